This design comes from an exercise in tuning for small area on the open sky130 flow, not from production work.
RTL that was checked went through simulation tests only; none was proved equivalent to the original.
The runs stand in the order in which they began. Some may have run side by side, so a run need not build on the results above it, and the first need not be the original design.
Some runs may be left out. An edit can pass the tests and still lose a function that they never use.
No functional check of the RTL was part of run 1.
Power is estimated from default activity; no workload was simulated.

===== flow/config.mk =====
export PLATFORM = sky130hd
export DESIGN_NAME = cfg_extract_top
export DESIGN_NICKNAME = cfg_extract_top
export VERILOG_FILES = /design/flow/design.v
export SDC_FILE = /design/flow/constraint.sdc
export NUM_CORES = 4
export LEC_CHECK = 0
export CAP_MARGIN = 20
export CORE_AREA = 10 10 470 470
export DIE_AREA = 0 0 480 480
export SLEW_MARGIN = 20

===== flow/constraint.sdc =====
create_clock -name core_clock -period 5.0 [get_ports {axis_clk}]
set_input_delay 1.0000 -clock core_clock [delete_from_list [all_inputs] [get_ports {axis_clk}]]
set_output_delay 1.0000 -clock core_clock [all_outputs]
set_load 0.01 [all_outputs]

===== flow/design.v =====
package cfg_extract_pkg;
    localparam int DATA_W    = 256;
    localparam int KEEP_W    = DATA_W / 8;       
    localparam int ORDER_W   = 16;
    localparam int LANES     = DATA_W / ORDER_W;  
    localparam int NUM_SEG   = 4;                
    localparam int SEG_IDX_W = $clog2(NUM_SEG);
    localparam int CFG_W     = NUM_SEG * DATA_W;
    localparam logic [SEG_IDX_W-1:0] LAST_SEG = SEG_IDX_W'(NUM_SEG - 1);
    localparam int MOD_ID_W   = 4;
    localparam int MOD_ID_LSB = 112;
    localparam logic [MOD_ID_W-1:0] CFG_MODULE_ID = 4'd15;
    localparam int STATE_W = 3;
    localparam logic [STATE_W-1:0] ST_HDR1     = 3'd0;  
    localparam logic [STATE_W-1:0] ST_HDR2     = 3'd1;  
    localparam logic [STATE_W-1:0] ST_LOAD     = 3'd2;
    localparam logic [STATE_W-1:0] ST_FWD      = 3'd3;
    localparam logic [STATE_W-1:0] ST_FWD_TAIL = 3'd4;  
    localparam logic [STATE_W-1:0] ST_FLUSH    = 3'd5;
    typedef union packed {
        struct packed {
            logic [DATA_W-MOD_ID_LSB-MOD_ID_W-1:0] rsvd_hi;
            logic [MOD_ID_W-1:0]                   mod_id;
            logic [MOD_ID_LSB-1:0]                 rsvd_lo;
        } hdr;
        logic [LANES-1:0][ORDER_W-1:0] lane;   
    } beat_u;
endpackage
`timescale 1ns/100ps
module cfg_rx_fsm (
    input  logic                                    axis_clk,
    input  logic                                    aresetn,
    input  cfg_extract_pkg::beat_u                  i_tdata,
    input  logic                                    i_tvalid,
    input  logic                                    i_tlast,
    output logic                                    o_seg_wr,
    output logic [cfg_extract_pkg::SEG_IDX_W-1:0]   o_seg_sel,
    output logic                                    o_commit,
    output logic                                    o_pass
);
    logic [cfg_extract_pkg::STATE_W-1:0]    state;
    logic [cfg_extract_pkg::STATE_W-1:0]    state_nxt;
    logic [cfg_extract_pkg::SEG_IDX_W-1:0]  seg_cnt;     
    logic                                   first_beat;
    logic                                   id_match;
    logic                                   last_seg;
    assign first_beat = i_tvalid && (state == cfg_extract_pkg::ST_HDR1 ||
                                     state == cfg_extract_pkg::ST_FWD_TAIL);
    assign id_match   = (i_tdata.hdr.mod_id == cfg_extract_pkg::CFG_MODULE_ID);
    assign last_seg   = (seg_cnt == cfg_extract_pkg::LAST_SEG);
    always_comb begin
        state_nxt = state;
        case (state)
            cfg_extract_pkg::ST_HDR1: begin
                if (first_beat)
                    state_nxt = cfg_extract_pkg::ST_HDR2;
            end
            cfg_extract_pkg::ST_HDR2: begin
                if (i_tvalid) begin
                    if (id_match)    
                        state_nxt = i_tlast ? cfg_extract_pkg::ST_HDR1 : cfg_extract_pkg::ST_LOAD;
                    else
                        state_nxt = i_tlast ? cfg_extract_pkg::ST_FWD_TAIL
                                            : cfg_extract_pkg::ST_FWD;
                end
            end
            cfg_extract_pkg::ST_LOAD: begin
                if (i_tvalid) begin
                    if (last_seg)    
                        state_nxt = i_tlast ? cfg_extract_pkg::ST_HDR1 : cfg_extract_pkg::ST_FLUSH;
                    else if (i_tlast)
                        state_nxt = cfg_extract_pkg::ST_HDR1;    
                end
            end
            cfg_extract_pkg::ST_FWD: begin
                if (i_tvalid && i_tlast)
                    state_nxt = cfg_extract_pkg::ST_FWD_TAIL;
            end
            cfg_extract_pkg::ST_FWD_TAIL: begin
                state_nxt = first_beat ? cfg_extract_pkg::ST_HDR2 : cfg_extract_pkg::ST_HDR1;
            end
            cfg_extract_pkg::ST_FLUSH: begin
                if (i_tvalid && i_tlast)
                    state_nxt = cfg_extract_pkg::ST_HDR1;
            end
            default: state_nxt = cfg_extract_pkg::ST_HDR1;
        endcase
    end
    always_ff @(posedge axis_clk) begin
        if (!aresetn) begin
            state   <= cfg_extract_pkg::ST_HDR1;
            seg_cnt <= '0;
        end else begin
            state <= state_nxt;
            if (state != cfg_extract_pkg::ST_LOAD)
                seg_cnt <= '0;
            else if (i_tvalid)
                seg_cnt <= seg_cnt + 1'b1;   
        end
    end
    assign o_seg_wr  = (state == cfg_extract_pkg::ST_LOAD) && i_tvalid;
    assign o_seg_sel = seg_cnt;
    assign o_commit  = o_seg_wr && last_seg && i_tlast;
    assign o_pass = (state == cfg_extract_pkg::ST_HDR2 && i_tvalid && !id_match) ||
                    state == cfg_extract_pkg::ST_FWD ||
                    state == cfg_extract_pkg::ST_FWD_TAIL;
endmodule
`timescale 1ns/100ps
module cfg_table_store (
    input  logic                                    axis_clk,
    input  logic                                    aresetn,
    input  cfg_extract_pkg::beat_u                  i_tdata,
    input  logic                                    i_seg_wr,
    input  logic [cfg_extract_pkg::SEG_IDX_W-1:0]   i_seg_sel,
    input  logic                                    i_commit,
    output logic [cfg_extract_pkg::CFG_W-1:0]       o_cfg_info,
    output logic                                    o_cfg_update
);
    logic [cfg_extract_pkg::LANES-1:0][cfg_extract_pkg::ORDER_W-1:0]   swapped;
    logic [cfg_extract_pkg::NUM_SEG-1:0][cfg_extract_pkg::DATA_W-1:0]  shadow;
    logic [cfg_extract_pkg::NUM_SEG-1:0][cfg_extract_pkg::DATA_W-1:0]  table_nxt;
    always_comb begin
        for (int k = 0; k < cfg_extract_pkg::LANES; k++) begin
            swapped[k] = {i_tdata.lane[k][cfg_extract_pkg::ORDER_W/2-1:0],
                          i_tdata.lane[k][cfg_extract_pkg::ORDER_W-1:cfg_extract_pkg::ORDER_W/2]};
        end
    end
    always_ff @(posedge axis_clk) begin
        if (i_seg_wr)
            shadow[i_seg_sel] <= swapped;
    end
    always_comb begin
        table_nxt = shadow;
        if (i_seg_wr)
            table_nxt[i_seg_sel] = swapped;
    end
    always_ff @(posedge axis_clk) begin
        if (!aresetn) begin
            o_cfg_info   <= '0;
            o_cfg_update <= 1'b0;
        end else begin
            o_cfg_update <= i_commit;    
            if (i_commit)
                o_cfg_info <= table_nxt;
        end
    end
endmodule
`timescale 1ns/100ps
module ctrl_bypass (
    input  logic                                axis_clk,
    input  logic                                aresetn,
    input  logic [cfg_extract_pkg::DATA_W-1:0]  i_tdata,
    input  logic [cfg_extract_pkg::KEEP_W-1:0]  i_tkeep,
    input  logic                                i_tvalid,
    input  logic                                i_tlast,
    input  logic                                i_pass,
    output logic [cfg_extract_pkg::DATA_W-1:0]  o_tdata,
    output logic [cfg_extract_pkg::KEEP_W-1:0]  o_tkeep,
    output logic                                o_tvalid,
    output logic                                o_tlast
);
    logic [cfg_extract_pkg::DATA_W-1:0] s1_data;
    logic [cfg_extract_pkg::KEEP_W-1:0] s1_keep;
    logic                               s1_valid;
    logic                               s1_last;
    always_ff @(posedge axis_clk) begin
        if (!aresetn) begin
            s1_valid <= 1'b0;
            s1_last  <= 1'b0;
        end else begin
            s1_valid <= i_tvalid;    
            s1_last  <= i_tlast;
        end
    end
    always_ff @(posedge axis_clk) begin
        s1_data <= i_tdata;
        s1_keep <= i_tkeep;
    end
    always_ff @(posedge axis_clk) begin
        if (!aresetn) begin
            o_tvalid <= 1'b0;
            o_tlast  <= 1'b0;
        end else begin
            o_tvalid <= i_pass && s1_valid;
            o_tlast  <= i_pass && s1_last;
        end
    end
    always_ff @(posedge axis_clk) begin
        o_tdata <= i_pass ? s1_data : '0;    
        o_tkeep <= i_pass ? s1_keep : '0;
    end
endmodule
`timescale 1ns/100ps
module cfg_extract_top (
    input  logic                                axis_clk,
    input  logic                                aresetn,
    input  logic [cfg_extract_pkg::DATA_W-1:0]  i_ctrl_tdata,
    input  logic [cfg_extract_pkg::KEEP_W-1:0]  i_ctrl_tkeep,
    input  logic                                i_ctrl_tvalid,
    input  logic                                i_ctrl_tlast,
    output logic [cfg_extract_pkg::DATA_W-1:0]  o_ctrl_tdata,
    output logic [cfg_extract_pkg::KEEP_W-1:0]  o_ctrl_tkeep,
    output logic                                o_ctrl_tvalid,
    output logic                                o_ctrl_tlast,
    output logic [cfg_extract_pkg::CFG_W-1:0]   o_cfg_info,
    output logic                                o_cfg_update
);
    logic                                   seg_wr;
    logic [cfg_extract_pkg::SEG_IDX_W-1:0]  seg_sel;
    logic                                   commit;
    logic                                   pass;    
    cfg_rx_fsm u_rx_fsm (
        .axis_clk  (axis_clk),
        .aresetn   (aresetn),
        .i_tdata   (i_ctrl_tdata),
        .i_tvalid  (i_ctrl_tvalid),
        .i_tlast   (i_ctrl_tlast),
        .o_seg_wr  (seg_wr),
        .o_seg_sel (seg_sel),
        .o_commit  (commit),
        .o_pass    (pass)
    );
    cfg_table_store u_table_store (
        .axis_clk     (axis_clk),
        .aresetn      (aresetn),
        .i_tdata      (i_ctrl_tdata),
        .i_seg_wr     (seg_wr),
        .i_seg_sel    (seg_sel),
        .i_commit     (commit),
        .o_cfg_info   (o_cfg_info),
        .o_cfg_update (o_cfg_update)
    );
    ctrl_bypass u_bypass (
        .axis_clk (axis_clk),
        .aresetn  (aresetn),
        .i_tdata  (i_ctrl_tdata),
        .i_tkeep  (i_ctrl_tkeep),
        .i_tvalid (i_ctrl_tvalid),
        .i_tlast  (i_ctrl_tlast),
        .i_pass   (pass),
        .o_tdata  (o_ctrl_tdata),
        .o_tkeep  (o_ctrl_tkeep),
        .o_tvalid (o_ctrl_tvalid),
        .o_tlast  (o_ctrl_tlast)
    );
endmodule

===== flow/run.sh =====
#!/bin/bash
# synth_recipe.tcl (not shown) runs the flow's synth.tcl, then flattens the netlist and writes it again
# the make line also repeats each setting of config.mk as NAME=value (left out here)
make -C /OpenROAD-flow-scripts/flow DESIGN_CONFIG=/design/flow/config.mk WORK_HOME=/design/flow/orfs CLKGATE_MAP_FILE= SYNTH_SCRIPT=/design/flow/synth_recipe.tcl finish

==> reports/results.ini, run 1 <==
[status]
outcome=timing/DRC/antenna clean

[timing]
setup_tns_ps=0
finalHoldViolCount=0
maxSlewViolCount=0
rsz0062_at_grt=false
setup_viol=0
skew_ps=70.89
period_share=0.6923
min_period_ps=3462
max_slew_margin=0.1111
max_clock_freq_ghz=0.2889
worst_slew_pin_slew_ps=1333

[floorplanning]
die_area_um2=230400
rows=168
die_h_um=480
die_width_um=480
coreArea_um2=210000
io-pin-count=1607
initial_core_util=0.3934

[global_route]
antenna_found_initial=30
grt_max_degree=184
grtUsageTotal=0.2843
grt_pass1_wl_um=482000
grt_pass1_vias=61767
grt-ovfl-total=0

[yosys]
synth_cell_type_count=41
synth_edf_count=0
synth_cells=7200
ys_seq_area_frac=0.6383
synth_top_area_frac=0.6383
yosysWarnings=3
yosysMostFrequentCell=dfxtp_1
synth.cell_area_um2=82610
synth_common_cells=dfxtp_1 (2,634), o21ai_0 (1,017), a22o_1 (768)
synthFlopType=dfxtp_1
yosys.area.top_type=dfxtp_1
synth_seq_cells=2634
syn_area_per_cell_um2=11.47
synthTopCellsByArea=dfxtp_1 (64%), o21ba_1 (9.1%), a22o_1 (8.1%), o21ai_0 (6.2%), nand2_1 (2.4%)
synthArstFlopShare=0
syn_nets=7498

[clock_network]
ctsHtreeMaxLevel=5
clk_latency_ps=930
cts_hold_buf=0
cts_max_path_buffers=4
cts_inserted_buffers=290
clk_pin_slew_ps=60
ctsResizeCount=0
postCtsSetupBuffers=0
tritoncts=built
cts_root_buffer=clkbuf_16
cts_sinks=2634

[final_layout]
utilization=0.5229
fin_nets=8855
nFillCells=18161
seq_area_um2=52730
syn_to_final_growth_pct=32.91
multiInputGateArea_um2=26610
layout-drive-gt1-share=0.06473

[placed_design]
port-buffer-count=1606
dp_hpwl_um=236600
finalWeightedCongestion=0.8731

[drt]
initialDrtViolationCount=5340
vias_per_cell=5.498
ant_nets=0
wirelength_um=349300
avgRoutedWirePerCell_um=30.18
drc=0
drtPass1Iterations=14
vias=63634

[power_and_ir_drop]
intPower_mw=35.61
p_per_area_nw_per_um2=417.0
pwr-share-comb=0.047
netSwitchingFraction=0.2222
switching_power_mw=10.17
seqPwrFrac=0.486
p_clk_frac=0.467
power_leakage_nw=44.23
ir_worst_vdd_mv=0.3401

[min_path]
hp-class=flip-flop to flip-flop

[job]
maxCapViolCount=0

[worst_setup_path]
worst_setup_path_start_kind=primary input
arrival_ps=4220
r2r_slack_ps=1830
crit_required_ps=5760
cp_max_fo=53
end_kind=flip-flop
criticalPathCategory=primary input to flip-flop

[through the flow]
step                      power, mW  std cells  instance area, µm²  setup slack (ps)  hold slack (ps)
after floorplan               23.56       7200               82610              2640            405.7
after global placement        24.74      11069              100200             676.5            408.0
after detailed placement      24.85      11070              100300             601.8            409.7
after CTS                     46.07      11565              109800              1563            387.8
after global routing          47.16      11570              109800              1457            419.6
final                         45.78      11574              109800              1538            384.3
[placed cells by master, fill, tap and decap left out, types with 5 or more instances in the layout]
| cell type | n |
|---|---|
| a22o_1 | 768 |
| a31oi_1 | 256 |
| and2_1 | 291 |
| buf_12 | 48 |
| buf_4 | 45 |
| bufinv_16 | 18 |
| clkbuf_1 | 54 |
| clkbuf_16 | 296 |
| clkbuf_8 | 74 |
| clkdlybuf4s50_1 | 1605 |
| clkinv_2 | 35 |
| clkinvlp_4 | 5 |
| dfxtp_1 | 2634 |
| diode_2 | 9 |
| ha_1 | 6 |
| inv_6 | 10 |
| nand2_1 | 516 |
| nand3_1 | 256 |
| o21ai_0 | 1017 |
| o21ai_1 | 11 |
| o21ba_1 | 750 |
| o21ba_2 | 18 |
[critical path, stage by stage]
cell	delay [ps]
clkdlybuf4s50_1	500
buf_4	190
and4bb_1	680
nand2_4	720
buf_4	580
a22o_1	320
o21ba_1	190
[area by class of cell]
type	instances	area share
Antenna cell	9	0.0002051
Clock buffer	424	0.07859
Clock inverter	71	0.007966
Inverter	4	0.0001368
Multi-Input combinational cell	3927	0.2423
Sequential cell	2634	0.4803
Tap cell	2805	0.03197
Timing Repair Buffer	1700	0.1585
[kinds of logic (layout without fill, tap and decap cells)]
logic type | after synthesis | count (layout) | synth area share
adder cells (fa/ha/maj) | 6 | 6 | 0.0009087
buffers and inverters | 639 | 2199 | 0.04055
AND/OR/NAND/NOR | 1088 | 1088 | 0.06284
XOR/XNOR | 1 | 1 | 0.0001060
other | 0 | 9 | 0
AO/OA/AOI/OAI | 2831 | 2831 | 0.2572
flip-flops | 2634 | 2634 | 0.6383
multiplexers | 1 | 1 | 0.0001212
[metal layers]
metal	global-route usage	vias up	part of all wire
li1	-	28305	-
met1	0.3402	32172	0.40
met2	0.4637	2513	0.46
met3	0.09041	620	0.085
met4	0.1336	24	0.055
met5	0	-	0.00047
[flip-flops by register name, summed over array words and instances, names as in the netlist]
| name | flops |
|---|---|
| u_bypass.o_tdata | 256 |
| u_bypass.o_tkeep | 32 |
| u_bypass.o_tlast | 1 |
| u_bypass.o_tvalid | 1 |
| u_bypass.s1_data | 256 |
| u_bypass.s1_keep | 32 |
| u_bypass.s1_last | 1 |
| u_bypass.s1_valid | 1 |
| u_rx_fsm.seg_cnt | 2 |
| u_rx_fsm.state | 3 |
| u_table_store.o_cfg_info | 1024 |
| u_table_store.o_cfg_update | 1 |
| u_table_store.shadow | 1024 |
[power groups by stage]
stage                     Combinational [mW]  Sequential, mW  Clock (mW)
after detailed placement                2.16            22.7           0
after global routing                    2.36            22.3        22.5
after global placement                  2.09            22.6           0
after CTS                               2.17            22.2        21.7
after floorplan                        0.884            22.7           0
final                                   2.17            22.2        21.4
[path summary, 6_finish.rpt]
| check | depth (start not counted) | start | endpoint |
|---|---|---|---|
| min | 1 | u_bypass.s1_data[226]$_DFF_P_ | u_bypass.o_tdata[226]$_SDFF_PP0_ |
| max | 7 | i_ctrl_tvalid | u_table_store.o_cfg_info[880]$_SDFFE_PN0P_ |
| min reg2reg | 1 | u_bypass.s1_data[226]$_DFF_P_ | u_bypass.o_tdata[226]$_SDFF_PP0_ |
| max reg2reg | 5 | u_rx_fsm.state[0]$_SDFFE_PN0P_ | u_table_store.o_cfg_info[880]$_SDFFE_PN0P_ |
==> run 2: changes to the inputs <==
--- a/flow/design.v
+++ b/flow/design.v
@@ -34,6 +34,5 @@
     input  logic                                    i_tvalid,
     input  logic                                    i_tlast,
-    output logic                                    o_seg_wr,
-    output logic [cfg_extract_pkg::SEG_IDX_W-1:0]   o_seg_sel,
+    output logic                                    o_load,      
     output logic                                    o_commit,
     output logic                                    o_pass
@@ -99,7 +98,6 @@
         end
     end
-    assign o_seg_wr  = (state == cfg_extract_pkg::ST_LOAD) && i_tvalid;
-    assign o_seg_sel = seg_cnt;
-    assign o_commit  = o_seg_wr && last_seg && i_tlast;
+    assign o_load    = (state == cfg_extract_pkg::ST_LOAD);
+    assign o_commit  = o_load && i_tvalid && last_seg && i_tlast;
     assign o_pass = (state == cfg_extract_pkg::ST_HDR2 && i_tvalid && !id_match) ||
                     state == cfg_extract_pkg::ST_FWD ||
@@ -110,28 +108,18 @@
     input  logic                                    axis_clk,
     input  logic                                    aresetn,
-    input  cfg_extract_pkg::beat_u                  i_tdata,
-    input  logic                                    i_seg_wr,
-    input  logic [cfg_extract_pkg::SEG_IDX_W-1:0]   i_seg_sel,
+    input  logic [cfg_extract_pkg::DATA_W-1:0]      i_tdata,
+    input  logic [3*cfg_extract_pkg::DATA_W-1:0]    i_shadow,    
     input  logic                                    i_commit,
     output logic [cfg_extract_pkg::CFG_W-1:0]       o_cfg_info,
     output logic                                    o_cfg_update
 );
-    logic [cfg_extract_pkg::LANES-1:0][cfg_extract_pkg::ORDER_W-1:0]   swapped;
-    logic [cfg_extract_pkg::NUM_SEG-1:0][cfg_extract_pkg::DATA_W-1:0]  shadow;
-    logic [cfg_extract_pkg::NUM_SEG-1:0][cfg_extract_pkg::DATA_W-1:0]  table_nxt;
+    logic [cfg_extract_pkg::CFG_W/cfg_extract_pkg::ORDER_W-1:0][cfg_extract_pkg::ORDER_W-1:0] payload;
+    logic [cfg_extract_pkg::CFG_W/cfg_extract_pkg::ORDER_W-1:0][cfg_extract_pkg::ORDER_W-1:0] swapped;
+    assign payload = {i_tdata, i_shadow};
     always_comb begin
-        for (int k = 0; k < cfg_extract_pkg::LANES; k++) begin
-            swapped[k] = {i_tdata.lane[k][cfg_extract_pkg::ORDER_W/2-1:0],
-                          i_tdata.lane[k][cfg_extract_pkg::ORDER_W-1:cfg_extract_pkg::ORDER_W/2]};
+        for (int k = 0; k < cfg_extract_pkg::CFG_W / cfg_extract_pkg::ORDER_W; k++) begin
+            swapped[k] = {payload[k][cfg_extract_pkg::ORDER_W/2-1:0],
+                          payload[k][cfg_extract_pkg::ORDER_W-1:cfg_extract_pkg::ORDER_W/2]};
         end
-    end
-    always_ff @(posedge axis_clk) begin
-        if (i_seg_wr)
-            shadow[i_seg_sel] <= swapped;
-    end
-    always_comb begin
-        table_nxt = shadow;
-        if (i_seg_wr)
-            table_nxt[i_seg_sel] = swapped;
     end
     always_ff @(posedge axis_clk) begin
@@ -142,5 +130,5 @@
             o_cfg_update <= i_commit;    
             if (i_commit)
-                o_cfg_info <= table_nxt;
+                o_cfg_info <= swapped;
         end
     end
@@ -155,39 +143,40 @@
     input  logic                                i_tlast,
     input  logic                                i_pass,
+    input  logic                                i_load,
     output logic [cfg_extract_pkg::DATA_W-1:0]  o_tdata,
     output logic [cfg_extract_pkg::KEEP_W-1:0]  o_tkeep,
     output logic                                o_tvalid,
-    output logic                                o_tlast
+    output logic                                o_tlast,
+    output logic [3*cfg_extract_pkg::DATA_W-1:0] o_shadow   
 );
     logic [cfg_extract_pkg::DATA_W-1:0] s1_data;
+    logic [cfg_extract_pkg::DATA_W-1:0] s3_data;
     logic [cfg_extract_pkg::KEEP_W-1:0] s1_keep;
     logic                               s1_valid;
     logic                               s1_last;
     always_ff @(posedge axis_clk) begin
-        if (!aresetn) begin
-            s1_valid <= 1'b0;
-            s1_last  <= 1'b0;
-        end else begin
-            s1_valid <= i_tvalid;    
-            s1_last  <= i_tlast;
-        end
-    end
-    always_ff @(posedge axis_clk) begin
-        s1_data <= i_tdata;
-        s1_keep <= i_tkeep;
-    end
-    always_ff @(posedge axis_clk) begin
-        if (!aresetn) begin
+        s1_valid <= i_tvalid;    
+        s1_last  <= i_tlast;
+        s1_keep  <= i_tkeep;
+        if (i_tvalid)
+            s1_data <= i_tdata;
+    end
+    always_ff @(posedge axis_clk) begin
+        if (!aresetn)
             o_tvalid <= 1'b0;
-            o_tlast  <= 1'b0;
-        end else begin
+        else
             o_tvalid <= i_pass && s1_valid;
-            o_tlast  <= i_pass && s1_last;
-        end
-    end
-    always_ff @(posedge axis_clk) begin
-        o_tdata <= i_pass ? s1_data : '0;    
-        o_tkeep <= i_pass ? s1_keep : '0;
-    end
+    end
+    always_ff @(posedge axis_clk) begin
+        o_tlast <= s1_last;
+        o_tkeep <= s1_keep;
+        if (!i_load || i_tvalid)
+            o_tdata <= s1_data;
+    end
+    always_ff @(posedge axis_clk) begin
+        if (i_load && i_tvalid)
+            s3_data <= o_tdata;
+    end
+    assign o_shadow = {s1_data, o_tdata, s3_data};
 endmodule
 `timescale 1ns/100ps
@@ -206,8 +195,8 @@
     output logic                                o_cfg_update
 );
-    logic                                   seg_wr;
-    logic [cfg_extract_pkg::SEG_IDX_W-1:0]  seg_sel;
+    logic                                   load;
     logic                                   commit;
     logic                                   pass;    
+    logic [3*cfg_extract_pkg::DATA_W-1:0]   shadow;
     cfg_rx_fsm u_rx_fsm (
         .axis_clk  (axis_clk),
@@ -216,6 +205,5 @@
         .i_tvalid  (i_ctrl_tvalid),
         .i_tlast   (i_ctrl_tlast),
-        .o_seg_wr  (seg_wr),
-        .o_seg_sel (seg_sel),
+        .o_load    (load),
         .o_commit  (commit),
         .o_pass    (pass)
@@ -225,6 +213,5 @@
         .aresetn      (aresetn),
         .i_tdata      (i_ctrl_tdata),
-        .i_seg_wr     (seg_wr),
-        .i_seg_sel    (seg_sel),
+        .i_shadow     (shadow),
         .i_commit     (commit),
         .o_cfg_info   (o_cfg_info),
@@ -239,8 +226,10 @@
         .i_tlast  (i_ctrl_tlast),
         .i_pass   (pass),
+        .i_load   (load),
         .o_tdata  (o_ctrl_tdata),
         .o_tkeep  (o_ctrl_tkeep),
         .o_tvalid (o_ctrl_tvalid),
-        .o_tlast  (o_ctrl_tlast)
+        .o_tlast  (o_ctrl_tlast),
+        .o_shadow (shadow)
     );
 endmodule
==> run 2 against run 1 <==
Against the previous run:
- still clean on timing, DRC and antenna
- clock-buffer cell count down 133
- die area unchanged
- clock power down 31%
- non-clock buffer count up 27
- clock skew down 21 ps
- utilization down 9.0 points
- first-iteration DRC count up 24%
- synthesized cell count down 19%
- critical path type is now flip-flop to output pin
==> reports/results.ini, run 2 <==
[final_layout]
top_register=u_table_store.o_cfg_info
mostFrequentLayoutCells=clkdlybuf4s50_1 (1,604), dfxtp_1 (1,098), o21ai_0 (1,026), nand3_1 (1,024), edfxtp_1 (768)
fin_area_um2=90910  ; -17%
largest_reg_flops=1024
multiInputGateArea_um2=18250  ; -31%
fin_nets=7195  ; -19%
final_common_cell=clkdlybuf4s50_1
seq_area_um2=45040  ; -15%
nFillCells=19464  ; +7.2%
utilization=0.4329  ; -0.08991
finalNonFillerCells=9918  ; -14%
syn_to_final_growth_pct=33.77
layout-drive-gt1-share=0.06049  ; -0.004240

[worst_setup_path]
arrival_ps=2430  ; -1790 ps
critPathLaunch=u_bypass.o_tdata[11]$_DFFE_PN_
worst_setup_path_start_kind=flip-flop
critPathMaxStageDelay_ps=900  ; +180 ps
reg2regPathDepth=5  ; unchanged
r2r_start=u_rx_fsm.state[2]$_SDFFE_PN0P_
endpoint=o_ctrl_tdata[11]
critPathBufInv=1  ; -2
r2r-end=u_table_store.o_cfg_info[711]$_SDFFE_PN0P_
criticalPathCategory=flip-flop to output pin
r2r_slack_ps=1610  ; -220 ps
slowest_stage=clkdlybuf4s50_1
cp.depth=1  ; -6
path_cells=clkdlybuf4s50_1
cp_max_fo=3  ; -94%
crit_required_ps=4000  ; -1760 ps
end_kind=output pin
cp_top_family=buffers and inverters

[floorplanning]
rows=168  ; unchanged
die_h_um=480  ; unchanged
die_area_um2=230400  ; unchanged
io-pin-count=1607  ; unchanged
coreArea_um2=210000  ; unchanged
initial_core_util=0.3237  ; -0.06975
die_width_um=480  ; unchanged

[drt]
ant_nets=0  ; unchanged
vias_per_cell=5.411  ; -1.6%
initialDrtViolationCount=6640  ; +24%
avgRoutedWirePerCell_um=32.36  ; +7.2%
wirelength_um=321000  ; -8.1%
vias=53667  ; -16%
drc=0  ; unchanged
drtPass1Iterations=6  ; -8

[yosys]
synth_top_area_frac=0.3393  ; -0.2990
yosysMostFrequentCell=dfxtp_1
synthFlopType=dfxtp_1
syn_nets=6099  ; -19%
yosys.area.top_type=edfxtp_1
synthTopCellsByArea=edfxtp_1 (34%), dfxtp_1 (32%), a21boi_0 (7.6%), o21ai_0 (7.6%), nand3_1 (7.5%)
synthArstFlopShare=0  ; unchanged
syn_area_per_cell_um2=11.71  ; +2.0%
synth_cells=5806  ; -19%
synth_seq_cells=1866  ; -29%
synth.cell_area_um2=67960  ; -18%
synth_edf_count=768  ; +768
synth_common_cells=dfxtp_1 (1,098), o21ai_0 (1,026), nand3_1 (1,024)
synth_cell_type_count=36  ; -12%
ys_seq_area_frac=0.6628  ; +0.02445
yosysWarnings=3  ; unchanged

[timing]
period_share=0.6855  ; -0.006792
max_slew_margin=0.2995  ; +0.1884
setup_tns_ps=0  ; unchanged
rsz0062_at_grt=false
worst_slew_pin_slew_ps=1051  ; -282.6 ps
max_clock_freq_ghz=0.2917  ; +0.99%
skew_ps=49.49  ; -21.40 ps
setup_viol=0  ; unchanged
setup_ws_ps=1572  ; +33.96 ps
finalHoldViolCount=0  ; unchanged
whs_ps=314.0  ; -70.33 ps
maxSlewViolCount=0  ; unchanged
min_period_ps=3428  ; -33.96 ps

[global_route]
grt_max_degree=161  ; -13%
grtUsageTotal=0.2614  ; -0.02289
grt-ovfl-total=0  ; unchanged
grt_pass1_vias=50266  ; -19%
grt_pass1_wl_um=429800  ; -11%
antenna_found_initial=86  ; +190%

[placed_design]
port-buffer-count=1606  ; unchanged
dp.cells=9508  ; -14%
finalWeightedCongestion=0.9695  ; +11%
post-place-ws_ps=1432  ; +830.6 ps
placed_area_um2=84290  ; -16%
dp_hpwl_um=236400  ; about the same

[power_and_ir_drop]
ir_worst_vdd_mv=0.3410  ; +0.28%
p_per_area_nw_per_um2=365.9  ; -12%
power.total_mw=33.26  ; -27%
power_leakage_nw=29.10  ; -34%

[clock_network]
cts_inserted_buffers=197  ; -32%
cts_sinks=1866  ; -29%
cts_max_path_buffers=3  ; -1
cts_root_buffer=clkbuf_16
clk_pin_slew_ps=60  ; about the same
postCtsSetupBuffers=0  ; unchanged
cts_hold_buf=0  ; unchanged
ctsHtreeMaxLevel=4  ; -1
clk_latency_ps=860  ; -70 ps
tritoncts=built
ctsResizeCount=0  ; unchanged

[min_path]
hp-class=flip-flop to flip-flop

[job]
maxCapViolCount=0  ; unchanged

[status]
outcome=timing/DRC/antenna clean

-- run 2: changes by cell type after synthesis, moves of 70 or more --
cell      before   now
a21boi_0       0   691
a21boi_1       0   334
a22o_1       768     0
a31oi_1      256     1
and2_1       292     0
buf_4         35   350
buf_6         84    14
dfxtp_1     2634  1098
edfxtp_1       0   768
nand2_1      520     2
nand3_1      257  1024
o21ba_1      750     0
-- run 2: worst min-delay path by stage --
stage / endpoint / cells after the start / from
floorplan: u_bypass.o_tkeep[0]$_DFF_P_ / 0 / u_bypass.s1_keep[0]$_DFF_P_
global placement: u_bypass.o_tkeep[24]$_DFF_P_ / 0 / u_bypass.s1_keep[24]$_DFF_P_
global route: u_bypass.o_tkeep[9]$_DFF_P_ / 0 / u_bypass.s1_keep[9]$_DFF_P_
finish: u_bypass.o_tkeep[1]$_DFF_P_ / 0 / u_bypass.s1_keep[1]$_DFF_P_
detailed placement: u_bypass.o_tkeep[12]$_DFF_P_ / 0 / u_bypass.s1_keep[12]$_DFF_P_
CTS: u_bypass.o_tkeep[1]$_DFF_P_ / 0 / u_bypass.s1_keep[1]$_DFF_P_
-- run 2: cell type report --
class | count | share of cell area
sequential | 1866 | 0.4955
antenna | 37 | 0.001018
tap | 2805 | 0.03860
timing repair buffer | 1727 | 0.1923
clock inverter | 82 | 0.009469
clock buffer | 291 | 0.06233
multi-input combinational | 3108 | 0.2007
inverter | 2 | 0.0001376
-- run 2: routing by layer --
layer,GRT usage,vias up,part of all wire
met5,0,-,0.00053
met4,0.1523,24,0.064
met3,0.08640,587,0.11
met2,0.3898,2942,0.44
met1,0.3299,27074,0.39
li1,-,23040,-
-- run 2: logic make-up after synthesis --
family          share of synthesized area
simple gates                      0.07752
buf+inv                           0.06942
compound gates                     0.1898
fa+ha+maj                       0.0001841
flops                              0.6628
xor+xnor                        0.0001289
mux                             0.0001473
-- run 2: power by group --
part	total [mW]	leakage [nW]	switching, mW	internal, mW
logic	1.57	9.55	0.903	0.668
registers	16.9	16.4	0.566	16.3
clock network	14.8	3.18	6.42	8.37
==> run 3: changes to the inputs <==
--- a/flow/design.v
+++ b/flow/design.v
@@ -123,14 +123,28 @@
         end
     end
-    always_ff @(posedge axis_clk) begin
-        if (!aresetn) begin
-            o_cfg_info   <= '0;
-            o_cfg_update <= 1'b0;
-        end else begin
-            o_cfg_update <= i_commit;    
-            if (i_commit)
-                o_cfg_info <= swapped;
-        end
-    end
+    logic ld, hold;
+    assign ld   = aresetn &&  i_commit;
+    assign hold = aresetn && !i_commit;
+    always_ff @(posedge axis_clk)
+        o_cfg_update <= ld;              
+    for (genvar b = 0; b < cfg_extract_pkg::CFG_W; b++) begin : g_bit
+        cfg_hold_bit u_bit (
+            .axis_clk (axis_clk),
+            .i_new    (swapped[b/cfg_extract_pkg::ORDER_W][b%cfg_extract_pkg::ORDER_W]),
+            .i_ld     (ld),
+            .i_hold   (hold),
+            .o_q      (o_cfg_info[b])
+        );
+    end
+endmodule
+module cfg_hold_bit (
+    input  logic axis_clk,
+    input  logic i_new,
+    input  logic i_ld,
+    input  logic i_hold,
+    output logic o_q
+);
+    always_ff @(posedge axis_clk)
+        o_q <= (i_new & i_ld) | (o_q & i_hold);
 endmodule
 `timescale 1ns/100ps
@@ -155,10 +169,17 @@
     logic                               s1_valid;
     logic                               s1_last;
+    logic s1_ld, s1_hold;    
+    logic s2_ld, s2_hold;    
+    logic s3_ld, s3_hold;    
+    assign s1_ld   =  i_tvalid;
+    assign s1_hold = !i_tvalid;
+    assign s2_ld   = !i_load ||  i_tvalid;
+    assign s2_hold =  i_load && !i_tvalid;
+    assign s3_ld   =  i_load &&  i_tvalid;
+    assign s3_hold = !s3_ld;
     always_ff @(posedge axis_clk) begin
         s1_valid <= i_tvalid;    
         s1_last  <= i_tlast;
         s1_keep  <= i_tkeep;
-        if (i_tvalid)
-            s1_data <= i_tdata;
     end
     always_ff @(posedge axis_clk) begin
@@ -171,10 +192,9 @@
         o_tlast <= s1_last;
         o_tkeep <= s1_keep;
-        if (!i_load || i_tvalid)
-            o_tdata <= s1_data;
-    end
-    always_ff @(posedge axis_clk) begin
-        if (i_load && i_tvalid)
-            s3_data <= o_tdata;
+    end
+    for (genvar b = 0; b < cfg_extract_pkg::DATA_W; b++) begin : g_bit
+        cfg_hold_bit u_s1 (.axis_clk(axis_clk), .i_new(i_tdata[b]), .i_ld(s1_ld), .i_hold(s1_hold), .o_q(s1_data[b]));
+        cfg_hold_bit u_s2 (.axis_clk(axis_clk), .i_new(s1_data[b]), .i_ld(s2_ld), .i_hold(s2_hold), .o_q(o_tdata[b]));
+        cfg_hold_bit u_s3 (.axis_clk(axis_clk), .i_new(o_tdata[b]), .i_ld(s3_ld), .i_hold(s3_hold), .o_q(s3_data[b]));
     end
     assign o_shadow = {s1_data, o_tdata, s3_data};
--- a/flow/config.mk
+++ b/flow/config.mk
@@ -7,5 +7,7 @@
 export LEC_CHECK = 0
 export CAP_MARGIN = 20
-export CORE_AREA = 10 10 470 470
-export DIE_AREA = 0 0 480 480
+export CORE_AREA = 10 10 390 390
+export DIE_AREA = 0 0 400 400
 export SLEW_MARGIN = 20
+export SYNTH_HIERARCHICAL = 1
+export SYNTH_MINIMUM_KEEP_SIZE = 0
==> run 3 against run 2 <==
Against the previous run:
- the run now fails in I/O pin placement (3_2_place_iop)
- area after synthesis down 19%
- synthesized cell count down 32%
==> reports/results.ini, run 3 <==
[yosys]
syn_area_per_cell_um2=13.96  ; +19%
synth_cell_type_count=36  ; unchanged
synthFlopType=dfxtp_1
synth_seq_cells=1866  ; unchanged
syn_nets=4259  ; -30%
synthArstFlopShare=0  ; unchanged
synth_edf_count=0  ; -100%
synth_common_cells=dfxtp_1 (1,866), a22o_1 (1,792), buf_4 (257)
yosysWarnings=10  ; +7
yosysMostFrequentCell=dfxtp_1
synth_cells=3966  ; -32%
synthTopCellsByArea=dfxtp_1 (67%), a22o_1 (28%), buf_4 (3.5%), buf_6 (0.061%), nand2b_1 (0.034%)
synth.cell_area_um2=55350  ; -19%
yosys.area.top_type=dfxtp_1
ys_seq_area_frac=0.6749  ; +0.01219
synth_top_area_frac=0.6749  ; +0.3356

[floorplanning]
initial_core_util=0.3857  ; +0.06209
die_h_um=400  ; -17%
rows=139  ; -17%
die_width_um=400  ; -17%

[status]
outcome=did not finish
error_line=[ERROR PPL-0024] Number of IO pins (1607) exceeds maximum number of available positions (1446). Increase the die perimeter from 1600.00um to 2185.52um.
haltStage=I/O pin placement (3_2_place_iop)

==> run 3: changes by cell type after synthesis, moves of 3 or more <==
cell,before,now
clkbuf_1,325,0
edfxtp_1,768,0
dfxtp_1,1098,1866
nor2_1,2,5
a22o_1,0,1792
a21boi_1,334,0
buf_6,14,3
o21ai_0,1026,1
buf_4,350,257
a21boi_0,691,0
buf_2,141,0
nand3_1,1024,2
==> run 3: logic make-up after synthesis <==
family / count (synthesis) / synth area share
AOI/OAI and AO/OA: 1807 / 0.2858
xor gates and xnor gates: 1 / 0.0001583
adders and majority gates: 1 / 0.0002260
buffers and inverters: 262 / 0.03561
DFF: 1866 / 0.6749
muxes: 1 / 0.0001809
and+or+nand+nor: 28 / 0.003120
==> run 3: modules after synthesis, one instance, submodules excluded, excerpt <==
module,copies in the design,cells inside,flip-flops and latches
cfg_table_store,1,3,1
cfg_hold_bit,1792,2,1
cfg_rx_fsm,1,49,5
ctrl_bypass,1,330,68
==> run 4: changes to the inputs <==
==> flow/flow/run.sh (new file) <==
#!/bin/bash
# Standard layout, with the smallest buffer on every port instead of the default delay buffer.
set -euo pipefail
export BUFFER_PORTS_ARGS="-buffer_cell sky130_fd_sc_hd__buf_1"
bash standard.sh finish > orfs_make.log 2>&1
==> flow/standard.sh (new file) <==
#!/bin/bash
# synth_recipe.tcl (not shown) runs the flow's synth.tcl, then flattens the netlist and writes it again
# the make line also repeats each setting of config.mk as NAME=value (left out here)
make -C /OpenROAD-flow-scripts/flow DESIGN_CONFIG=/design/flow/config.mk WORK_HOME=/design/flow/orfs CLKGATE_MAP_FILE= SYNTH_SCRIPT=/design/flow/synth_recipe.tcl "${@:-finish}"
removed: flow/run.sh
==> run 4 against run 3 <==
Against the previous run:
- synthesized cell count is the same
- area after synthesis is the same
- the flow again stops in I/O pin placement (3_2_place_iop)
==> reports/results.ini, run 4 <==
[floorplanning]
die_width_um=400  ; unchanged
initial_core_util=0.3857  ; unchanged
die_h_um=400  ; unchanged
rows=139  ; unchanged

[yosys]
synthTopCellsByArea=dfxtp_1 (67%), a22o_1 (28%), buf_4 (3.5%), buf_6 (0.061%), nand2b_1 (0.034%)
synth_cell_type_count=36  ; unchanged
synthArstFlopShare=0  ; unchanged
syn_nets=4259  ; unchanged
synth_edf_count=0  ; unchanged
synth_top_area_frac=0.6749  ; unchanged
syn_area_per_cell_um2=13.96  ; unchanged
ys_seq_area_frac=0.6749  ; unchanged
synth_cells=3966  ; unchanged
synth.cell_area_um2=55350  ; unchanged
synth_common_cells=dfxtp_1 (1,866), a22o_1 (1,792), buf_4 (257)
yosysMostFrequentCell=dfxtp_1
yosysWarnings=10  ; unchanged
synthFlopType=dfxtp_1
yosys.area.top_type=dfxtp_1
synth_seq_cells=1866  ; unchanged

[status]
error_line=[ERROR PPL-0024] Number of IO pins (1607) exceeds maximum number of available positions (1446). Increase the die perimeter from 1600.00um to 2185.52um.
outcome=did not finish
haltStage=I/O pin placement (3_2_place_iop)

## run 4: cell counts after synthesis
Identical to the previous run, type by type.
## run 4: logic make-up after synthesis
group,share of synthesized area
adders and majority gates,0.0002260
xor gates and xnor gates,0.0001583
AOI/OAI and AO/OA,0.2858
muxes,0.0001809
and+or+nand+nor,0.003120
buffers and inverters,0.03561
DFF,0.6749
## run 4: modules after synthesis, one instance, submodules excluded, a selection
module,copies in the design,cells inside,flops+latches,area (µm²)
cfg_table_store,1,3,1,36.28
cfg_hold_bit,1792,2,1,28.78
ctrl_bypass,1,330,68,3316
cfg_rx_fsm,1,49,5,425.4
==> run 5: changes to the inputs <==
==> flow/run.sh (new file) <==
#!/bin/bash
# synth_recipe.tcl (not shown) runs the flow's synth.tcl, then flattens the netlist and writes it again
# the make line also repeats each setting of config.mk as NAME=value (left out here)
make -C /OpenROAD-flow-scripts/flow DESIGN_CONFIG=/design/flow/config.mk WORK_HOME=/design/flow/orfs CLKGATE_MAP_FILE= SYNTH_SCRIPT=/design/flow/synth_recipe.tcl finish
--- a/flow/config.mk
+++ b/flow/config.mk
@@ -7,6 +7,6 @@
 export LEC_CHECK = 0
 export CAP_MARGIN = 20
-export CORE_AREA = 10 10 390 390
-export DIE_AREA = 0 0 400 400
+export CORE_AREA = 10 10 470 470
+export DIE_AREA = 0 0 480 480
 export SLEW_MARGIN = 20
 export SYNTH_HIERARCHICAL = 1
removed: flow/flow/run.sh
removed: flow/standard.sh
==> run 5 against run 4 <==
Against the previous run:
- the run now finishes clean
- synthesized cell count is the same
- area after synthesis unchanged
==> reports/results.ini, run 5 <==
[clock_network]
clk_latency_ps=850
clk_pin_slew_ps=60
ctsHtreeMaxLevel=4
cts_max_path_buffers=3
ctsResizeCount=0
cts_inserted_buffers=192
cts_hold_buf=0
cts_root_buffer=clkbuf_16
tritoncts=built
postCtsSetupBuffers=0
cts_sinks=1866

[final_layout]
layout-drive-gt1-share=0.07061
final_common_cell=dfxtp_1
syn_to_final_growth_pct=45.69
top_register=u_table_store.g_bit.u_bit.o_q
fin_nets=5884
nFillCells=19681
largest_reg_flops=1024
mostFrequentLayoutCells=dfxtp_1 (1,866), a22o_1 (1,792), clkdlybuf4s50_1 (1,605), clkbuf_16 (196), buf_4 (58)

[global_route]
grt-ovfl-total=0
grtUsageTotal=0.2196
grt_max_degree=162
antenna_found_initial=43
grt_pass1_vias=41883
grt_pass1_wl_um=364900

[status]
outcome=timing/DRC/antenna clean

[yosys]
synthArstFlopShare=0  ; unchanged
yosys.area.top_type=dfxtp_1
synthFlopType=dfxtp_1
synth_cell_type_count=36  ; unchanged
synth_top_area_frac=0.6749  ; unchanged
synth_edf_count=0  ; unchanged
synth_cells=3966  ; unchanged
synthTopCellsByArea=dfxtp_1 (67%), a22o_1 (28%), buf_4 (3.5%), buf_6 (0.061%), nand2b_1 (0.034%)
syn_nets=4259  ; unchanged
yosysWarnings=10  ; unchanged
yosysMostFrequentCell=dfxtp_1
synth_common_cells=dfxtp_1 (1,866), a22o_1 (1,792), buf_4 (257)
synth.cell_area_um2=55350  ; unchanged
synth_seq_cells=1866  ; unchanged
syn_area_per_cell_um2=13.96  ; unchanged
ys_seq_area_frac=0.6749  ; unchanged

[drt]
vias_per_cell=5.114
initialDrtViolationCount=3993
avgRoutedWirePerCell_um=31.69
ant_nets=0
vias=43830
wirelength_um=271600
drtPass1Iterations=5
drc=0

[worst_setup_path]
crit_required_ps=4000
endpoint=o_cfg_info[971]
criticalPathCategory=flip-flop to output pin
r2r_slack_ps=2000
reg2regPathDepth=6
end_kind=output pin
critPathBufInv=1
r2r-end=u_table_store.g_bit[23].u_bit.o_q$_DFF_P_
arrival_ps=2210
cp_max_fo=2
critPathMaxStageDelay_ps=1000
critPathLaunch=u_table_store.g_bit[971].u_bit.o_q$_DFF_P_
cp_top_family=buffers and inverters
cp.depth=1
worst_setup_path_start_kind=flip-flop
path_cells=clkdlybuf4s50_1
r2r_start=u_rx_fsm.state[2]$_SDFFE_PN0P_
slowest_stage=clkdlybuf4s50_1

[power_and_ir_drop]
intPower_mw=26.06
seqPwrFrac=0.497
ir_worst_vdd_mv=0.3511
switching_power_mw=8.300
netSwitchingFraction=0.2416
power_leakage_nw=31.08
p_clk_frac=0.435
p_per_area_nw_per_um2=426.1
pwr-share-comb=0.068
power.total_mw=34.36

[placed_design]
dp_hpwl_um=201400
finalWeightedCongestion=0.8861
port-buffer-count=1606
post-place-ws_ps=1460

[min_path]
hold_depth=0
hp-class=flip-flop to flip-flop

[timing]
whs_ps=318.5
min_period_ps=3214
rsz0062_at_grt=false
setup_viol=0
worst_slew_pin_slew_ps=1111
max_slew_margin=0.2596
skew_ps=53.16
setup_tns_ps=0
period_share=0.6427
max_clock_freq_ghz=0.3112
setup_ws_ps=1786
finalHoldViolCount=0
maxSlewViolCount=0

[floorplanning]
coreArea_um2=210000
die_h_um=480  ; +20%
die_area_um2=230400
die_width_um=480  ; +20%
initial_core_util=0.2636  ; -0.1222
io-pin-count=1607
rows=168  ; +21%

[job]
maxCapViolCount=0

[run 5: area by class of cell]
class                   instances  area [µm²]  area share
multi-input cells            1838       16050      0.1990
repair buffers               1691       17060      0.2115
inverters                       2       15.01   0.0001862
diodes                         16       40.04   0.0004965
well taps                    2805        3510     0.04352
clock inverters                67       918.4     0.01139
clock buffers                 286        5693     0.07060
flip-flops and latches       1866       37360      0.4633
[run 5: logic make-up after synthesis]
family	share of synthesized area
compound gates	0.2858
simple gates	0.003120
fa+ha+maj	0.0002260
mux	0.0001809
flops	0.6749
xor+xnor	0.0001583
buf+inv	0.03561
[run 5: power by group through the flow]
stage          Sequential (mW)  Clock [mW]  Combinational (mW)
2_1_floorplan             16.9           0                1.51
3_3_place_gp              17.3           0                2.29
3_5_place_dp              17.4           0                2.33
4_1_cts                   17.0        15.2                2.35
5_1_grt                   17.2        15.8                2.49
6_report                  17.1        15.0                2.33
[run 5: Yosys stat by module (local to each module, per instance), excerpt]
| module | times used | cell area (µm²) | cells | flip-flops and latches |
|---|---|---|---|---|
| cfg_table_store | 1 | 36.28 | 3 | 1 |
| ctrl_bypass | 1 | 3316 | 330 | 68 |
| cfg_rx_fsm | 1 | 425.4 | 49 | 5 |
| cfg_hold_bit | 1792 | 28.78 | 2 | 1 |
[run 5: per-layer routing]
layer / vias up / track usage / wire length, µm
met5: - / 0 / 257
met4: 38 / 0.09278 / 11930
met3: 377 / 0.06380 / 22630
li1: 18921 / - / -
met1: 22308 / 0.2669 / 107800
met2: 2186 / 0.3617 / 129000
[run 5: stage by stage]
step | cells | utilization | instance area [µm²]
after floorplan | 3966 | - | 55360
after global placement | 8202 | 0.3523 | 73980
after detailed placement | 8202 | 0.3523 | 73980
after CTS | 8555 | 0.3838 | 80600
after global routing | 8562 | 0.3839 | 80610
final | 8571 | 0.3840 | 80640
[run 5: how the worst min path moves through the flow]
stage	start	end	slack, ps
finish	u_bypass.s1_keep[24]$_DFF_P_	u_bypass.o_tkeep[24]$_DFF_P_	320
global placement	u_bypass.s1_keep[21]$_DFF_P_	u_bypass.o_tkeep[21]$_DFF_P_	310
detailed placement	u_bypass.s1_keep[31]$_DFF_P_	u_bypass.o_tkeep[31]$_DFF_P_	310
floorplan	u_bypass.s1_keep[0]$_DFF_P_	u_bypass.o_tkeep[0]$_DFF_P_	310
global route	u_bypass.s1_keep[24]$_DFF_P_	u_bypass.o_tkeep[24]$_DFF_P_	330
CTS	u_bypass.s1_keep[12]$_DFF_P_	u_bypass.o_tkeep[12]$_DFF_P_	320
==> run 6: changes to the inputs <==
==> flow/flow/run.sh (new file) <==
#!/bin/bash
# Standard layout, with the smallest buffer on every port instead of the default delay buffer.
set -euo pipefail
export BUFFER_PORTS_ARGS="-buffer_cell sky130_fd_sc_hd__buf_1"
bash standard.sh finish > orfs_make.log 2>&1
==> flow/standard.sh (new file) <==
#!/bin/bash
# synth_recipe.tcl (not shown) runs the flow's synth.tcl, then flattens the netlist and writes it again
# the make line also repeats each setting of config.mk as NAME=value (left out here)
make -C /OpenROAD-flow-scripts/flow DESIGN_CONFIG=/design/flow/config.mk WORK_HOME=/design/flow/orfs CLKGATE_MAP_FILE= SYNTH_SCRIPT=/design/flow/synth_recipe.tcl "${@:-finish}"
removed: flow/run.sh
==> run 6 against run 5 <==
Against the previous run:
- still clean
- register-to-register slack lost 120 ps
- clock power is essentially flat
- combinational power shrank 18%
==> reports/results.ini, run 6 <==
[status]
outcome=timing/DRC/antenna clean

[power_and_ir_drop]
ir_worst_vdd_mv=0.3793  ; +8.0%
p_clk_frac=0.436  ; about the same
p_per_area_nw_per_um2=477.5  ; +12%
power_leakage_nw=27.30  ; -12%
netSwitchingFraction=0.2428  ; +0.001269
switching_power_mw=8.190  ; -1.3%
seqPwrFrac=0.507  ; +0.010
intPower_mw=25.54  ; -2.0%
pwr-share-comb=0.056  ; -0.012
power.total_mw=33.73  ; -1.8%

[clock_network]
ctsResizeCount=0  ; unchanged
clk_pin_slew_ps=60  ; about the same
ctsHtreeMaxLevel=4  ; unchanged
clk_latency_ps=830  ; -20 ps
cts_hold_buf=0  ; unchanged
cts_root_buffer=clkbuf_16
cts_max_path_buffers=3  ; unchanged
cts_sinks=1866  ; unchanged
postCtsSetupBuffers=0  ; unchanged
tritoncts=built
cts_inserted_buffers=189  ; -1.6%

[final_layout]
fin_area_um2=70640  ; -12%
syn_to_final_growth_pct=27.62
largest_reg_flops=1024  ; unchanged
layout-drive-gt1-share=0.07025  ; -0.0003629
nFillCells=21069  ; +7.1%
finalNonFillerCells=8557  ; -0.16%
mostFrequentLayoutCells=dfxtp_1 (1,866), a22o_1 (1,792), buf_1 (1,604), clkbuf_16 (193), buf_4 (46)
utilization=0.3364  ; -0.04762
fin_nets=5881  ; -0.051%
final_common_cell=dfxtp_1
top_register=u_table_store.g_bit.u_bit.o_q

[drt]
ant_nets=0  ; unchanged
drtPass1Iterations=6  ; +1
vias=44078  ; +0.57%
vias_per_cell=5.151  ; +0.73%
avgRoutedWirePerCell_um=30.68  ; -3.2%
initialDrtViolationCount=4226  ; +5.8%
drc=0  ; unchanged
wirelength_um=262500  ; -3.4%

[yosys]
syn_area_per_cell_um2=13.96  ; unchanged
yosys.area.top_type=dfxtp_1
synth_top_area_frac=0.6749  ; unchanged
syn_nets=4259  ; unchanged
synth.cell_area_um2=55350  ; unchanged
synthFlopType=dfxtp_1
yosysWarnings=10  ; unchanged
synth-xor-area-share=0.0001582  ; unchanged
synth_comb_area_leader=compound AO/OA/AOI/OAI gates
synth_common_cells=dfxtp_1 (1,866), a22o_1 (1,792), buf_4 (257)
synth_cells=3966  ; unchanged
synth_seq_cells=1866  ; unchanged
synth_edf_count=0  ; unchanged
yosysMostFrequentCell=dfxtp_1
synth_compound_area_frac=0.2858  ; unchanged
synth_cell_type_count=36  ; unchanged
ys_seq_area_frac=0.6749  ; unchanged
synthMuxAreaShare=0.0001809  ; unchanged
synthTopCellsByArea=dfxtp_1 (67%), a22o_1 (28%), buf_4 (3.5%), buf_6 (0.061%), nand2b_1 (0.034%)
synthAdderAreaFrac=0.0002261  ; unchanged
synthArstFlopShare=0  ; unchanged
yosys.area_share.simple=0.003120  ; unchanged

[floorplanning]
coreArea_um2=210000  ; unchanged
die_width_um=480  ; unchanged
die_area_um2=230400  ; unchanged
io-pin-count=1607  ; unchanged
initial_core_util=0.2636  ; unchanged
die_h_um=480  ; unchanged
rows=168  ; unchanged

[placed_design]
finalWeightedCongestion=0.9303  ; +5.0%
placed_area_um2=64100  ; -13%
dp.cells=8202  ; unchanged
port-buffer-count=1606  ; unchanged
dp_hpwl_um=197600  ; -1.9%
post-place-ws_ps=1602  ; +141.8 ps

[worst_setup_path]
criticalPathCategory=flip-flop to flip-flop
r2r_start=u_rx_fsm.state[2]$_SDFFE_PN0P_
worst_setup_path_start_kind=flip-flop
arrival_ps=3850  ; +1640 ps
crit_required_ps=5730  ; +1730 ps
cp_max_fo=61  ; +59
end_kind=flip-flop
critPathLaunch=u_rx_fsm.state[2]$_SDFFE_PN0P_

[timing]
maxSlewViolCount=0  ; unchanged
skew_ps=39.65  ; -13.51 ps
min_period_ps=3123  ; -90.69 ps
period_share=0.6246  ; -0.01814
finalHoldViolCount=0  ; unchanged
setup_ws_ps=1877  ; +90.69 ps
worst_slew_pin_slew_ps=935.2  ; -175.4 ps
whs_ps=261.5  ; -56.96 ps
max_clock_freq_ghz=0.3202  ; +2.9%
max_slew_margin=0.3765  ; +0.1169
rsz0062_at_grt=false
setup_tns_ps=0  ; unchanged
setup_viol=0  ; unchanged

[global_route]
antenna_found_initial=45  ; +4.7%
grt_pass1_vias=41520  ; -0.87%
grt-ovfl-total=0  ; unchanged
grt_pass1_wl_um=353400  ; -3.1%
grtUsageTotal=0.2113  ; -0.008323
grt_max_degree=144  ; -11%

[min_path]
min_from=i_ctrl_tkeep[28]
hp-class=primary input to flip-flop

[job]
maxCapViolCount=0  ; unchanged

-- run 6: power by group through the flow --
stage               clock network (mW)  registers, mW  logic, mW
floorplan                            0           16.9       1.51
global placement                     0           17.4       1.87
detailed placement                   0           17.4       1.91
CTS                               14.9           17.1       1.92
global route                      15.5           17.2       2.07
finish                            14.7           17.1       1.90
-- run 6: worst max-delay path: stages (launching register included) --
cell	delay (ps)
dfxtp_1	590
nor2b_1	110
and2_1	350
and4_1	300
and2b_4	780
buf_12	290
buf_12	300
a22o_1	180
-- run 6: modules after synthesis (local to each module, per instance), excerpt --
module           copies in the design  area (µm²)  cells  flip-flops and latches
cfg_hold_bit                     1792       28.78      2                       1
cfg_rx_fsm                          1       425.4     49                       5
cfg_table_store                     1       36.28      3                       1
ctrl_bypass                         1        3316    330                      68
-- run 6: final cells by class --
type	instances	area (µm²)	share of cell area
Timing Repair Buffer	1691	7174	0.1016
Clock buffer	269	5515	0.07808
Clock inverter	71	979.7	0.01387
Tap cell	2805	3510	0.04969
Sequential cell	1866	37360	0.5289
Antenna cell	15	37.54	0.0005314
Inverter	2	15.01	0.0002126
Multi-Input combinational cell	1838	16050	0.2272
-- run 6: logic make-up after synthesis --
logic type	after synthesis
XOR/XNOR	1
adder cells (fa/ha/maj)	1
buffers and inverters	262
multiplexers	1
AND/OR/NAND/NOR	28
AO/OA/AOI/OAI	1807
flip-flops	1866
-- run 6: final timing paths --
kind | end | slack, ps | cells after the start
worst max-delay path | u_table_store.g_bit[279].u_bit.o_q$_DFF_P_ | 1880 | 7
worst min-delay path | u_bypass.s1_keep[28]$_DFF_P_ | 260 | 1
worst max register to register | u_table_store.g_bit[279].u_bit.o_q$_DFF_P_ | 1880 | 7
worst min register to register | u_bypass.o_tkeep[18]$_DFF_P_ | 320 | 0
-- run 6: metal layers --
metal | up-vias | track usage | routed length, µm
met1 | 22400 | 0.2615 | 105100
li1 | 18909 | - | -
met5 | - | 0 | 253
met3 | 421 | 0.06090 | 22480
met2 | 2306 | 0.3425 | 122100
met4 | 42 | 0.08945 | 12610
==> run 7: changes to the inputs <==
--- a/flow/design.v
+++ b/flow/design.v
@@ -148,4 +148,16 @@
         o_q <= (i_new & i_ld) | (o_q & i_hold);
 endmodule
+module cfg_sel_bit (
+    input  logic axis_clk,
+    input  logic i_a,
+    input  logic i_ld_a,
+    input  logic i_b,
+    input  logic i_ld_b,
+    input  logic i_hold,
+    output logic o_q
+);
+    always_ff @(posedge axis_clk)
+        o_q <= (i_a & i_ld_a) | (i_b & i_ld_b) | (o_q & i_hold);
+endmodule
 `timescale 1ns/100ps
 module ctrl_bypass (
@@ -165,5 +177,5 @@
 );
     logic [cfg_extract_pkg::DATA_W-1:0] s1_data;
-    logic [cfg_extract_pkg::DATA_W-1:0] s3_data;
+    logic [cfg_extract_pkg::DATA_W-1:2*cfg_extract_pkg::KEEP_W] s3_data;
     logic [cfg_extract_pkg::KEEP_W-1:0] s1_keep;
     logic                               s1_valid;
@@ -181,5 +193,4 @@
         s1_valid <= i_tvalid;    
         s1_last  <= i_tlast;
-        s1_keep  <= i_tkeep;
     end
     always_ff @(posedge axis_clk) begin
@@ -189,14 +200,32 @@
             o_tvalid <= i_pass && s1_valid;
     end
-    always_ff @(posedge axis_clk) begin
+    always_ff @(posedge axis_clk)
         o_tlast <= s1_last;
-        o_tkeep <= s1_keep;
-    end
     for (genvar b = 0; b < cfg_extract_pkg::DATA_W; b++) begin : g_bit
         cfg_hold_bit u_s1 (.axis_clk(axis_clk), .i_new(i_tdata[b]), .i_ld(s1_ld), .i_hold(s1_hold), .o_q(s1_data[b]));
         cfg_hold_bit u_s2 (.axis_clk(axis_clk), .i_new(s1_data[b]), .i_ld(s2_ld), .i_hold(s2_hold), .o_q(o_tdata[b]));
-        cfg_hold_bit u_s3 (.axis_clk(axis_clk), .i_new(o_tdata[b]), .i_ld(s3_ld), .i_hold(s3_hold), .o_q(s3_data[b]));
-    end
-    assign o_shadow = {s1_data, o_tdata, s3_data};
+        if (b >= 2*cfg_extract_pkg::KEEP_W) begin : g_s3
+            cfg_hold_bit u_s3 (.axis_clk(axis_clk), .i_new(o_tdata[b]), .i_ld(s3_ld), .i_hold(s3_hold), .o_q(s3_data[b]));
+        end
+    end
+    logic k1_ld, k1_hold, k1_pay;    
+    logic k2_ld, k2_hold, k2_pay;
+    assign k1_pay  =  i_load &&  i_tvalid;
+    assign k1_ld   = !i_load &&  i_tvalid;
+    assign k1_hold = !i_tvalid;
+    assign k2_pay  =  i_load &&  i_tvalid;
+    assign k2_ld   = !i_load;
+    assign k2_hold =  i_load && !i_tvalid;
+    for (genvar b = 0; b < cfg_extract_pkg::KEEP_W; b++) begin : g_keep
+        cfg_sel_bit u_k1 (.axis_clk(axis_clk),
+                          .i_a(i_tkeep[b]), .i_ld_a(k1_ld),
+                          .i_b(o_tdata[b]), .i_ld_b(k1_pay),
+                          .i_hold(k1_hold), .o_q(s1_keep[b]));
+        cfg_sel_bit u_k2 (.axis_clk(axis_clk),
+                          .i_a(s1_keep[b]), .i_ld_a(k2_ld),
+                          .i_b(o_tdata[cfg_extract_pkg::KEEP_W+b]), .i_ld_b(k2_pay),
+                          .i_hold(k2_hold), .o_q(o_tkeep[b]));
+    end
+    assign o_shadow = {s1_data, o_tdata, s3_data, o_tkeep, s1_keep};
 endmodule
 `timescale 1ns/100ps
==> flow/flow/run.sh (replaced) <==
#!/bin/bash
# Standard layout with two changes: the smallest buffer on every port instead of
# the default delay buffer, and a clock tree of small buffers in small clusters
# without dummy loads.
set -euo pipefail
export BUFFER_PORTS_ARGS="-buffer_cell sky130_fd_sc_hd__buf_1"
export CTS_ARGS="-sink_clustering_enable -repair_clock_nets -dont_use_dummy_load -buf_list sky130_fd_sc_hd__clkbuf_4 -sink_clustering_size 8 -sink_clustering_max_diameter 50"
bash standard.sh finish > orfs_make.log 2>&1
==> run 7 against run 6 <==
Against the previous run:
- power shrank 22%
- flip-flop and latch count shrank 64
- still clean
- final cell count grew 2.5%
- critical endpoint is now o_cfg_info[802]
- area after synthesis decreased by 1.3%
- design area shrank 3.9%
- combinational power rose by 8%
==> reports/results.ini, run 7 <==
[yosys]
synth_cell_type_count=37  ; +2.8%
syn_nets=4293  ; +0.80%
synth_edf_count=0  ; unchanged
yosysWarnings=11  ; +1
yosysMostFrequentCell=dfxtp_1
synth_top_area_frac=0.6603  ; -0.01469
synthArstFlopShare=0  ; unchanged
synthFlopType=dfxtp_1
synthTopCellsByArea=dfxtp_1 (66%), a22o_1 (28%), buf_4 (4.0%), a222oi_1 (1.2%), inv_1 (0.46%)
synth.cell_area_um2=54640  ; -1.3%
syn_area_per_cell_um2=13.66  ; -2.1%
yosys.area.top_type=dfxtp_1
synth_seq_cells=1802  ; -3.4%
ys_seq_area_frac=0.6603  ; -0.01469
synth_common_cells=dfxtp_1 (1,802), a22o_1 (1,728), buf_4 (289)
synth_cells=4000  ; +0.86%

[final_layout]
final_common_cell=dfxtp_1
reg_top3=u_table_store.g_bit.u_bit.o_q (1024), u_bypass.g_bit.u_s1.o_q (256), u_bypass.g_bit.u_s2.o_q (256)
fin_nets=6234  ; +6.0%
largest_reg_flops=1024  ; unchanged
layout-drive-gt1-share=0.06415  ; -0.006094
fin_area_um2=67860  ; -3.9%
top_register=u_table_store.g_bit.u_bit.o_q
syn_to_final_growth_pct=24.20
mostFrequentLayoutCells=dfxtp_1 (1,802), a22o_1 (1,728), buf_1 (1,604), clkbuf_4 (291), dlygate4sd3_1 (259)

[worst_setup_path]
cp.depth=1  ; -6
end_kind=output pin
path_cells=buf_1
critPathMaxStageDelay_ps=690  ; -90 ps
worst_setup_path_start_kind=flip-flop
arrival_ps=2240  ; -1610 ps
critPathLaunch=u_table_store.g_bit[802].u_bit.o_q$_DFF_P_
crit_required_ps=4000  ; -1730 ps
cp_max_fo=2  ; -97%
r2r_slack_ps=2060  ; +180 ps
cp_top_family=buffers and inverters
criticalPathCategory=flip-flop to output pin
r2r-end=u_table_store.g_bit[740].u_bit.o_q$_DFF_P_
slowest_stage=buf_1
r2r_start=u_rx_fsm.state[2]$_SDFFE_PN0P_
critPathBufInv=1  ; -1
reg2regPathDepth=7  ; unchanged

[min_path]
hp-class=primary input to flip-flop
min_from=i_ctrl_tdata[204]
hold_end=u_table_store.g_bit[964].u_bit.o_q$_DFF_P_
hold_depth=2  ; +1

[clock_network]
cts_max_path_buffers=4  ; +1
cts_root_buffer=clkbuf_4
cts_inserted_buffers=290  ; +53%
cts_hold_buf=259  ; +259
clk_pin_slew_ps=90  ; +30 ps
ctsHtreeMaxLevel=5  ; +1
postCtsSetupBuffers=0  ; unchanged
ctsResizeCount=0  ; unchanged
cts_sinks=1802  ; -3.4%
tritoncts=built
clk_latency_ps=1290  ; +460 ps

[global_route]
grt-ovfl-total=0  ; unchanged
grt_max_degree=150  ; +4.2%
antenna_found_initial=41  ; -8.9%
grt_pass1_wl_um=363900  ; +3.0%
grt_pass1_vias=43203  ; +4.1%
grtUsageTotal=0.2172  ; +0.005965

[drt]
avgRoutedWirePerCell_um=30.68  ; about the same
drtPass1Iterations=8  ; +2
initialDrtViolationCount=5102  ; +21%
vias_per_cell=5.222  ; +1.4%
drc=0  ; unchanged
ant_nets=0  ; unchanged
wirelength_um=269200  ; +2.6%
vias=45820  ; +4.0%

[power_and_ir_drop]
p_per_area_nw_per_um2=385.2  ; -19%
ir_worst_vdd_mv=0.2264  ; -40%
power_leakage_nw=26.16  ; -4.2%

[floorplanning]
die_area_um2=230400  ; unchanged
initial_core_util=0.2602  ; -0.003378
coreArea_um2=210000  ; unchanged
die_h_um=480  ; unchanged
die_width_um=480  ; unchanged
io-pin-count=1607  ; unchanged
rows=168  ; unchanged

[status]
outcome=timing/DRC/antenna clean

[timing]
setup_tns_ps=0  ; unchanged
min_period_ps=3242  ; +119.0 ps
worst_slew_pin_slew_ps=1206  ; +270.6 ps
skew_ps=149.7  ; +110.1 ps
maxSlewViolCount=0  ; unchanged
rsz0062_at_grt=false
setup_viol=0  ; unchanged
finalHoldViolCount=0  ; unchanged
period_share=0.6484  ; +0.02380
max_clock_freq_ghz=0.3085  ; -3.7%
max_slew_margin=0.1961  ; -0.1804

[placed_design]
port-buffer-count=1606  ; unchanged
placed_area_um2=62980  ; -1.7%
finalWeightedCongestion=0.9427  ; +1.3%
dp_hpwl_um=200400  ; +1.4%

[job]
maxCapViolCount=0  ; unchanged

## run 7: cell count changes in the layout (fill, tap and decap cells not counted), moves of 16 or more
cell,delta
dlygate4sd3_1,+259
bufinv_16,-16
clkbuf_16,-193
a222oi_1,+64
clkinv_2,-33
dfxtp_1,-64
inv_1,+65
clkbuf_8,-40
clkbuf_1,-36
diode_2,+16
a22o_1,-64
clkbuf_4,+290
## run 7: cell families (layout without fill, tap and decap cells)
group / after synthesis / after routing / share of synthesized area
compound gates: 1807 / 1807 / 0.2909
xor+xnor: 1 / 1 / 0.0001603
fa+ha+maj: 1 / 1 / 0.0002290
buf+inv: 359 / 2298 / 0.04493
flops: 1802 / 1802 / 0.6603
mux: 1 / 1 / 0.0001832
other cells: 0 / 31 / 0
simple gates: 29 / 29 / 0.003298
## run 7: per-stage QoR
stage / cells / power, mW / worst slack, ps / hold WS [ps] / utilization
floorplan: 4000 / 17.70 / -2696 / 309.6 / -
global placement: 8194 / 18.50 / 1548 / 312.2 / 0.2999
detailed placement: 8194 / 18.56 / 1512 / 312.1 / 0.2999
CTS: 8743 / 26.35 / 1271 / 0.4671 / 0.3227
global route: 8761 / 27.21 / 1404 / 24.69 / 0.3230
finish: 8775 / 26.14 / 1758 / 241.2 / 0.3232
## run 7: per-module statistics from Yosys, one instance, submodules excluded, a selection
module | times used | cell area, µm² | flops+latches | cells
ctrl_bypass | 1 | 2286 | 4 | 300
cfg_rx_fsm | 1 | 425.4 | 5 | 49
cfg_table_store | 1 | 36.28 | 1 | 3
cfg_sel_bit | 64 | 33.78 | 1 | 3
cfg_hold_bit | 1728 | 28.78 | 1 | 2
## run 7: how the worst max path moves through the flow
stage | to | slack [ps]
final | o_cfg_info[802] | 1760
after global routing | o_cfg_info[764] | 1400
after CTS | o_cfg_info[764] | 1270
after detailed placement | u_bypass.g_bit[111].u_s2.o_q$_DFF_P_ | 1510
after global placement | u_bypass.g_bit[251].u_s2.o_q$_DFF_P_ | 1550
after floorplan | u_table_store.g_bit[0].u_bit.o_q$_DFF_P_ | -2700
## run 7: area by class of cell
| class | count | area [µm²] |
|---|---|---|
| clock buffers | 290 | 2177 |
| flip-flops and latches | 1802 | 36070 |
| multi-input cells | 1839 | 16140 |
| fillers | 21416 | 142100 |
| repair buffers | 1941 | 9619 |
| diodes | 31 | 77.57 |
| well taps | 2805 | 3510 |
| inverters | 67 | 259.0 |
## run 7: where the power goes
group	switching [mW]	leakage (nW)	internal, mW
clock network	5.00	1.33	2.67
logic	1.03	10.1	1.03
registers	1.06	14.8	15.4
total	7.08	26.2	19.1
## run 7: per-layer routing
metal	part of all wire	up-vias	global-route usage
met2	0.45	2754	0.3357
met5	0.00055	-	0
met4	0.060	24	0.1130
li1	-	19613	-
met3	0.096	499	0.06766
met1	0.39	22930	0.2711
==> run 8: changes to the inputs <==
==> flow/flow/run.sh (replaced) <==
#!/bin/bash
# Standard layout with two changes: the smallest buffer on every port instead of
# the default delay buffer, and a clock tree of mid-size buffers in small clusters
# without dummy loads.
set -euo pipefail
export BUFFER_PORTS_ARGS="-buffer_cell sky130_fd_sc_hd__buf_1"
export CTS_ARGS="-sink_clustering_enable -repair_clock_nets -dont_use_dummy_load -buf_list sky130_fd_sc_hd__clkbuf_8 -sink_clustering_size 16 -sink_clustering_max_diameter 60"
bash standard.sh finish > orfs_make.log 2>&1
==> run 8 against run 7 <==
Against the previous run:
- still clean
- global-route usage fell by 0.33 points
- register-to-register slack improved by 30 ps
- design area fell by 4.2%
- critical path type unchanged
- largest cell class unchanged
- largest power group unchanged
==> reports/results.ini, run 8 <==
[clock_network]
clk_pin_slew_ps=100  ; about the same
ctsHtreeMaxLevel=4  ; -1
ctsResizeCount=0  ; unchanged
cts_hold_buf=0  ; -100%
clk_latency_ps=920  ; -370 ps
cts_root_buffer=clkbuf_8
cts_sinks=1802  ; unchanged
cts_max_path_buffers=3  ; -1
cts_inserted_buffers=144  ; -50%
tritoncts=built
postCtsSetupBuffers=0  ; unchanged

[worst_setup_path]
critPathMaxStageDelay_ps=680  ; about the same
cp.depth=1  ; unchanged
r2r_start=u_rx_fsm.state[1]$_SDFFE_PN0P_
cp_top_family=buffers and inverters
arrival_ps=1940  ; -300 ps
endpoint=o_cfg_info[764]
path_cells=buf_1
end_kind=output pin
reg2regPathDepth=7  ; unchanged
cp_max_fo=2  ; unchanged
critPathBufInv=1  ; unchanged
crit_required_ps=4000  ; about the same
criticalPathCategory=flip-flop to output pin
r2r_slack_ps=2090  ; +30 ps
critPathLaunch=u_table_store.g_bit[764].u_bit.o_q$_DFF_P_
slowest_stage=buf_1
r2r-end=u_table_store.g_bit[811].u_bit.o_q$_DFF_P_
worst_setup_path_start_kind=flip-flop

[global_route]
grt_pass1_wl_um=355400  ; -2.4%
grt.busiest_layer=met2
antenna_found_initial=49  ; +20%
grt_use_met3=0.06708  ; -0.0005845
grtUsageTotal=0.2139  ; -0.003300
met2_usage=0.3324  ; -0.003298
grt_pass1_vias=40601  ; -6.0%
grt_max_degree=150  ; unchanged
grt-ovfl-total=0  ; unchanged
grt_util_met1=0.2677  ; -0.003403

[power_and_ir_drop]
ir_worst_vdd_mv=0.2611  ; +15%
power.total_mw=25.51  ; -2.4%
p_per_area_nw_per_um2=392.3  ; +1.8%
power_leakage_nw=24.78  ; -5.3%

[drt]
vias=43721  ; -4.6%
initialDrtViolationCount=5025  ; -1.5%
vias_per_cell=5.234  ; +0.23%
drtPass1Iterations=6  ; -2
ant_nets=0  ; unchanged
wirelength_um=264900  ; -1.6%
drc=0  ; unchanged
avgRoutedWirePerCell_um=31.71  ; +3.4%

[placed_design]
finalWeightedCongestion=0.9427  ; unchanged
placed_area_um2=62980  ; unchanged
dp_hpwl_um=200400  ; unchanged
port-buffer-count=1606  ; unchanged

[yosys]
synth_comb_area_leader=compound AO/OA/AOI/OAI gates
synth_compound_area_frac=0.2909  ; unchanged
synth_common_cells=dfxtp_1 (1,802), a22o_1 (1,728), buf_4 (289)
syn_nets=4293  ; unchanged
synthTopCellsByArea=dfxtp_1 (66%), a22o_1 (28%), buf_4 (4.0%), a222oi_1 (1.2%), inv_1 (0.46%)
synth_top_area_frac=0.6603  ; unchanged
synth.cell_area_um2=54640  ; unchanged
synth_cells=4000  ; unchanged
yosys.area_share.simple=0.003298  ; unchanged
syn_area_per_cell_um2=13.66  ; unchanged
synth_seq_cells=1802  ; unchanged
synth_cell_type_count=37  ; unchanged
yosysWarnings=11  ; unchanged
synthMuxAreaShare=0.0001832  ; unchanged
synth-xor-area-share=0.0001603  ; unchanged
yosysMostFrequentCell=dfxtp_1
synth_edf_count=0  ; unchanged
synthArstFlopShare=0  ; unchanged
ys_seq_area_frac=0.6603  ; unchanged
synthAdderAreaFrac=0.0002290  ; unchanged
synthFlopType=dfxtp_1
yosys.area.top_type=dfxtp_1

[timing]
period_share=0.5884  ; -0.06001
maxSlewViolCount=0  ; unchanged
setup_tns_ps=0  ; unchanged
min_period_ps=2942  ; -300.0 ps
rsz0062_at_grt=false
skew_ps=80.59  ; -69.11 ps
worst_slew_pin_slew_ps=1203  ; -3.154 ps
max_slew_margin=0.1982  ; +0.002103
setup_viol=0  ; unchanged
finalHoldViolCount=0  ; unchanged
max_clock_freq_ghz=0.3399  ; +10%

[floorplanning]
initial_core_util=0.2602  ; unchanged
die_width_um=480  ; unchanged
die_h_um=480  ; unchanged
rows=168  ; unchanged
io-pin-count=1607  ; unchanged
die_area_um2=230400  ; unchanged
coreArea_um2=210000  ; unchanged

[final_layout]
reg_top3=u_table_store.g_bit.u_bit.o_q (1024), u_bypass.g_bit.u_s1.o_q (256), u_bypass.g_bit.u_s2.o_q (256)
syn_to_final_growth_pct=19.02
top_register=u_table_store.g_bit.u_bit.o_q
layout-drive-gt1-share=0.04246  ; -0.02169
largest_reg_flops=1024  ; unchanged
fin_nets=5829  ; -6.5%
mostFrequentLayoutCells=dfxtp_1 (1,802), a22o_1 (1,728), buf_1 (1,604), clkbuf_8 (144), inv_1 (66)
fin_area_um2=65030  ; -4.2%
final_common_cell=dfxtp_1

[job]
maxCapViolCount=0  ; unchanged

[status]
outcome=timing/DRC/antenna clean

[min_path]
hp-class=primary input to flip-flop

==> run 8: per-stage QoR <==
stage                     hold slack (ps)  instances  utilization  worst slack [ps]
after CTS                           130.2       8338       0.3094              1736
final                               292.3       8354       0.3097              2058
after detailed placement            312.1       8194       0.2999              1512
after global routing                207.5       8345       0.3096              1866
after floorplan                     309.6       4000            -             -2696
after global placement              312.2       8194       0.2999              1548
==> run 8: worst min-delay path by stage <==
| stage | startpoint | endpoint | depth (start not counted) | slack, ps |
|---|---|---|---|---|
| final | i_ctrl_tkeep[1] | u_bypass.g_keep[1].u_k1.o_q$_DFF_P_ | 3 | 290 |
| after detailed placement | u_bypass.s1_last$_DFF_P_ | u_bypass.o_tlast$_DFF_P_ | 0 | 310 |
| after global routing | i_ctrl_tkeep[18] | u_bypass.g_keep[18].u_k1.o_q$_DFF_P_ | 3 | 210 |
| after global placement | u_bypass.s1_last$_DFF_P_ | u_bypass.o_tlast$_DFF_P_ | 0 | 310 |
| after floorplan | u_bypass.s1_last$_DFF_P_ | u_bypass.o_tlast$_DFF_P_ | 0 | 310 |
| after CTS | i_ctrl_tkeep[12] | u_bypass.g_keep[12].u_k1.o_q$_DFF_P_ | 3 | 130 |
==> run 8: cell type report <==
class                           count  area [µm²]
Timing Repair Buffer             1682        7027
Multi-Input combinational cell   1839       16140
Antenna cell                       15       37.54
Sequential cell                  1802       36070
Inverter                           67       259.0
Fill cell                       21555      145000
Tap cell                         2805        3510
Clock buffer                      144        1982
==> run 8: where the power goes <==
part	internal [mW]	switching (mW)
logic	0.900	0.957
clock network	2.58	4.66
registers	15.4	1.06
==> run 8: modules after synthesis, one instance, submodules excluded, a selection <==
| module | cells | flops+latches |
|---|---|---|
| cfg_hold_bit | 2 | 1 |
| cfg_rx_fsm | 49 | 5 |
| cfg_table_store | 3 | 1 |
| cfg_sel_bit | 3 | 1 |
| ctrl_bypass | 300 | 4 |
==> run 8: layer usage <==
| layer | part of all wire | routed length, µm | up-vias |
|---|---|---|---|
| li1 | - | - | 18694 |
| met1 | 0.39 | 104500 | 22097 |
| met2 | 0.45 | 120000 | 2487 |
| met3 | 0.097 | 25810 | 399 |
| met4 | 0.054 | 14300 | 44 |
| met5 | 0.0012 | 307 | - |
==> run 8: kinds of logic after synthesis <==
logic type               count (synthesis)
XOR/XNOR                                 1
AO/OA/AOI/OAI                         1807
flip-flops                            1802
buffers and inverters                  359
adder cells (fa/ha/maj)                  1
AND/OR/NAND/NOR                         29
multiplexers                             1
==> run 9: changes to the inputs <==
--- a/flow/config.mk
+++ b/flow/config.mk
@@ -6,8 +6,8 @@
 export NUM_CORES = 4
 export LEC_CHECK = 0
-export CAP_MARGIN = 20
+export CAP_MARGIN = 5
 export CORE_AREA = 10 10 470 470
 export DIE_AREA = 0 0 480 480
-export SLEW_MARGIN = 20
+export SLEW_MARGIN = 5
 export SYNTH_HIERARCHICAL = 1
 export SYNTH_MINIMUM_KEEP_SIZE = 0
==> run 9 against run 8 <==
Against the previous run:
- now fails the layout checks on slew limit
- highest routed layer unchanged
- register-to-register slack worse by 60 ps
- synthesized cell count did not move
- combinational power hardly changed
==> reports/results.ini, run 9 <==
[final_layout]
top_register=u_table_store.g_bit.u_bit.o_q
fin_nets=5828  ; -0.017%
largest_reg_flops=1024  ; unchanged
final_common_cell=dfxtp_1
layout-drive-gt1-share=0.04229  ; -0.0001731
reg_top3=u_table_store.g_bit.u_bit.o_q (1024), u_bypass.g_bit.u_s1.o_q (256), u_bypass.g_bit.u_s2.o_q (256)
syn_to_final_growth_pct=18.96  ; about the same
finalNonFillerCells=8350  ; -0.048%
fin_area_um2=65000  ; about the same
mostFrequentLayoutCells=dfxtp_1 (1,802), a22o_1 (1,728), buf_1 (1,604), clkbuf_8 (144), inv_1 (66)

[timing]
skew_ps=82.22  ; +1.627 ps
maxSlewViolCount=70  ; +70
worst_slew_pin_slew_ps=1703  ; +500.1 ps
setup_viol=0  ; unchanged
finalHoldViolCount=0  ; unchanged
rsz0062_at_grt=false
setup_ws_ps=2029  ; -28.72 ps
max_slew_margin=-0.1352  ; -0.3334
min_period_ps=2971  ; +28.72 ps
period_share=0.5941  ; +0.005744
whs_ps=299.4  ; +7.119 ps
max_clock_freq_ghz=0.3366  ; -0.97%

[yosys]
yosysWarnings=11  ; unchanged
synthArstFlopShare=0  ; unchanged
syn_nets=4293  ; unchanged
synth.cell_area_um2=54640  ; unchanged
synth_cells=4000  ; unchanged
synth_seq_cells=1802  ; unchanged
synthFlopType=dfxtp_1
synth_edf_count=0  ; unchanged
synth_top_area_frac=0.6603  ; unchanged
synthTopCellsByArea=dfxtp_1 (66%), a22o_1 (28%), buf_4 (4.0%), a222oi_1 (1.2%), inv_1 (0.46%)
ys_seq_area_frac=0.6603  ; unchanged
syn_area_per_cell_um2=13.66  ; unchanged
yosys.area.top_type=dfxtp_1
synth_cell_type_count=37  ; unchanged
synth_common_cells=dfxtp_1 (1,802), a22o_1 (1,728), buf_4 (289)
yosysMostFrequentCell=dfxtp_1

[drt]
wirelength_um=265000  ; about the same
ant_nets=0  ; unchanged
drc=0  ; unchanged
initialDrtViolationCount=4953  ; -1.4%
vias=43785  ; +0.15%
avgRoutedWirePerCell_um=31.74  ; about the same
drtPass1Iterations=6  ; unchanged
vias_per_cell=5.244  ; +0.19%

[floorplanning]
die_area_um2=230400  ; unchanged
initial_core_util=0.2602  ; unchanged
die_width_um=480  ; unchanged
rows=168  ; unchanged
io-pin-count=1607  ; unchanged
coreArea_um2=210000  ; unchanged
die_h_um=480  ; unchanged

[power_and_ir_drop]
ir_worst_vdd_mv=0.2604  ; -0.28%
power_leakage_nw=24.77  ; about the same
p_per_area_nw_per_um2=392.6  ; about the same
power.total_mw=25.52  ; about the same

[global_route]
antenna_found_initial=49  ; unchanged
grt_pass1_wl_um=355400  ; unchanged
grt-ovfl-total=0  ; unchanged
grt_pass1_vias=40601  ; unchanged
grt_max_degree=150  ; unchanged
grtUsageTotal=0.2139  ; unchanged

[min_path]
hp-class=primary input to flip-flop
min_from=i_ctrl_tkeep[1]

[placed_design]
dp_hpwl_um=200400  ; unchanged
dp.cells=8194  ; unchanged
placed_area_um2=62980  ; unchanged
post-place-ws_ps=1512  ; unchanged
finalWeightedCongestion=0.9427  ; unchanged
port-buffer-count=1606  ; unchanged

[worst_setup_path]
criticalPathCategory=flip-flop to flip-flop
end_kind=flip-flop
worst_setup_path_start_kind=flip-flop
crit_required_ps=5780  ; +1780 ps
cp_max_fo=149  ; +147
arrival_ps=3750  ; +1810 ps
critPathLaunch=u_rx_fsm.state[1]$_SDFFE_PN0P_
r2r_start=u_rx_fsm.state[1]$_SDFFE_PN0P_

[clock_network]
clk_pin_slew_ps=100  ; about the same
cts_sinks=1802  ; unchanged
tritoncts=built
clk_latency_ps=920  ; about the same
cts_inserted_buffers=144  ; unchanged
ctsHtreeMaxLevel=4  ; unchanged
cts_max_path_buffers=3  ; unchanged
postCtsSetupBuffers=0  ; unchanged
cts_hold_buf=0  ; unchanged
cts_root_buffer=clkbuf_8
ctsResizeCount=0  ; unchanged

[status]
outcome=failed layout checks
check.faults=slew limit

[job]
maxCapViolCount=0  ; unchanged

run 9: cell families (layout without fill, tap and decap cells):
| kind of cell | after synthesis | after routing | synth area share |
|---|---|---|---|
| compound gates | 1807 | 1807 | 0.2909 |
| xor+xnor | 1 | 1 | 0.0001603 |
| fa+ha+maj | 1 | 1 | 0.0002290 |
| buf+inv | 359 | 1892 | 0.04493 |
| flops | 1802 | 1802 | 0.6603 |
| mux | 1 | 1 | 0.0001832 |
| other cells | 0 | 12 | 0 |
| simple gates | 29 | 29 | 0.003298 |
run 9: routing by layer:
layer,up-vias,track usage,wire length [µm]
met5,-,0,298
met4,44,0.1049,14410
met3,403,0.06708,25340
met2,2461,0.3324,119900
met1,22177,0.2677,105100
li1,18700,-,-
run 9: per-module statistics from Yosys, one instance, submodules excluded, excerpt:
| module | flops+latches | times used | cells |
|---|---|---|---|
| cfg_hold_bit | 1 | 1728 | 2 |
| cfg_table_store | 1 | 1 | 3 |
| cfg_sel_bit | 1 | 64 | 3 |
| cfg_rx_fsm | 5 | 1 | 49 |
| ctrl_bypass | 4 | 1 | 300 |
run 9: area by class of cell:
class / instances / area (µm²)
Sequential cell: 1802 / 36070
Timing Repair Buffer: 1681 / 6999
Tap cell: 2805 / 3510
Fill cell: 21561 / 145000
Multi-Input combinational cell: 1839 / 16140
Inverter: 67 / 259.0
Clock buffer: 144 / 1982
Antenna cell: 12 / 30.03
run 9: worst paths after layout:
| kind | end | slack (ps) | cells past startpoint |
|---|---|---|---|
| worst min-delay path | u_bypass.g_keep[1].u_k1.o_q$_DFF_P_ | 300 | 3 |
| worst min register to register | u_bypass.o_tlast$_DFF_P_ | 330 | 0 |
| worst max-delay path | u_bypass.g_bit[80].u_s2.o_q$_DFF_P_ | 2030 | 5 |
| worst max register to register | u_bypass.g_bit[80].u_s2.o_q$_DFF_P_ | 2030 | 5 |
run 9: power by group:
| part | total (mW) | switching, mW | internal [mW] | leakage, nW |
|---|---|---|---|---|
| logic | 1.86 | 0.958 | 0.900 | 8.97 |
| clock network | 7.25 | 4.67 | 2.58 | 1.04 |
| registers | 16.4 | 1.06 | 15.4 | 14.8 |
| total | 25.5 | 6.69 | 18.8 | 24.8 |
run 9: critical path, stage by stage, from the launching register on:
cell     delay [ps]
dfxtp_1         480
nor2b_1         200
and2_1          440
nor2b_4         360
buf_12          350
a22o_1          260
run 9: stage by stage:
stage / setup TNS, ps / utilization
after CTS: 0 / 0.3094
final: 0 / 0.3095
after floorplan: -2929760 / -
after global routing: 0 / 0.3094
after detailed placement: 0 / 0.2999
after global placement: 0 / 0.2999
==> run 10: changes to the inputs <==
==> flow/flow/run.sh (replaced) <==
#!/bin/bash
# Standard layout with two changes: the smallest buffer on every port instead of
# the default delay buffer, and a clock tree of mid-size buffers in small clusters
# without dummy loads.
set -euo pipefail
export BUFFER_PORTS_ARGS="-buffer_cell sky130_fd_sc_hd__buf_1"
export CTS_ARGS="-sink_clustering_enable -repair_clock_nets -dont_use_dummy_load -buf_list sky130_fd_sc_hd__clkbuf_8 -sink_clustering_size 16 -sink_clustering_max_diameter 80"
bash standard.sh finish > orfs_make.log 2>&1
--- a/flow/config.mk
+++ b/flow/config.mk
@@ -6,8 +6,8 @@
 export NUM_CORES = 4
 export LEC_CHECK = 0
-export CAP_MARGIN = 5
-export CORE_AREA = 10 10 470 470
-export DIE_AREA = 0 0 480 480
-export SLEW_MARGIN = 5
+export CAP_MARGIN = 20
+export CORE_AREA = 10 10 442 442
+export DIE_AREA = 0 0 452 452
+export SLEW_MARGIN = 20
 export SYNTH_HIERARCHICAL = 1
 export SYNTH_MINIMUM_KEEP_SIZE = 0
==> run 10 against run 9 <==
Against the previous run:
- critical path depth grew 2
- die area fell by 11%
- utilization grew 4.0 points
- worst hold slack gained 7.3 ps
- register-to-register slack got worse by 220 ps
- design area fell by 0.14%
- highest routed layer unchanged
- now clean on timing, DRC and antenna
- sequential share of layout area grew 0.079 points
==> reports/results.ini, run 10 <==
[worst_setup_path]
worst_setup_path_start_kind=flip-flop
path_cells=nor2b_1, and2_1, and4_1, and2b_4, buf_12, buf_4, a22o_1
criticalPathCategory=flip-flop to flip-flop
r2r-end=u_table_store.g_bit[272].u_bit.o_q$_DFF_P_
slowest_stage=and2b_4
crit_required_ps=5840  ; +60 ps
cp_max_fo=65  ; -56%
r2r_start=u_rx_fsm.state[2]$_SDFFE_PN0P_
end_kind=flip-flop
critPathMaxStageDelay_ps=860  ; +380 ps
reg2regPathDepth=7  ; +2
r2r_slack_ps=1810  ; -220 ps
arrival_ps=4030  ; +280 ps

[final_layout]
finalNonFillerCells=8062  ; -3.4%
top_register=u_table_store.g_bit.u_bit.o_q
layout-drive-gt1-share=0.04728  ; +0.004985
reg_top3=u_table_store.g_bit.u_bit.o_q (1024), u_bypass.g_bit.u_s1.o_q (256), u_bypass.g_bit.u_s2.o_q (256)
largest_reg_flops=1024  ; unchanged
fin_nets=5858  ; +0.51%
syn_to_final_growth_pct=18.79
mostFrequentLayoutCells=dfxtp_1 (1,802), a22o_1 (1,728), buf_1 (1,605), clkbuf_8 (138), buf_4 (70)
final_common_cell=dfxtp_1

[global_route]
grt-ovfl-total=0  ; unchanged
antenna_found_initial=32  ; -35%
grt_pass1_vias=40993  ; +0.97%
grt_pass1_wl_um=342000  ; -3.7%
grtUsageTotal=0.2296  ; +0.01569
grt_max_degree=116  ; -23%

[clock_network]
cts_max_path_buffers=3  ; unchanged
clk_latency_ps=920  ; about the same
clk_pin_slew_ps=100  ; about the same
ctsHtreeMaxLevel=4  ; unchanged
tritoncts=built
cts_sinks=1802  ; unchanged
ctsResizeCount=0  ; unchanged
cts_inserted_buffers=138  ; -4.2%
postCtsSetupBuffers=0  ; unchanged
cts_root_buffer=clkbuf_8
cts_hold_buf=0  ; unchanged

[drt]
ant_nets=0  ; unchanged
wirelength_um=252700  ; -4.6%
avgRoutedWirePerCell_um=31.35  ; -1.2%
initialDrtViolationCount=4673  ; -5.7%
vias_per_cell=5.403  ; +3.0%
drtPass1Iterations=10  ; +4
vias=43556  ; -0.52%
drc=0  ; unchanged

[placed_design]
dp.cells=7905  ; -3.5%
port-buffer-count=1606  ; unchanged
post-place-ws_ps=1390  ; -122.0 ps
dp_hpwl_um=189100  ; -5.6%
finalWeightedCongestion=0.9322  ; -1.1%

[yosys]
synth_seq_cells=1802  ; unchanged
synth_cell_type_count=37  ; unchanged
synth_common_cells=dfxtp_1 (1,802), a22o_1 (1,728), buf_4 (289)
syn_area_per_cell_um2=13.66  ; unchanged
ys_seq_area_frac=0.6603  ; unchanged
synthTopCellsByArea=dfxtp_1 (66%), a22o_1 (28%), buf_4 (4.0%), a222oi_1 (1.2%), inv_1 (0.46%)
syn_nets=4293  ; unchanged
yosysWarnings=11  ; unchanged
yosys.area.top_type=dfxtp_1
synth_edf_count=0  ; unchanged
synthArstFlopShare=0  ; unchanged
synth_top_area_frac=0.6603  ; unchanged
synth_cells=4000  ; unchanged
synth.cell_area_um2=54640  ; unchanged
synthFlopType=dfxtp_1
yosysMostFrequentCell=dfxtp_1

[min_path]
hold_end=u_bypass.g_keep[19].u_k1.o_q$_DFF_P_
min_from=i_ctrl_tkeep[19]
hold_depth=3  ; unchanged
hp-class=primary input to flip-flop

[timing]
skew_ps=101.8  ; +19.60 ps
max_slew_margin=0.2612  ; +0.3964
maxSlewViolCount=0  ; -100%
setup_ws_ps=1810  ; -219.5 ps
rsz0062_at_grt=false
finalHoldViolCount=0  ; unchanged
min_period_ps=3190  ; +219.5 ps
max_clock_freq_ghz=0.3135  ; -6.9%
setup_viol=0  ; unchanged
worst_slew_pin_slew_ps=1106  ; -597.0 ps
period_share=0.6380  ; +0.04391

[floorplanning]
die_area_um2=204300  ; -11%
coreArea_um2=185400  ; -12%
initial_core_util=0.2946  ; +0.03446
io-pin-count=1607  ; unchanged
rows=158  ; -6.0%
die_width_um=452  ; -5.8%
die_h_um=452  ; -5.8%

[power_and_ir_drop]
power.total_mw=25.31  ; -0.83%
power_leakage_nw=24.95  ; +0.71%
p_per_area_nw_per_um2=389.9  ; -0.69%
ir_worst_vdd_mv=0.2384  ; -8.4%

[status]
outcome=timing/DRC/antenna clean

[job]
maxCapViolCount=0  ; unchanged

==> run 10: cell counts after synthesis <==
No cell type changed its count.
==> run 10: how the worst max path moves through the flow <==
| stage | cells after the start | startpoint | slack [ps] | to |
|---|---|---|---|---|
| after floorplan | 4 | i_ctrl_tvalid | -2700 | u_table_store.g_bit[0].u_bit.o_q$_DFF_P_ |
| after global placement | 6 | i_ctrl_tvalid | 1400 | u_table_store.g_bit[16].u_bit.o_q$_DFF_P_ |
| after detailed placement | 6 | i_ctrl_tvalid | 1390 | u_table_store.g_bit[272].u_bit.o_q$_DFF_P_ |
| after CTS | 7 | u_rx_fsm.state[2]$_SDFFE_PN0P_ | 1750 | u_table_store.g_bit[272].u_bit.o_q$_DFF_P_ |
| after global routing | 7 | u_rx_fsm.state[2]$_SDFFE_PN0P_ | 1610 | u_table_store.g_bit[2].u_bit.o_q$_DFF_P_ |
| final | 7 | u_rx_fsm.state[2]$_SDFFE_PN0P_ | 1810 | u_table_store.g_bit[272].u_bit.o_q$_DFF_P_ |
==> run 10: power by group <==
group	internal (mW)	switching, mW	total [mW]	leakage [nW]
logic	0.920	0.959	1.88	9.19
registers	15.4	1.02	16.4	14.8
clock network	2.48	4.58	7.05	0.992
total	18.8	6.56	25.3	24.9
==> run 10: layout make-up <==
class / instances / area (µm²)
multi-input combinational: 1839 / 16140
antenna: 19 / 47.55
sequential: 1802 / 36070
fill: 18512 / 120500
tap: 2480 / 3103
inverter: 67 / 259.0
timing repair buffer: 1717 / 7378
clock buffer: 138 / 1899
==> run 10: stage by stage <==
stage / util / hold slack (ps) / TNS [ps] / area [µm²]
finish: 0.3500 / 306.8 / 0 / 64900
global route: 0.3499 / 211.1 / 0 / 64890
global placement: 0.3395 / 316.8 / 0 / 62960
detailed placement: 0.3395 / 312.8 / 0 / 62960
floorplan: - / 309.6 / -2929760 / 54650
CTS: 0.3498 / 128.3 / 0 / 64860
==> run 10: cells by family after synthesis <==
kind of cell               after synthesis  share of synthesized area
buffers and inverters                  359                    0.04493
muxes                                    1                  0.0001832
xor gates and xnor gates                 1                  0.0001603
AOI/OAI and AO/OA                     1807                     0.2909
DFF                                   1802                     0.6603
and+or+nand+nor                         29                   0.003298
adders and majority gates                1                  0.0002290
==> run 10: layer usage <==
| metal | vias up | routed length (µm) | track usage |
|---|---|---|---|
| met4 | 12 | 12030 | 0.1060 |
| li1 | 18752 | - | - |
| met2 | 2382 | 117200 | 0.3679 |
| met1 | 22002 | 98940 | 0.2793 |
| met3 | 408 | 24520 | 0.07438 |
| met5 | - | 72 | 0 |
==> run 10: critical path, delay by kind of cell, from the launching register on <==
family                 cells  cell delay (ps)
DFF                        1              580
buffers and inverters      2              620
and+or+nand+nor            4             1630
AOI/OAI and AO/OA          1              150
==> run 10: modules after synthesis, one instance, submodules excluded, a selection <==
module	area [µm²]	flops+latches	times used
cfg_sel_bit	33.78	1	64
cfg_rx_fsm	425.4	5	1
ctrl_bypass	2286	4	1
cfg_table_store	36.28	1	1
cfg_hold_bit	28.78	1	1728
==> run 11: changes to the inputs <==
--- a/flow/config.mk
+++ b/flow/config.mk
@@ -7,6 +7,7 @@
 export LEC_CHECK = 0
 export CAP_MARGIN = 20
-export CORE_AREA = 10 10 442 442
-export DIE_AREA = 0 0 452 452
+export CORE_AREA = 10 10 470 470
+export DIE_AREA = 0 0 480 480
+export PLACE_DENSITY = 0.8
 export SLEW_MARGIN = 20
 export SYNTH_HIERARCHICAL = 1
==> run 11 against run 10 <==
Against the previous run:
- largest cell class unchanged
- synthesized cell count did not move
- design area rose by 0.47%
- combinational power rose by 3%
- final cell count rose by 4.0%
- critical endpoint is now u_table_store.g_bit[312].u_bit.o_q$_DFF_P_
- clock power rose by 2%
- routed wire length rose by 10%
==> reports/results.ini, run 11 <==
[status]
outcome=timing/DRC/antenna clean

[yosys]
synthAdderAreaFrac=0.0002290  ; unchanged
synth_top_area_frac=0.6603  ; unchanged
synth_edf_count=0  ; unchanged
synth_cells=4000  ; unchanged
synth-xor-area-share=0.0001603  ; unchanged
yosys.area_share.simple=0.003298  ; unchanged
synth_cell_type_count=37  ; unchanged
synthMuxAreaShare=0.0001832  ; unchanged
yosysMostFrequentCell=dfxtp_1
synth.cell_area_um2=54640  ; unchanged
ys_seq_area_frac=0.6603  ; unchanged
synth_comb_area_leader=compound AO/OA/AOI/OAI gates
yosys.area.top_type=dfxtp_1
synthTopCellsByArea=dfxtp_1 (66%), a22o_1 (28%), buf_4 (4.0%), a222oi_1 (1.2%), inv_1 (0.46%)
yosysWarnings=11  ; unchanged
synthFlopType=dfxtp_1
synth_seq_cells=1802  ; unchanged
synthArstFlopShare=0  ; unchanged
syn_area_per_cell_um2=13.66  ; unchanged
syn_nets=4293  ; unchanged
synth_common_cells=dfxtp_1 (1,802), a22o_1 (1,728), buf_4 (289)
synth_compound_area_frac=0.2909  ; unchanged

[timing]
skew_ps=121.9  ; +20.06 ps
worst_slew_pin_slew_ps=1160  ; +54.42 ps
max_clock_freq_ghz=0.3317  ; +5.8%
max_slew_margin=0.2265  ; -0.03471
setup_ws_ps=1985  ; +175.0 ps
period_share=0.6030  ; -0.03499
setup_viol=0  ; unchanged
min_period_ps=3015  ; -175.0 ps
setup_tns_ps=0  ; unchanged
rsz0062_at_grt=false
maxSlewViolCount=0  ; unchanged
finalHoldViolCount=0  ; unchanged

[worst_setup_path]
end_kind=flip-flop
crit_required_ps=5790  ; -50 ps
arrival_ps=3810  ; -220 ps
path_cells=nor2b_1, and2_1, and4_1, and2b_4, buf_12, a22o_1
cp_max_fo=138  ; +110%
worst_setup_path_start_kind=flip-flop
critPathMaxStageDelay_ps=650  ; -210 ps
slowest_stage=and2b_4
criticalPathCategory=flip-flop to flip-flop

[clock_network]
clk_pin_slew_ps=110  ; about the same
postCtsSetupBuffers=0  ; unchanged
clk_latency_ps=930  ; about the same
ctsResizeCount=0  ; unchanged
cts_hold_buf=0  ; unchanged
tritoncts=built
cts_sinks=1802  ; unchanged
cts_max_path_buffers=3  ; unchanged
cts_root_buffer=clkbuf_8
cts_inserted_buffers=142  ; +2.9%
ctsHtreeMaxLevel=4  ; unchanged

[global_route]
grt_max_degree=139  ; +20%
grt-ovfl-total=0  ; unchanged
grt_pass1_vias=41768  ; +1.9%
grt_pass1_wl_um=369700  ; +8.1%
antenna_found_initial=43  ; +34%
grtUsageTotal=0.2241  ; -0.005501

[floorplanning]
io-pin-count=1607  ; unchanged
coreArea_um2=210000  ; +13%
initial_core_util=0.2602  ; -0.03446
die_area_um2=230400  ; +13%
die_h_um=480  ; +6.2%
die_width_um=480  ; +6.2%
rows=168  ; +6.3%

[drt]
vias_per_cell=5.348  ; -1.0%
avgRoutedWirePerCell_um=33.20  ; +5.9%
drc=0  ; unchanged
drtPass1Iterations=9  ; -1
initialDrtViolationCount=5151  ; +10%
vias=44824  ; +2.9%
wirelength_um=278300  ; +10%
ant_nets=0  ; unchanged

[final_layout]
largest_reg_flops=1024  ; unchanged
layout-drive-gt1-share=0.04523  ; -0.002051
top_register=u_table_store.g_bit.u_bit.o_q
final_common_cell=dfxtp_1
syn_to_final_growth_pct=19.35
finalNonFillerCells=8381  ; +4.0%
nFillCells=21226  ; +15%
fin_nets=5845  ; -0.22%
mostFrequentLayoutCells=dfxtp_1 (1,802), a22o_1 (1,728), buf_1 (1,604), clkbuf_8 (142), inv_1 (66)
reg_top3=u_table_store.g_bit.u_bit.o_q (1024), u_bypass.g_bit.u_s1.o_q (256), u_bypass.g_bit.u_s2.o_q (256)

[placed_design]
dp_hpwl_um=215000  ; +14%
dp.cells=8213  ; +3.9%
post-place-ws_ps=1569  ; +179.2 ps
port-buffer-count=1606  ; unchanged
finalWeightedCongestion=1.013  ; +8.6%

[power_and_ir_drop]
seqPwrFrac=0.643  ; -0.004
intPower_mw=18.81  ; +0.33%
p_clk_frac=0.281  ; +0.002
p_per_area_nw_per_um2=392.2  ; +0.58%
power_leakage_nw=24.87  ; -0.29%
ir_worst_vdd_mv=0.2465  ; +3.4%
power.total_mw=25.57  ; +1.1%
pwr-share-comb=0.076  ; +0.002
netSwitchingFraction=0.2643  ; +0.005317
switching_power_mw=6.760  ; +3.1%

[min_path]
hp-class=flip-flop to flip-flop

[job]
maxCapViolCount=0  ; unchanged

run 11: cell count changes in the layout (fill, tap and decap cells not counted):
cell      delta
buf_1        -1
buf_12       -4
buf_4       -12
clkbuf_8     +4
diode_2      +7
run 11: per-layer routing:
| layer | wire length, µm | share of wire | global-route usage | up-vias |
|---|---|---|---|---|
| met2 | 120000 | 0.43 | 0.3349 | 3070 |
| met4 | 19150 | 0.069 | 0.1346 | 22 |
| met3 | 30700 | 0.11 | 0.07902 | 500 |
| met1 | 108300 | 0.39 | 0.2764 | 22518 |
| li1 | - | - | - | 18714 |
| met5 | 139 | 0.00050 | 0 | - |
run 11: kinds of logic (layout without fill, tap and decap cells):
logic type | Yosys count | after routing
DFF | 1802 | 1802
other | 0 | 26
AOI/OAI and AO/OA | 1807 | 1807
and+or+nand+nor | 29 | 29
adders and majority gates | 1 | 1
muxes | 1 | 1
xor gates and xnor gates | 1 | 1
buffers and inverters | 359 | 1909
run 11: critical path: cells and delay by family, from the launching register on:
| kind | cells | cell delay, ps |
|---|---|---|
| flip-flops | 1 | 570 |
| buffers and inverters | 1 | 440 |
| AND/OR/NAND/NOR | 4 | 1400 |
| AO/OA/AOI/OAI | 1 | 230 |
run 11: layout make-up:
| cell class | count | area [µm²] | area share |
|---|---|---|---|
| sequential | 1802 | 36070 | 0.5532 |
| multi-input combinational | 1839 | 16140 | 0.2475 |
| timing repair buffer | 1700 | 7204 | 0.1105 |
| tap | 2805 | 3510 | 0.05382 |
| clock buffer | 142 | 1954 | 0.02997 |
| inverter | 67 | 259.0 | 0.003972 |
| antenna | 26 | 65.06 | 0.0009978 |
run 11: final timing paths:
check / end / slack, ps / cells past startpoint / from
setup / recovery: u_table_store.g_bit[312].u_bit.o_q$_DFF_P_ / 1980 / 6 / u_rx_fsm.state[2]$_SDFFE_PN0P_
hold / removal: u_bypass.o_tlast$_DFF_P_ / 340 / 0 / u_bypass.s1_last$_DFF_P_
setup reg to reg: u_table_store.g_bit[312].u_bit.o_q$_DFF_P_ / 1980 / 6 / u_rx_fsm.state[2]$_SDFFE_PN0P_
hold reg to reg: u_bypass.o_tlast$_DFF_P_ / 340 / 0 / u_bypass.s1_last$_DFF_P_
run 11: metrics by stage:
step | utilization | cell area, µm² | hold WS (ps)
floorplan | - | 54650 | 309.6
global placement | 0.3009 | 63190 | 313.8
detailed placement | 0.3009 | 63190 | 314.3
CTS | 0.3102 | 65140 | 157.4
global route | 0.3104 | 65170 | 217.6
finish | 0.3105 | 65210 | 342.2
run 11: power groups by stage:
stage | Sequential, mW | Combinational, mW | Clock (mW)
finish | 16.4 | 1.94 | 7.19
global route | 16.5 | 2.07 | 7.83
CTS | 16.4 | 1.94 | 7.37
detailed placement | 16.7 | 1.93 | 0
global placement | 16.7 | 1.87 | 0
floorplan | 16.2 | 1.51 | 0
run 11: modules after synthesis, one instance, submodules excluded, excerpt:
module	area, µm²	times used	flops+latches
cfg_hold_bit	28.78	1728	1
cfg_rx_fsm	425.4	1	5
cfg_sel_bit	33.78	64	1
cfg_table_store	36.28	1	1
ctrl_bypass	2286	1	4
==> run 12: changes to the inputs <==
==> flow/flow/run.sh (replaced) <==
#!/bin/bash
# Standard layout with two changes: the smallest buffer on every port instead of
# the default delay buffer, and a clock tree of mid-size buffers in small clusters
# without dummy loads.
set -euo pipefail
export BUFFER_PORTS_ARGS="-buffer_cell sky130_fd_sc_hd__buf_1"
export CTS_ARGS="-sink_clustering_enable -repair_clock_nets -dont_use_dummy_load -buf_list sky130_fd_sc_hd__clkbuf_8 -sink_clustering_size 16 -sink_clustering_max_diameter 80 -tree_buf sky130_fd_sc_hd__clkbuf_4"
bash standard.sh finish > orfs_make.log 2>&1
--- a/flow/config.mk
+++ b/flow/config.mk
@@ -9,5 +9,4 @@
 export CORE_AREA = 10 10 470 470
 export DIE_AREA = 0 0 480 480
-export PLACE_DENSITY = 0.8
 export SLEW_MARGIN = 20
 export SYNTH_HIERARCHICAL = 1
==> run 12 against run 11 <==
Against the previous run:
- first-iteration DRC count shrank 7.2%
- critical path depth shrank 5
- worst setup slack gained 62 ps
- still clean
- flip-flop and latch count is the same
- power shrank 1.6%
- sequential power is essentially flat
- design area shrank 0.55%
- routed wire length shrank 4.9%
- area after synthesis is the same
- final cell count shrank 0.33%
==> reports/results.ini, run 12 <==
[drt]
wirelength_um=264800  ; -4.9%
vias=43788  ; -2.3%
drc=0  ; unchanged
avgRoutedWirePerCell_um=31.70  ; -4.5%
drtPass1Iterations=6  ; -3
ant_nets=0  ; unchanged
vias_per_cell=5.242  ; -2.0%
initialDrtViolationCount=4780  ; -7.2%

[timing]
period_share=0.5907  ; -0.01230
finalHoldViolCount=0  ; unchanged
maxSlewViolCount=0  ; unchanged
setup_tns_ps=0  ; unchanged
min_period_ps=2954  ; -61.50 ps
max_clock_freq_ghz=0.3386  ; +2.1%
skew_ps=149.6  ; +27.72 ps
rsz0062_at_grt=false
worst_slew_pin_slew_ps=1218  ; +57.82 ps
setup_viol=0  ; unchanged
max_slew_margin=0.1880  ; -0.03855

[yosys]
ys_seq_area_frac=0.6603  ; unchanged
synth.cell_area_um2=54640  ; unchanged
synth_edf_count=0  ; unchanged
synthTopCellsByArea=dfxtp_1 (66%), a22o_1 (28%), buf_4 (4.0%), a222oi_1 (1.2%), inv_1 (0.46%)
synthArstFlopShare=0  ; unchanged
synth_cells=4000  ; unchanged
synth_seq_cells=1802  ; unchanged
yosysMostFrequentCell=dfxtp_1
synthFlopType=dfxtp_1
synth_common_cells=dfxtp_1 (1,802), a22o_1 (1,728), buf_4 (289)
synth_cell_type_count=37  ; unchanged
synth_top_area_frac=0.6603  ; unchanged
yosys.area.top_type=dfxtp_1
yosysWarnings=11  ; unchanged
syn_area_per_cell_um2=13.66  ; unchanged
syn_nets=4293  ; unchanged

[floorplanning]
rows=168  ; unchanged
coreArea_um2=210000  ; unchanged
initial_core_util=0.2602  ; unchanged
die_width_um=480  ; unchanged
io-pin-count=1607  ; unchanged
die_area_um2=230400  ; unchanged
die_h_um=480  ; unchanged

[worst_setup_path]
crit_required_ps=4000  ; -1790 ps
r2r_slack_ps=2070  ; +90 ps
critPathBufInv=1  ; unchanged
arrival_ps=1950  ; -1860 ps
cp.depth=1  ; -5
cp_max_fo=2  ; -99%
path_cells=buf_1
critPathMaxStageDelay_ps=730  ; +80 ps
cp_top_family=buffers and inverters
criticalPathCategory=flip-flop to output pin
reg2regPathDepth=7  ; +1
end_kind=output pin
worst_setup_path_start_kind=flip-flop
slowest_stage=buf_1

[global_route]
grt_max_degree=150  ; +7.9%
antenna_found_initial=51  ; +19%
grtUsageTotal=0.2135  ; -0.01058
grt-ovfl-total=0  ; unchanged
grt_pass1_wl_um=354900  ; -4.0%
grt_pass1_vias=40610  ; -2.8%

[placed_design]
port-buffer-count=1606  ; unchanged
dp_hpwl_um=200400  ; -6.8%
finalWeightedCongestion=0.9427  ; -6.9%
placed_area_um2=62980  ; -0.32%

[final_layout]
largest_reg_flops=1024  ; unchanged
top_register=u_table_store.g_bit.u_bit.o_q
reg_top3=u_table_store.g_bit.u_bit.o_q (1024), u_bypass.g_bit.u_s1.o_q (256), u_bypass.g_bit.u_s2.o_q (256)
fin_area_um2=64850  ; -0.55%
final_common_cell=dfxtp_1
fin_nets=5822  ; -0.39%
layout-drive-gt1-share=0.04125  ; -0.003973
syn_to_final_growth_pct=18.69
utilization=0.3088  ; -0.001710
mostFrequentLayoutCells=dfxtp_1 (1,802), a22o_1 (1,728), buf_1 (1,604), clkbuf_8 (121), inv_1 (66)

[power_and_ir_drop]
ir_worst_vdd_mv=0.2466  ; about the same
p_per_area_nw_per_um2=388.2  ; -1.0%
power_leakage_nw=24.69  ; -0.74%
power.total_mw=25.17  ; -1.6%

[clock_network]
clk_latency_ps=1000  ; +70 ps
tritoncts=built
ctsResizeCount=0  ; unchanged
cts_hold_buf=0  ; unchanged
postCtsSetupBuffers=0  ; unchanged
cts_max_path_buffers=3  ; unchanged
ctsHtreeMaxLevel=4  ; unchanged
cts_sinks=1802  ; unchanged
cts_inserted_buffers=137  ; -3.5%
cts_root_buffer=clkbuf_8
clk_pin_slew_ps=100  ; about the same

[status]
outcome=timing/DRC/antenna clean

[job]
maxCapViolCount=0  ; unchanged

[min_path]
hp-class=primary input to flip-flop
hold_depth=2  ; +2

[run 12: cell counts after synthesis]
No cell type changed its count.
[run 12: path summary, 6_finish.rpt]
check                                                   from                                          to
setup / recovery  u_table_store.g_bit[764].u_bit.o_q$_DFF_P_                             o_cfg_info[764]
hold / removal                             i_ctrl_tdata[138]  u_table_store.g_bit[898].u_bit.o_q$_DFF_P_
hold reg to reg                     u_bypass.s1_last$_DFF_P_                    u_bypass.o_tlast$_DFF_P_
setup reg to reg              u_rx_fsm.state[1]$_SDFFE_PN0P_  u_table_store.g_bit[551].u_bit.o_q$_DFF_P_
[run 12: final cells by class]
type,instances,area [µm²]
timing repair buffer,1682,7027
fill,21569,145100
tap,2805,3510
multi-input combinational,1839,16140
clock buffer,137,1785
antenna,21,52.55
sequential,1802,36070
inverter,67,259.0
[run 12: logic make-up after synthesis]
logic type | count (synthesis) | share of synthesized area
and+or+nand+nor | 29 | 0.003298
buffers and inverters | 359 | 0.04493
muxes | 1 | 0.0001832
DFF | 1802 | 0.6603
adders and majority gates | 1 | 0.0002290
xor gates and xnor gates | 1 | 0.0001603
AOI/OAI and AO/OA | 1807 | 0.2909
[run 12: power by group]
group	internal, mW	switching [mW]
sequential	15.4	1.06
clock	2.29	4.60
combinational	0.900	0.959
[run 12: per-stage QoR]
stage          hold WS (ps)  instances  setup WS [ps]
2_1_floorplan         309.6       4000          -2696
6_report              252.5       8353           2046
5_1_grt               111.9       8342           1846
4_1_cts               93.64       8331           1743
3_3_place_gp          312.2       8194           1548
3_5_place_dp          312.1       8194           1512
[run 12: per-module statistics from Yosys, one instance, submodules excluded, a selection]
module,cell area [µm²],flip-flops and latches,cells,times used
ctrl_bypass,2286,4,300,1
cfg_rx_fsm,425.4,5,49,1
cfg_table_store,36.28,1,3,1
cfg_sel_bit,33.78,1,3,64
cfg_hold_bit,28.78,1,2,1728
[run 12: per-layer routing]
layer  up-vias  wire [µm]  GRT usage
li1      18689          -          -
met1     22247     105500     0.2682
met4        44      14800     0.1006
met3       415      24680    0.06577
met5         -        317          0
met2      2393     119400     0.3334
==> run 13: changes to the inputs <==
==> flow/flow/run.sh (replaced) <==
#!/bin/bash
# Standard layout with two changes: the smallest buffer on every port instead of
# the default delay buffer, and a clock tree of mid-size buffers in small clusters
# without dummy loads.
set -euo pipefail
export BUFFER_PORTS_ARGS="-buffer_cell sky130_fd_sc_hd__buf_1"
export CTS_ARGS="-sink_clustering_enable -repair_clock_nets -dont_use_dummy_load -buf_list sky130_fd_sc_hd__clkbuf_8 -sink_clustering_size 16 -sink_clustering_max_diameter 80"
bash standard.sh finish > orfs_make.log 2>&1
==> run 13 against run 12 <==
Against the previous run:
- still clean
- combinational power hardly changed
- sequential power is essentially flat
- register-to-register slack is essentially flat
- final cell count is essentially flat
- via count down 0.44%
- sequential share of layout area down 0.071 points
- synthesized cell count unchanged
- power grew 0.73%
- fmax increased by 0.88%
- largest cell class unchanged
- highest routed layer unchanged
==> reports/results.ini, run 13 <==
[status]
outcome=timing/DRC/antenna clean

[timing]
setup_ws_ps=2072  ; +25.78 ps
setup_viol=0  ; unchanged
rsz0062_at_grt=false
skew_ps=88.55  ; -61.05 ps
setup_tns_ps=0  ; unchanged
worst_slew_pin_slew_ps=1209  ; -9.292 ps
period_share=0.5856  ; -0.005156
finalHoldViolCount=0  ; unchanged
max_clock_freq_ghz=0.3415  ; +0.88%
max_slew_margin=0.1942  ; +0.006195
maxSlewViolCount=0  ; unchanged
min_period_ps=2928  ; -25.78 ps

[final_layout]
utilization=0.3092  ; +0.0003930
nFillCells=21558  ; -0.051%
layout-drive-gt1-share=0.04125  ; unchanged
largest_reg_flops=1024  ; unchanged
fin_nets=5822  ; unchanged
seq_area_um2=36070  ; unchanged
final_common_cell=dfxtp_1
multiInputGateArea_um2=16140  ; unchanged
reg_top3=u_table_store.g_bit.u_bit.o_q (1024), u_bypass.g_bit.u_s1.o_q (256), u_bypass.g_bit.u_s2.o_q (256)
top_register=u_table_store.g_bit.u_bit.o_q
mostFrequentLayoutCells=dfxtp_1 (1,802), a22o_1 (1,728), buf_1 (1,604), clkbuf_8 (137), inv_1 (66)
finalNonFillerCells=8346  ; -0.084%
syn_to_final_growth_pct=18.84

[yosys]
syn_area_per_cell_um2=13.66  ; unchanged
yosysWarnings=11  ; unchanged
synth_top_area_frac=0.6603  ; unchanged
syn_nets=4293  ; unchanged
synthTopCellsByArea=dfxtp_1 (66%), a22o_1 (28%), buf_4 (4.0%), a222oi_1 (1.2%), inv_1 (0.46%)
synth_edf_count=0  ; unchanged
synth.cell_area_um2=54640  ; unchanged
synthArstFlopShare=0  ; unchanged
synth_cells=4000  ; unchanged
ys_seq_area_frac=0.6603  ; unchanged
synthFlopType=dfxtp_1
synth_common_cells=dfxtp_1 (1,802), a22o_1 (1,728), buf_4 (289)
synth_cell_type_count=37  ; unchanged
synth_seq_cells=1802  ; unchanged
yosys.area.top_type=dfxtp_1
yosysMostFrequentCell=dfxtp_1

[worst_setup_path]
criticalPathCategory=flip-flop to flip-flop
worst_setup_path_start_kind=flip-flop
cp.depth=7  ; +6
slowest_stage=dfxtp_1
reg2regPathDepth=7  ; unchanged
end_kind=flip-flop
critPathBufInv=2  ; +1
crit_required_ps=5780  ; +1780 ps
cp_max_fo=41  ; +39
arrival_ps=3710  ; +1760 ps
critPathLaunch=u_rx_fsm.state[1]$_SDFFE_PN0P_
r2r-end=u_table_store.g_bit[286].u_bit.o_q$_DFF_P_
r2r_start=u_rx_fsm.state[1]$_SDFFE_PN0P_
critPathMaxStageDelay_ps=480  ; -250 ps
endpoint=u_table_store.g_bit[286].u_bit.o_q$_DFF_P_
r2r_slack_ps=2070  ; about the same
path_cells=nor2b_1, and2_1, and4_1, and2_4, buf_12, buf_4, a22o_1
cp_top_family=simple AND/OR/NAND/NOR gates

[clock_network]
postCtsSetupBuffers=0  ; unchanged
cts_max_path_buffers=3  ; unchanged
tritoncts=built
cts_hold_buf=0  ; unchanged
cts_inserted_buffers=137  ; unchanged
clk_latency_ps=910  ; -90 ps
cts_sinks=1802  ; unchanged
cts_root_buffer=clkbuf_8
ctsHtreeMaxLevel=4  ; unchanged
ctsResizeCount=0  ; unchanged
clk_pin_slew_ps=110  ; about the same

[floorplanning]
initial_core_util=0.2602  ; unchanged
die_width_um=480  ; unchanged
die_area_um2=230400  ; unchanged
rows=168  ; unchanged
io-pin-count=1607  ; unchanged
coreArea_um2=210000  ; unchanged
die_h_um=480  ; unchanged

[drt]
vias_per_cell=5.223  ; -0.36%
ant_nets=0  ; unchanged
avgRoutedWirePerCell_um=31.73  ; +0.10%
drc=0  ; unchanged
vias=43595  ; -0.44%
initialDrtViolationCount=4538  ; -5.1%
wirelength_um=264800  ; about the same
drtPass1Iterations=6  ; unchanged

[placed_design]
post-place-ws_ps=1512  ; unchanged
port-buffer-count=1606  ; unchanged
dp_hpwl_um=200400  ; unchanged
finalWeightedCongestion=0.9427  ; unchanged
dp.cells=8194  ; unchanged

[min_path]
hold_depth=2  ; unchanged
hp-class=primary input to flip-flop

[global_route]
antenna_found_initial=50  ; -2.0%
grt-ovfl-total=0  ; unchanged
grt_pass1_vias=40619  ; +0.022%
grtUsageTotal=0.2135  ; unchanged
grt_max_degree=150  ; unchanged
grt_pass1_wl_um=354900  ; about the same

[job]
maxCapViolCount=0  ; unchanged

[power_and_ir_drop]
power_leakage_nw=24.73  ; +0.17%
ir_worst_vdd_mv=0.2484  ; +0.74%
p_per_area_nw_per_um2=390.5  ; +0.60%

## run 13: cells by family after synthesis
kind of cell	after synthesis	share of synthesized area
compound gates	1807	0.2909
flops	1802	0.6603
buf+inv	359	0.04493
simple gates	29	0.003298
xor+xnor	1	0.0001603
mux	1	0.0001832
fa+ha+maj	1	0.0002290
## run 13: worst reg2reg max path, stage by stage (launching register included)
cell,delay (ps)
dfxtp_1,480
nor2b_1,200
and2_1,440
and4_1,280
and2_4,460
buf_12,300
buf_4,480
a22o_1,250
## run 13: worst min-delay path by stage
stage | endpoint | start | slack (ps)
detailed placement | u_bypass.o_tlast$_DFF_P_ | u_bypass.s1_last$_DFF_P_ | 310
CTS | u_table_store.g_bit[898].u_bit.o_q$_DFF_P_ | i_ctrl_tdata[138] | 200
global route | u_bypass.g_bit[183].u_s1.o_q$_DFF_P_ | i_ctrl_tdata[183] | 220
global placement | u_bypass.o_tlast$_DFF_P_ | u_bypass.s1_last$_DFF_P_ | 310
finish | u_bypass.g_bit[138].u_s1.o_q$_DFF_P_ | i_ctrl_tdata[138] | 350
floorplan | u_bypass.o_tlast$_DFF_P_ | u_bypass.s1_last$_DFF_P_ | 310
## run 13: final cells by class
| cell class | instances | share of cell area |
|---|---|---|
| multi-input combinational | 1839 | 0.2486 |
| inverter | 67 | 0.003989 |
| antenna | 14 | 0.0005395 |
| clock buffer | 137 | 0.02904 |
| tap | 2805 | 0.05405 |
| timing repair buffer | 1682 | 0.1082 |
| sequential | 1802 | 0.5556 |
## run 13: per-layer routing
metal | up-vias | part of all wire | GRT usage
li1 | 18671 | - | -
met1 | 22078 | 0.40 | 0.2682
met2 | 2389 | 0.45 | 0.3334
met3 | 413 | 0.095 | 0.06583
met4 | 44 | 0.056 | 0.1005
met5 | - | 0.0012 | 0
## run 13: Yosys stat by module (local to each module, per instance), excerpt
| module | times used | cell area (µm²) | flip-flops and latches | cells |
|---|---|---|---|---|
| ctrl_bypass | 1 | 2286 | 4 | 300 |
| cfg_rx_fsm | 1 | 425.4 | 5 | 49 |
| cfg_sel_bit | 64 | 33.78 | 1 | 3 |
| cfg_table_store | 1 | 36.28 | 1 | 3 |
| cfg_hold_bit | 1728 | 28.78 | 1 | 2 |
## run 13: per-stage QoR
stage / cell area, µm² / total power [mW] / hold slack, ps
floorplan: 54650 / 17.70 / 309.6
global placement: 62980 / 18.50 / 312.2
detailed placement: 62980 / 18.56 / 312.1
CTS: 64870 / 25.55 / 198.2
global route: 64900 / 26.31 / 223.8
finish: 64930 / 25.36 / 346.0
## run 13: report_power, final
| part | switching (mW) | leakage, nW | total (mW) | internal [mW] |
|---|---|---|---|---|
| Combinational | 0.957 | 8.98 | 1.86 | 0.901 |
| Sequential | 1.06 | 14.8 | 16.4 | 15.4 |
| Clock | 4.62 | 0.985 | 7.09 | 2.46 |
| Total | 6.64 | 24.7 | 25.4 | 18.7 |

-- static timing again, ports no longer ideal --
No port has a modelled driver above. Below, the same layouts with a new extraction and two added sets of constraints. Step 1, drivers: a clkbuf_16 drives axis_clk and a buf_2 each remaining input, both assumed. Step 2, shift: input delay + t, output delay - t, t = (earliest + latest rising clock arrival at the registers) / 2. This alone moves slack from input paths to output paths. a / b / c = ideal ports / drivers / drivers and shift; a / b = the first two.
run | t, ns | setup slack, ns | worst hold slack (ns) | slew at the worst register clock pin (ns)
run 1 | 0.992 | 1.538 / 1.483 / 0.491 | 0.384 / 0.384 / 0.384 | 0.07 / 0.07
run 2 | 0.920 | 1.572 / 1.488 / 1.296 | 0.314 / 0.314 / 0.314 | 0.07 / 0.07
run 5 | 0.920 | 1.786 / 1.690 / 1.311 | 0.318 / 0.318 / 0.318 | 0.07 / 0.07
run 6 | 0.906 | 1.877 / 1.877 / 1.601 | 0.262 / 0.191 / 0.323 | 0.08 / 0.08
run 7 | 1.284 | 1.758 / 1.666 / 0.939 | 0.241 / 0.181 / 0.315 | 0.10 / 0.10
run 8 | 0.972 | 2.058 / 1.966 / 1.542 | 0.292 / 0.249 / 0.334 | 0.11 / 0.11
run 9 | 0.971 | 2.029 / 1.971 / 1.389 | 0.299 / 0.261 / 0.335 | 0.11 / 0.11
run 10 | 0.973 | 1.810 / 1.810 / 1.305 | 0.307 / 0.260 / 0.335 | 0.11 / 0.11
run 11 | 0.944 | 1.985 / 1.978 / 1.591 | 0.342 / 0.309 / 0.342 | 0.11 / 0.11
run 12 | 1.006 | 2.046 / 1.955 / 1.546 | 0.252 / 0.203 / 0.353 | 0.11 / 0.11
run 13 | 0.939 | 2.072 / 1.998 / 1.542 | 0.346 / 0.295 / 0.351 | 0.11 / 0.11
The setup slack of run 1, which loses most, moves by -0.055 ns with the drivers and by -1.047 ns with both steps.
